Context: an optimization exercise on an open-source flow, tuned for small area, a short achievable clock period and few clock cycles. The choices shown serve that exercise and are no tape-out recipe.
RTL that was checked went through simulation tests only; none was proved equivalent to the original.
The runs stand in the order in which they began. Some may have run side by side, so a run need not build on the results above it, and the first need not be the original design.
Not every run is shown, and edits may drop behaviour that the tests do not exercise.
No functional check of the RTL was part of runs 2 and 3.
Power is estimated from default activity; no workload was simulated.

===== flow/run.sh =====
#!/bin/bash
# synth_recipe.tcl (not shown) runs the flow's synth.tcl, then flattens the netlist and writes it again
# the make line also repeats each setting of config.mk as NAME=value (left out here)
make -C /OpenROAD-flow-scripts/flow DESIGN_CONFIG=/design/flow/config.mk WORK_HOME=/design/flow/orfs CLKGATE_MAP_FILE= SYNTH_SCRIPT=/design/flow/synth_recipe.tcl finish

===== flow/config.mk =====
export PLATFORM = sky130hd
export DESIGN_NAME = mat_ops_seq
export DESIGN_NICKNAME = mat_ops_seq
export VERILOG_FILES = /design/flow/design.v
export SDC_FILE = /design/flow/constraint.sdc
export NUM_CORES = 4
export LEC_CHECK = 0
export CAP_MARGIN = 20
export CORE_MARGIN = 2
export CORE_UTILIZATION = 40
export PLACE_DENSITY = 0.6
export SLEW_MARGIN = 20

===== flow/constraint.sdc =====
create_clock -name core_clock -period 10.0 [get_ports {clk}]
set_input_delay 2.0000 -clock core_clock [delete_from_list [all_inputs] [get_ports {clk}]]
set_output_delay 2.0000 -clock core_clock [all_outputs]
set_load 0.01 [all_outputs]

===== flow/design.v =====
package mat_ops_pkg;
  typedef enum logic [1:0] {
    OP_ADD = 2'd0,
    OP_SUB = 2'd1,
    OP_TRN = 2'd2,
    OP_MUL = 2'd3
  } op_t;
  typedef enum logic [1:0] {
    ST_IDLE = 2'd0,
    ST_RUN  = 2'd1,
    ST_DONE = 2'd2
  } state_t;
  function automatic int unsigned elem_off(input int unsigned r, input int unsigned c,
                                           input int unsigned n, input int unsigned w);
    elem_off = (n * n - 1 - (r * n + c)) * w;
  endfunction
endpackage
module mat_mac
#(
  parameter int unsigned N = 4,
  parameter int unsigned W = 16
) (
  input  logic         clk,
  input  logic         rst,
  input  logic         clr,
  input  logic         en,
  input  logic [W-1:0] x,
  input  logic [W-1:0] y,
  output logic [W-1:0] sum,
  output logic         big
);
  localparam int unsigned AW = 2 * W + $clog2(N);
  logic [AW-1:0]  acc;
  logic [AW-1:0]  total;
  logic [2*W-1:0] prod;
  assign prod  = {{W{1'b0}}, x} * {{W{1'b0}}, y};
  assign total = (clr ? '0 : acc) + AW'(prod);
  assign sum   = total[W-1:0];
  assign big   = |total[AW-1:W];
  always_ff @(posedge clk) begin
    if (rst) begin
      acc <= '0;
    end else if (en) begin
      acc <= total;
    end
  end
endmodule
module mat_ops_seq
#(
  parameter int unsigned N = 4,
  parameter int unsigned W = 16
) (
  input  logic             clk,
  input  logic             rst,
  input  logic             start,
  input  logic [1:0]       op,
  input  logic [N*N*W-1:0] a,
  input  logic [N*N*W-1:0] b,
  output logic             busy,
  output logic             done,
  output logic [N*N*W-1:0] result,
  output logic             ovf
);
  localparam int unsigned CW = $clog2(N);
  localparam int unsigned FW = N * N * W;
  localparam int unsigned IW = $clog2(FW);
  localparam logic [CW-1:0] LAST = CW'(N - 1);
  mat_ops_pkg::state_t         state;
  mat_ops_pkg::op_t            op_q;
  logic [FW-1:0]  a_q;
  logic [FW-1:0]  b_q;
  logic [FW-1:0]  work;
  logic           work_ovf;
  logic [CW-1:0]  row;
  logic [CW-1:0]  col;
  logic [CW-1:0]  kk;
  logic [W-1:0]   row_data [N];
  logic           row_ovf;
  logic [W:0]     ext;
  logic [W-1:0]   mac_sum;
  logic           mac_big;
  logic           mac_en;
  function automatic logic [IW-1:0] off(input logic [CW-1:0] r, input logic [CW-1:0] c);
    off = IW'(mat_ops_pkg::elem_off(32'(r), 32'(c), N, W));
  endfunction
  always_comb begin
    row_ovf = 1'b0;
    ext     = '0;
    for (int unsigned cc = 0; cc < N; cc++) begin
      row_data[CW'(cc)] = '0;
      case (op_q)
        mat_ops_pkg::OP_ADD: begin
          ext = {1'b0, a_q[off(row, CW'(cc)) +: W]} + {1'b0, b_q[off(row, CW'(cc)) +: W]};
          row_data[CW'(cc)] = ext[W-1:0];
          row_ovf = row_ovf | ext[W];
        end
        mat_ops_pkg::OP_SUB: begin
          ext = {1'b0, a_q[off(row, CW'(cc)) +: W]} - {1'b0, b_q[off(row, CW'(cc)) +: W]};
          row_data[CW'(cc)] = ext[W-1:0];
          row_ovf = row_ovf | ext[W];
        end
        mat_ops_pkg::OP_TRN:  row_data[CW'(cc)] = a_q[off(CW'(cc), row) +: W];
        default: row_data[CW'(cc)] = '0;
      endcase
    end
  end
  assign mac_en = (state == mat_ops_pkg::ST_RUN) && (op_q == mat_ops_pkg::OP_MUL);
  mat_mac #(.N(N), .W(W)) u_mac (
    .clk (clk),
    .rst (rst),
    .clr (kk == '0),
    .en  (mac_en),
    .x   (a_q[off(row, kk) +: W]),
    .y   (b_q[off(kk, col) +: W]),
    .sum (mac_sum),
    .big (mac_big)
  );
  always_ff @(posedge clk) begin
    if (rst) begin
      state    <= mat_ops_pkg::ST_IDLE;
      op_q     <= mat_ops_pkg::OP_ADD;
      a_q      <= '0;
      b_q      <= '0;
      work     <= '0;
      work_ovf <= 1'b0;
      row      <= '0;
      col      <= '0;
      kk       <= '0;
      busy     <= 1'b0;
      done     <= 1'b0;
      result   <= '0;
      ovf      <= 1'b0;
    end else begin
      done <= 1'b0;
      case (state)
        mat_ops_pkg::ST_IDLE: begin
          if (start) begin
            a_q      <= a;
            b_q      <= b;
            op_q     <= mat_ops_pkg::op_t'(op);
            row      <= '0;
            col      <= '0;
            kk       <= '0;
            work_ovf <= 1'b0;
            busy     <= 1'b1;
            state    <= mat_ops_pkg::ST_RUN;
          end
        end
        mat_ops_pkg::ST_RUN: begin
          if (op_q == mat_ops_pkg::OP_MUL) begin
            if (kk == LAST) begin
              work[off(row, col) +: W] <= mac_sum;
              work_ovf <= work_ovf | mac_big;
              kk <= '0;
              if (col == LAST) begin
                col <= '0;
                if (row == LAST) begin
                  busy  <= 1'b0;
                  state <= mat_ops_pkg::ST_DONE;
                end else begin
                  row <= row + 1'b1;
                end
              end else begin
                col <= col + 1'b1;
              end
            end else begin
              kk <= kk + 1'b1;
            end
          end else begin
            for (int unsigned cc = 0; cc < N; cc++) begin
              work[off(row, CW'(cc)) +: W] <= row_data[CW'(cc)];
            end
            work_ovf <= work_ovf | row_ovf;
            if (row == LAST) begin
              busy  <= 1'b0;
              state <= mat_ops_pkg::ST_DONE;
            end else begin
              row <= row + 1'b1;
            end
          end
        end
        mat_ops_pkg::ST_DONE: begin
          result <= work;
          ovf    <= work_ovf;
          done   <= 1'b1;
          state  <= mat_ops_pkg::ST_IDLE;
        end
        default: state <= mat_ops_pkg::ST_IDLE;
      endcase
    end
  end
endmodule

==> load_flow_metrics.sql, run 1 <==
INSERT INTO impl_metrics (metric_group, metric, value, unit) VALUES
('logic_synthesis', 'ys_async_sr_fraction', '0', '%'),
('layout', 'fillerInstances', '16200', ''),
('floorplanning', 'floorplan.die_area', '0.170', 'mm2'),
('logic_synthesis', 'postSynthCellCount', '8163', ''),
('layout', 'multi_input_area', '0.0414', 'mm2'),
('layout', 'design_area', '0.0808', 'mm2'),
('global_routing', 'grt_max_degree', '220', ''),
('status', 'run_status', 'no timing/DRC/antenna violations', ''),
('logic_synthesis', 'synthTopCellsByCount', 'nand2_1 (2006), a21oi_1 (1191), dfxtp_1 (1072)', ''),
('global_routing', 'grt_first_pass_wirelength', '459000', 'um'),
('cts', 'cts_made_buffers', '121', ''),
('power', 'totalPowerFinal', '12.8', 'mW'),
('route', 'drc', '0', ''),
('critical_path', 'setup.worst_path.class', 'reg -> reg', ''),
('sta', 'max_slew.worst_pin.slew', '1360', 'ps'),
('floorplanning', 'core', '0.167', 'mm2'),
('cts', 'ctsRootBufferMaster', 'clkbuf_16', ''),
('route', 'post_drt_wl_per_cell', '30.2', 'um'),
('power', 'power.static_leakage', '29.7', 'nW'),
('cts', 'h_tree_lvl_count', '3', ''),
('sta', 'max-slew-margin-rel', '8.31', '%'),
('layout', 'regArea', '0.0215', 'mm2'),
('route', 'detailed_routing_iteration_count_for_the_pre_antenna_repair_pass', '9', ''),
('sta', 'clock_skew', '93.4', 'ps'),
('global_routing', 'grt_pass1_vias', '62800', ''),
('route', 'viasPerCell', '6.21', ''),
('cts', 'cts_tree', 'done', ''),
('sta', 'postLayoutSetupSlackWorst', '928', 'ps'),
('cts', 'cts_sinks', '1072', ''),
('route', 'num_vias', '67600', ''),
('cts', 'cts_hold_bufs', '0', ''),
('logic_synthesis', 'synth-seq-cells', '1072', ''),
('logic_synthesis', 'synth_edf_count', '0', ''),
('logic_synthesis', 'post_synth_main_area_contributors', 'dfxtp_1 (32%), mux4_2 (12%), nand2_1 (11%), a21oi_1 (8.9%), fa_1 (7.0%)', ''),
('logic_synthesis', 'yosys.cell_count.top_type', 'nand2_1', ''),
('cts', 'cts-root-to-sink-buffers', '3', ''),
('logic_synthesis', 'yosys_warnings', '4', ''),
('run', 'max_cap_viols', '0', ''),
('logic_synthesis', 'main_flop_type_after_synthesis', 'dfxtp_1', ''),
('min_path', 'timing.hold.worst.class', 'reg -> reg', ''),
('sta', 'grt_setup_unrepaired', 'no', ''),
('logic_synthesis', 'synth_nets', '9158', ''),
('critical_path', 'critical_path.max_fanout', '23', ''),
('route', 'drtIter0Drc', '9928', ''),
('critical_path', 'critical_path_end_type', 'register', ''),
('critical_path', 'slowest_stage', 'mux4_2', ''),
('critical_path', 'worstRegToRegCells', '28', ''),
('logic_synthesis', 'post_synth_num_cell_types', '85', ''),
('layout', 'layout.nets', '9549', ''),
('route', 'wl', '329000', 'um'),
('sta', 'hold_viol', '0', ''),
('place', 'place_congestion', '1.06', ''),
('layout', 'drive_gt1_share', '8.96', '%'),
('cts', 'clkTransAtPathRegs', '60', 'ps'),
('global_routing', 'globalRouteOverflowTotal', '0', ''),
('logic_synthesis', 'syn_area_per_cell', '8.19', 'um2'),
('sta', 'finalMaxSlewViolations', '0', ''),
('floorplanning', 'ios', '776', ''),
('route', 'postRouteAntennaNets', '0', ''),
('sta', 'finalWorstPathRequiredPeriod', '9070', 'ps'),
('logic_synthesis', 'synth_largest_area_cell', 'dfxtp_1', ''),
('place', 'placed_cell_area', '0.0763', 'mm2'),
('sta', 'timing.final.crit_share', '90.7', '%'),
('place', 'placement.io_buffers', '775', ''),
('sta', 'fin_tns_setup', '0', 'ps'),
('floorplanning', 'starting_density_of_the_core', '40.1', '%'),
('logic_synthesis', 'synth-seq-area-share', '32.1', '%'),
('global_routing', 'antenna_violations_before_repair', '39', ''),
('critical_path', 'critPathArrivalTime', '9680', 'ps'),
('logic_synthesis', 'syn-cell-area', '0.0669', 'mm2'),
('place', 'place_worst_setup_slack', '932', 'ps');
[per-stage QoR]
stage               utilization (%)  cells  hold slack, ps
CTS                            48.4  10900             454
finish                         48.5  10900             453
detailed placement             45.8  10600             445
global route                   48.4  10900             468
global placement               45.8  10600             438
floorplan                         -   8163             428
[power by group]
part | switching, mW | leakage, nW | total [mW] | internal (mW)
Clock | 2.05 | 2.11 | 4.88 | 2.83
Sequential | 0.368 | 8.74 | 4.86 | 4.49
Combinational | 1.99 | 18.8 | 3.02 | 1.03
Total | 4.41 | 29.7 | 12.8 | 8.35
[critical path, delay by kind of cell, from the launching register on]
family / cells / cell delay [ps]
AOI/OAI and AO/OA: 4 / 900
xor gates and xnor gates: 1 / 150
adders and majority gates: 7 / 3400
buffers and inverters: 8 / 890
DFF: 1 / 640
muxes: 2 / 1250
and+or+nand+nor: 6 / 1680
[kinds of logic after synthesis]
logic type	synth area share [%]
muxes	11.7
buffers and inverters	6.36
DFF	32.1
xor gates and xnor gates	1.01
and+or+nand+nor	17.6
adders and majority gates	11.6
AOI/OAI and AO/OA	19.7
[cell type report]
| class | count | share of cell area, % |
|---|---|---|
| inverters | 475 | 2.21 |
| flip-flops and latches | 1072 | 26.6 |
| well taps | 2204 | 3.41 |
| multi-input cells | 5970 | 51.2 |
| repair buffers | 914 | 11.1 |
| clock inverters | 61 | 1.11 |
| diodes | 14 | 0.0434 |
| clock buffers | 169 | 4.30 |
[layer usage]
metal | vias to the layer above | GRT usage, % | routed length, um
met5 | - | 0 | 222
met4 | 34 | 25.2 | 27200
met3 | 1045 | 11.8 | 42400
met2 | 4654 | 52.4 | 133000
met1 | 32700 | 49.0 | 126000
li1 | 29100 | - | -
[cell usage in the layout (no fill, tap or decap), drive strengths merged, types with 88 or more instances in the layout]
cell and instances:
nand2 2006, a21oi 1191, dfxtp 1072, clkdlybuf4s50 774, inv 476, nor2 406, o21ai 343, mux4 342
ha 244, fa 234, clkbuf 170, a221oi 140, buf 139, nor3 88
[path summary, 6_finish.rpt]
check	end	slack (ps)	start
max reg2reg	work_ovf	930	kk[0]
min reg2reg	result[209]	450	result[209]
min	result[209]	450	result[209]
max	work_ovf	930	kk[0]
[flip-flops by register name (all words and copies together) (netlist names), 2 cells and up]
name	flops
a_q	256
b_q	256
result	256
work	256
u_mac.acc	34
col	2
kk	2
op_q	2
row	2
state	2
Testbench counts, summed over its fixed seeds: cycles 26,520.
==> run 2: changes to the inputs <==
==> flow/design.v (replaced) <==
package mat_ops_pkg;
  typedef enum logic [1:0] {
    OP_ADD = 2'd0,
    OP_SUB = 2'd1,
    OP_TRN = 2'd2,
    OP_MUL = 2'd3
  } op_t;
  function automatic int unsigned elem_off(input int unsigned r, input int unsigned c,
                                           input int unsigned n, input int unsigned w);
    elem_off = (n * n - 1 - (r * n + c)) * w;
  endfunction
endpackage
module mat_mac
#(
  parameter int unsigned W = 16
) (
  input  logic           run,
  input  logic [W-1:0]   acc,
  input  logic [4*W-1:0] x,
  input  logic [W:0]     p01,
  input  logic [W:0]     p23,
  input  logic [7:0]     d,       
  input  logic [W-1:0]   p,
  input  logic [W-1:0]   q,
  input  logic           cin,
  output logic [W+3:0]   total
);
  localparam int unsigned TW = W + 4;
  function automatic logic [W:0] pick(input logic sa, input logic sb, input logic [W-1:0] xa,
                                      input logic [W-1:0] xb, input logic [W:0] pab);
    pick = ({(W+1){sa & ~sb}} & {1'b0, xa}) | ({(W+1){sb & ~sa}} & {1'b0, xb}) |
           ({(W+1){sa & sb}} & pab);
  endfunction
  logic [W:0] u0, v0, u1, v1;
  assign u0 = pick(d[0], d[2], x[0 +: W], x[W +: W], p01);
  assign u1 = pick(d[1], d[3], x[0 +: W], x[W +: W], p01);
  assign v0 = pick(d[4], d[6], x[2*W +: W], x[3*W +: W], p23);
  assign v1 = pick(d[5], d[7], x[2*W +: W], x[3*W +: W], p23);
  logic [TW-1:0] o0, o1, o2, o3, o4;
  assign o0 = TW'(acc);
  assign o1 = TW'(u0);
  assign o2 = TW'(v0);
  assign o3 = TW'(u1) << 1;
  assign o4 = TW'(v1) << 1;
  logic [TW-1:0] s1, c1, s2, c2, s3, c3;
  assign s1 = o1 ^ o2 ^ o3;
  assign c1 = ((o1 & o2) | (o1 & o3) | (o2 & o3)) << 1;
  assign s2 = s1 ^ c1 ^ o4;
  assign c2 = ((s1 & c1) | (s1 & o4) | (c1 & o4)) << 1;
  assign s3 = s2 ^ c2 ^ o0;
  assign c3 = ((s2 & c2) | (s2 & o0) | (c2 & o0)) << 1;
  logic [TW:0] fa, fb, fs;
  assign fa = run ? {s3, 1'b1} : {TW'(p), 1'b1};
  assign fb = run ? {c3, 1'b0} : {TW'(q), cin};
  assign fs = fa + fb;
  assign total = fs[TW:1];
endmodule
module mat_ops_seq
#(
  parameter int unsigned N = 4,
  parameter int unsigned W = 16
) (
  input  logic             clk,
  input  logic             rst,
  input  logic             start,
  input  logic [1:0]       op,
  input  logic [N*N*W-1:0] a,
  input  logic [N*N*W-1:0] b,
  output logic             busy,
  output logic             done,
  output logic [N*N*W-1:0] result,
  output logic             ovf
);
  localparam int unsigned FW = N * N * W;
  function automatic int unsigned off(input int unsigned r, input int unsigned c);
    off = mat_ops_pkg::elem_off(r, c, N, W);
  endfunction
  logic            run;         
  logic [FW-1:0]   as_q;        
  logic [FW-1:0]   bs_q;        
  logic [N*N-1:0]  lost_q;      
  logic [N-1:0][1:0][W:0] p_q;   
  logic [FW-1:0]   res_q;
  logic            ovf_q;
  logic is_sub, is_trn, is_mul;
  assign is_sub = (op == 2'd1);
  assign is_trn = (op == 2'd2);
  assign is_mul = (op == 2'd3);
  logic [N-1:0][N-1:0][W+3:0] total;
  logic [N*N-1:0] big;        
  logic [N*N-1:0] carry;      
  for (genvar r = 0; r < N; r++) begin : g_r
    logic [4*W-1:0] x;
    for (genvar k = 0; k < N; k++) begin : g_k
      assign x[k*W +: W] = as_q[off(r, k) +: W];
    end
    for (genvar c = 0; c < N; c++) begin : g_c
      logic [7:0]   d;
      logic         lost_hit;
      logic [W-1:0] q;
      always_comb begin
        lost_hit = 1'b0;
        for (int unsigned k = 0; k < N; k++) begin
          d[2*k +: 2] = bs_q[off(k, c) +: 2];
          lost_hit = lost_hit | (lost_q[r*N + k] & (|bs_q[off(k, c) +: 2]));
        end
      end
      if (c % 2 == 0) begin : g_pair
        assign q = is_mul ? a[off(r, c + 1) +: W] : (b[off(r, c) +: W] ^ {W{is_sub}});
      end else begin : g_nopair
        assign q = b[off(r, c) +: W] ^ {W{is_sub}};
      end
      mat_mac #(.W(W)) u_mac (
        .run   (run),
        .acc   (res_q[off(r, c) +: W]),
        .x     (x),
        .p01   (p_q[r][0]),
        .p23   (p_q[r][1]),
        .d     (d),
        .p     (a[off(r, c) +: W]),
        .q     (q),
        .cin   (is_sub),
        .total (total[r][c])
      );
      assign big[r*N + c]   = (|total[r][c][W+3:W]) | lost_hit;
      assign carry[r*N + c] = total[r][c][W];
    end
  end
  logic last;
  always_comb begin
    last = 1'b1;
    for (int unsigned i = 0; i < N * N; i++) begin
      if (|bs_q[i*W + 2 +: W - 2]) last = 1'b0;
    end
  end
  always_ff @(posedge clk) begin
    for (int unsigned r = 0; r < N; r++) begin
      for (int unsigned c = 0; c < N; c++) begin
        if (run) begin
          res_q[off(r, c) +: W] <= total[r][c][W-1:0];
        end else if (is_trn) begin
          res_q[off(r, c) +: W] <= a[off(c, r) +: W];
        end else if (is_mul) begin
          res_q[off(r, c) +: W] <= '0;
        end else begin
          res_q[off(r, c) +: W] <= total[r][c][W-1:0];
        end
      end
    end
    if (run) begin
      ovf_q <= ovf_q | (|big);
    end else begin
      ovf_q <= (op == 2'd0) ? (|carry) : is_sub ? ~(&carry) : 1'b0;
    end
    for (int unsigned r = 0; r < N; r++) begin
      if (run) begin
        p_q[r][0] <= p_q[r][0] << 2;
        p_q[r][1] <= p_q[r][1] << 2;
      end else begin
        p_q[r][0] <= total[r][0][W:0];
        p_q[r][1] <= total[r][2][W:0];
      end
    end
    for (int unsigned i = 0; i < N * N; i++) begin
      if (run) begin
        as_q[i*W +: W] <= as_q[i*W +: W] << 2;
        bs_q[i*W +: W] <= bs_q[i*W +: W] >> 2;
        lost_q[N*N-1-i] <= lost_q[N*N-1-i] | (|as_q[i*W + W - 2 +: 2]);
      end else begin
        as_q[i*W +: W] <= a[i*W +: W];
        bs_q[i*W +: W] <= b[i*W +: W];
        lost_q[N*N-1-i] <= 1'b0;
      end
    end
  end
  always_ff @(posedge clk) begin
    if (rst) begin
      run  <= 1'b0;
      done <= 1'b0;
    end else if (run) begin
      run  <= !last;
      done <= last;
    end else begin
      run  <= start && is_mul;
      done <= start && !is_mul;
    end
  end
  assign busy   = run;
  assign result = res_q;
  assign ovf    = ovf_q;
endmodule
--- a/flow/config.mk
+++ b/flow/config.mk
@@ -9,4 +9,5 @@
 export CORE_MARGIN = 2
 export CORE_UTILIZATION = 40
 export PLACE_DENSITY = 0.6
+export SETUP_SLACK_MARGIN = 5
 export SLEW_MARGIN = 20
==> load_flow_metrics.sql, run 2 <==
INSERT INTO impl_metrics (metric_group, metric, value, unit) VALUES
('power', 'power.internal', '16.4', 'mW'),
('critical_path', 'critical_path.max_fanout', '51', ''),
('cts', 'cts_made_buffers', '120', ''),
('route', 'viasPerCell', '6.89', ''),
('critical_path', 'worstRegToRegCells', '19', ''),
('logic_synthesis', 'post_synth_main_area_contributors', 'dfxtp_1 (20%), fa_1 (16%), mux2_2 (15%), nand2_1 (6.7%), a22oi_1 (5.2%)', ''),
('power', 'pwr-share-clk', '15.7', '%'),
('min_path', 'timing.hold.worst.class', 'reg -> reg', ''),
('place', 'placement.io_buffers', '775', ''),
('logic_synthesis', 'synthTopCellsByCount', 'nand2_1 (1674), mux2_2 (1254), dfxtp_1 (923)', ''),
('cts', 'cts_tree', 'done', ''),
('critical_path', 'setup.worst_path.start_class', 'register', ''),
('global_routing', 'grt_pass1_vias', '99000', ''),
('floorplanning', 'die_width', '488', 'um'),
('critical_path', 'cp-endpoint', 'ovf_q', ''),
('power', 'seqPwrFrac', '21.7', '%'),
('sta', 'finalMaxSlewViolations', '0', ''),
('critical_path', 'critPathArrivalTime', '7340', 'ps'),
('layout', 'layout-area-overhead-vs-synth', '32.1', '%'),
('sta', 'grt_setup_unrepaired', 'yes', ''),
('sta', 'clock_skew', '39.2', 'ps'),
('global_routing', 'grt_max_degree', '192', ''),
('route', 'met2_length', '256000', 'um'),
('power', 'powerDensity', '259', 'mW/mm2'),
('place', 'place_hpwl', '452000', 'um'),
('min_path', 'timing.hold.worst_path_depth', '1', ''),
('floorplanning', 'core.rowCount', '177', ''),
('layout', 'drive_gt1_share', '28.1', '%'),
('layout', 'final_cell_mix', 'nand2_1 (1587), mux2_2 (1247), dfxtp_1 (890)', ''),
('floorplanning', 'floorplan.die_area', '0.238', 'mm2'),
('critical_path', 'worst_setup_path_startpoint', 'bs_q[81]', ''),
('critical_path', 'timing.rr.start', 'bs_q[81]', ''),
('sta', 'hold_viol', '0', ''),
('global_routing', 'grt_first_pass_wirelength', '858000', 'um'),
('logic_synthesis', 'syn-cell-area', '0.0938', 'mm2'),
('layout', 'design_area', '0.124', 'mm2'),
('logic_synthesis', 'synth-seq-cells', '923', ''),
('cts', 'h_tree_lvl_count', '3', ''),
('route', 'postRouteAntennaNets', '0', ''),
('power', 'max-vdd-ir-drop', '206', 'uV'),
('status', 'run_status', 'no timing/DRC/antenna violations', ''),
('cts', 'ctsRootBufferMaster', 'clkbuf_16', ''),
('floorplanning', 'core', '0.233', 'mm2'),
('power', 'pwr-share-comb', '62.7', '%'),
('sta', 'fin_tns_setup', '0', 'ps'),
('logic_synthesis', 'yosys.cell_count.top_type', 'nand2_1', ''),
('logic_synthesis', 'synth.top_cell.area_share', '19.7', '%'),
('sta', 'finalSetupViolations', '0', ''),
('logic_synthesis', 'post_synth_num_cell_types', '90', ''),
('sta', 'max_slew.worst_pin.slew', '1320', 'ps'),
('floorplanning', 'ios', '776', ''),
('logic_synthesis', 'syn_area_per_cell', '8.53', 'um2'),
('power', 'power.static_leakage', '51.2', 'nW'),
('global_routing', 'groute.usage.overall', '52.5', '%'),
('layout', 'final_core_util', '53.2', '%'),
('sta', 'fmax', '152', 'MHz'),
('sta', 'fin_hold_ws', '479', 'ps'),
('critical_path', 'timing.critical_path.required', '10760', 'ps'),
('route', 'detailroute.wirelength.met3', '95000', 'um'),
('critical_path', 'worst-r2r-setup-slack', '3420', 'ps'),
('layout', 'layout.nets', '13500', ''),
('critical_path', 'critical_path_end_type', 'register', ''),
('place', 'placed_cell_area', '0.104', 'mm2'),
('logic_synthesis', 'synth_nets', '12700', ''),
('layout', 'reg_top3', 'as_q: 256 flops, bs_q: 256 flops, res_q: 256 flops', ''),
('global_routing', 'globalRouteOverflowTotal', '0', ''),
('route', 'wl', '656000', 'um'),
('place', 'place_congestion', '1.07', ''),
('route', 'drtIter0Drc', '15500', ''),
('route', 'detailed_routing_iteration_count_for_the_pre_antenna_repair_pass', '9', ''),
('logic_synthesis', 'yosys_warnings', '2', ''),
('critical_path', 'setup.worst_path.class', 'reg -> reg', ''),
('floorplanning', 'starting_density_of_the_core', '40.3', '%'),
('cts', 'clk-insertion-delay-late', '880', 'ps'),
('layout', 'final_common_cell', 'nand2_1', ''),
('logic_synthesis', 'synth_edf_count', '0', ''),
('logic_synthesis', 'ys_async_sr_fraction', '0', '%'),
('cts', 'cts_sinks', '923', ''),
('cts', 'cts-root-to-sink-buffers', '3', ''),
('power', 'power.switching', '15.7', 'mW'),
('logic_synthesis', 'main_flop_type_after_synthesis', 'dfxtp_1', ''),
('sta', 'timing.final.crit_share', '65.8', '%'),
('critical_path', 'r2r-end', 'ovf_q', ''),
('run', 'max_cap_viols', '0', ''),
('logic_synthesis', 'postSynthCellCount', '11000', ''),
('floorplanning', 'chipHeight', '488', 'um'),
('route', 'top_signal_layer_used', 'met5', ''),
('global_routing', 'antenna_violations_before_repair', '97', ''),
('cts', 'clkTransAtPathRegs', '80', 'ps'),
('power', 'totalPowerFinal', '32.1', 'mW'),
('logic_synthesis', 'synth_largest_area_cell', 'dfxtp_1', ''),
('route', 'drc', '0', ''),
('sta', 'max-slew-margin-rel', '10.8', '%'),
('route', 'num_vias', '104000', ''),
('cts', 'cts_hold_bufs', '0', ''),
('logic_synthesis', 'synth-seq-area-share', '19.7', '%'),
('route', 'routedLengthMet1', '223000', 'um'),
('sta', 'finalWorstPathRequiredPeriod', '6580', 'ps'),
('power', 'p_sw_share', '48.8', '%'),
('route', 'post_drt_wl_per_cell', '43.4', 'um');
-- run 2: layout make-up --
type	instances	area, um2
Fill cell	21700	109000
Multi-Input combinational cell	8422	75400
Timing Repair Buffer	1638	18800
Sequential cell	923	18600
Tap cell	3132	3920
Clock buffer	166	3450
Inverter	691	2610
Clock inverter	61	933
Antenna cell	96	240
-- run 2: timing repair --
item	4_1_cts	5_1_grt
resized for setup	1066	615
pin swaps	273	325
setup buffers	364	219
setup endpoints to repair	298	205
gates cloned	61	8
-- run 2: logic make-up after synthesis --
group | after synthesis | share of synthesized area (%)
mux | 1274 | 15.3
flops | 923 | 19.7
xor+xnor | 370 | 3.45
simple gates | 2970 | 14.1
buf+inv | 1664 | 6.68
compound gates | 2653 | 19.3
fa+ha+maj | 1152 | 21.5
-- run 2: worst max-delay path, stage by stage (launching register included) --
cell and delay [ps]:
dfxtp_4 770, nor2b_4 290, buf_12 230, a22oi_1 280, fa_1 590, inv_1 100, fa_1 420, and2_1 240
ha_1 450, a21oi_1 280, o22ai_1 130, nor2_2 200, nand4_1 140, or4_4 590, nor4_2 290, and4b_1 250
nand4_1 180, nor4_2 200, a31oi_1 120, a211o_1 290
-- run 2: worst min-delay path by stage --
| stage | start | to |
|---|---|---|
| 2_1_floorplan | bs_q[223] | bs_q[221] |
| 3_3_place_gp | bs_q[206] | bs_q[204] |
| 3_5_place_dp | bs_q[253] | bs_q[251] |
| 4_1_cts | bs_q[253] | bs_q[251] |
| 5_1_grt | bs_q[253] | bs_q[251] |
| 6_report | bs_q[44] | bs_q[42] |
-- run 2: metal layers --
layer | vias up | track usage (%)
met5 | - | 0.776
met4 | 57 | 50.9
met3 | 3112 | 21.7
met2 | 9501 | 72.8
met1 | 51300 | 60.1
li1 | 40400 | -
-- run 2: metrics by stage --
| step | cells | setup WS [ps] |
|---|---|---|
| after floorplan | 11000 | 4030 |
| after global placement | 14100 | 1770 |
| after detailed placement | 14200 | 1790 |
| after CTS | 14800 | 3750 |
| after global routing | 15000 | 3400 |
| final | 15100 | 3420 |
-- run 2: power by group through the flow --
stage	clock network [mW]	logic (mW)	registers, mW
4_1_cts	4.99	18.2	6.72
2_1_floorplan	0	10.1	5.61
3_3_place_gp	0	15.9	6.84
5_1_grt	5.12	21.3	6.88
3_5_place_dp	0	16.1	6.83
6_report	5.03	20.1	6.95
==> run 3: changes to the inputs <==
--- a/flow/design.v
+++ b/flow/design.v
@@ -23,9 +23,10 @@
   input  logic [W-1:0]   p,
   input  logic [W-1:0]   q,
   input  logic           cin,
-  output logic [W+3:0]   total
+  output logic [W-1:0]   sum,
+  output logic           cout,    
+  output logic           big      
 );
-  localparam int unsigned TW = W + 4;
   function automatic logic [W:0] pick(input logic sa, input logic sb, input logic [W-1:0] xa,
                                       input logic [W-1:0] xb, input logic [W:0] pab);
     pick = ({(W+1){sa & ~sb}} & {1'b0, xa}) | ({(W+1){sb & ~sa}} & {1'b0, xb}) |
@@ -36,24 +37,28 @@
   assign u1 = pick(d[1], d[3], x[0 +: W], x[W +: W], p01);
   assign v0 = pick(d[4], d[6], x[2*W +: W], x[3*W +: W], p23);
   assign v1 = pick(d[5], d[7], x[2*W +: W], x[3*W +: W], p23);
-  logic [TW-1:0] o0, o1, o2, o3, o4;
-  assign o0 = TW'(acc);
-  assign o1 = TW'(u0);
-  assign o2 = TW'(v0);
-  assign o3 = TW'(u1) << 1;
-  assign o4 = TW'(v1) << 1;
-  logic [TW-1:0] s1, c1, s2, c2, s3, c3;
+  logic [W-1:0] o0, o1, o2, o3, o4;
+  assign o0 = acc;
+  assign o1 = u0[W-1:0];
+  assign o2 = v0[W-1:0];
+  assign o3 = {u1[W-2:0], 1'b0};
+  assign o4 = {v1[W-2:0], 1'b0};
+  logic [W-1:0] s1, c1, s2, c2, s3, c3;
   assign s1 = o1 ^ o2 ^ o3;
-  assign c1 = ((o1 & o2) | (o1 & o3) | (o2 & o3)) << 1;
-  assign s2 = s1 ^ c1 ^ o4;
-  assign c2 = ((s1 & c1) | (s1 & o4) | (c1 & o4)) << 1;
-  assign s3 = s2 ^ c2 ^ o0;
-  assign c3 = ((s2 & c2) | (s2 & o0) | (c2 & o0)) << 1;
-  logic [TW:0] fa, fb, fs;
-  assign fa = run ? {s3, 1'b1} : {TW'(p), 1'b1};
-  assign fb = run ? {c3, 1'b0} : {TW'(q), cin};
-  assign fs = fa + fb;
-  assign total = fs[TW:1];
+  assign c1 = (o1 & o2) | (o1 & o3) | (o2 & o3);
+  assign s2 = s1 ^ {c1[W-2:0], 1'b0} ^ o4;
+  assign c2 = (s1 & {c1[W-2:0], 1'b0}) | (s1 & o4) | ({c1[W-2:0], 1'b0} & o4);
+  assign s3 = s2 ^ {c2[W-2:0], 1'b0} ^ o0;
+  assign c3 = (s2 & {c2[W-2:0], 1'b0}) | (s2 & o0) | ({c2[W-2:0], 1'b0} & o0);
+  logic [W:0] fa, fb;
+  logic [W+1:0] fs;
+  assign fa = run ? {s3, 1'b1} : {p, 1'b1};
+  assign fb = run ? {c3[W-2:0], 1'b0, 1'b0} : {q, cin};
+  assign fs = {1'b0, fa} + {1'b0, fb};
+  assign sum  = fs[W:1];
+  assign cout = fs[W+1];
+  assign big  = u0[W] | v0[W] | u1[W] | u1[W-1] | v1[W] | v1[W-1] |
+                c1[W-1] | c2[W-1] | c3[W-1] | cout;
 endmodule
 module mat_ops_seq
 #(
@@ -86,7 +91,7 @@
   assign is_sub = (op == 2'd1);
   assign is_trn = (op == 2'd2);
   assign is_mul = (op == 2'd3);
-  logic [N-1:0][N-1:0][W+3:0] total;
+  logic [N-1:0][N-1:0][W-1:0] total;
   logic [N*N-1:0] big;        
   logic [N*N-1:0] carry;      
   for (genvar r = 0; r < N; r++) begin : g_r
@@ -98,6 +103,7 @@
       logic [7:0]   d;
       logic         lost_hit;
       logic [W-1:0] q;
+      logic         mbig;
       always_comb begin
         lost_hit = 1'b0;
         for (int unsigned k = 0; k < N; k++) begin
@@ -120,10 +126,11 @@
         .p     (a[off(r, c) +: W]),
         .q     (q),
         .cin   (is_sub),
-        .total (total[r][c])
+        .sum   (total[r][c]),
+        .cout  (carry[r*N + c]),
+        .big   (mbig)
       );
-      assign big[r*N + c]   = (|total[r][c][W+3:W]) | lost_hit;
-      assign carry[r*N + c] = total[r][c][W];
+      assign big[r*N + c] = mbig | lost_hit;
     end
   end
   logic last;
@@ -137,13 +144,13 @@
     for (int unsigned r = 0; r < N; r++) begin
       for (int unsigned c = 0; c < N; c++) begin
         if (run) begin
-          res_q[off(r, c) +: W] <= total[r][c][W-1:0];
+          res_q[off(r, c) +: W] <= total[r][c];
         end else if (is_trn) begin
           res_q[off(r, c) +: W] <= a[off(c, r) +: W];
         end else if (is_mul) begin
           res_q[off(r, c) +: W] <= '0;
         end else begin
-          res_q[off(r, c) +: W] <= total[r][c][W-1:0];
+          res_q[off(r, c) +: W] <= total[r][c];
         end
       end
     end
@@ -157,8 +164,8 @@
         p_q[r][0] <= p_q[r][0] << 2;
         p_q[r][1] <= p_q[r][1] << 2;
       end else begin
-        p_q[r][0] <= total[r][0][W:0];
-        p_q[r][1] <= total[r][2][W:0];
+        p_q[r][0] <= {carry[r*N], total[r][0]};
+        p_q[r][1] <= {carry[r*N + 2], total[r][2]};
       end
     end
     for (int unsigned i = 0; i < N * N; i++) begin
==> load_flow_metrics.sql, run 3 <==
INSERT INTO impl_metrics (metric_group, metric, value, unit) VALUES
('layout', 'layout.nets', '12400', ''),
('logic_synthesis', 'syn-cell-area', '0.0871', 'mm2'),
('route', 'num_vias', '97300', ''),
('status', 'run_status', 'complete, but fails checks', ''),
('sta', 'fmax', '172', 'MHz'),
('critical_path', 'critical_path_end_type', 'register', ''),
('floorplanning', 'chipHeight', '471', 'um'),
('route', 'wl', '595000', 'um'),
('critical_path', 'path_common_cell', 'o21ai_0', ''),
('route', 'viasPerCell', '6.97', ''),
('sta', 'max_slew.worst_pin.slew', '1580', 'ps'),
('place', 'place_hpwl', '395000', 'um'),
('cts', 'cts-root-to-sink-buffers', '3', ''),
('sta', 'timing.final.crit_share', '58.1', '%'),
('sta', 'finalMaxSlewViolations', '73', ''),
('sta', 'fin_hold_ws', '451', 'ps'),
('critical_path', 'setup.worst_path.class', 'in -> reg', ''),
('critical_path', 'worst_setup_path_startpoint', 'b[217]', ''),
('global_routing', 'antenna_violations_before_repair', '83', ''),
('place', 'place_congestion', '1.07', ''),
('floorplanning', 'die_width', '471', 'um'),
('floorplanning', 'starting_density_of_the_core', '40.2', '%'),
('logic_synthesis', 'synth_nets', '11600', ''),
('cts', 'clk-insertion-delay-late', '910', 'ps'),
('critical_path', 'setup.worst_path.start_class', 'primary input', ''),
('critical_path', 'worst-r2r-setup-slack', '4250', 'ps'),
('critical_path', 'critPathArrivalTime', '6520', 'ps'),
('logic_synthesis', 'synth_largest_area_cell', 'dfxtp_1', ''),
('floorplanning', 'ios', '776', ''),
('logic_synthesis', 'synth-seq-cells', '923', ''),
('critical_path', 'critical_path_buf_inv_count', '3', ''),
('cts', 'clkTransAtPathRegs', '70', 'ps'),
('global_routing', 'grt_first_pass_wirelength', '772000', 'um'),
('logic_synthesis', 'syn_area_per_cell', '8.65', 'um2'),
('run', 'max_cap_viols', '0', ''),
('logic_synthesis', 'synthTopCellsByCount', 'nand2_1 (1593), mux2_2 (1177), dfxtp_1 (923)', ''),
('critical_path', 'slowest_stage', 'a21oi_1', ''),
('min_path', 'timing.hold.worst_path_depth', '1', ''),
('critical_path', 'cpLargestDelayFamily', 'compound AO/OA/AOI/OAI gates', ''),
('layout', 'final_common_cell', 'nand2_1', ''),
('power', 'max-vdd-ir-drop', '191', 'uV'),
('power', 'power.static_leakage', '48.2', 'nW'),
('floorplanning', 'floorplan.die_area', '0.221', 'mm2'),
('critical_path', 'critical_path.max_fanout', '5', ''),
('cts', 'ctsRootBufferMaster', 'clkbuf_16', ''),
('critical_path', 'worstRegToRegCells', '19', ''),
('layout', 'drive_gt1_share', '29.0', '%'),
('route', 'post_drt_wl_per_cell', '42.6', 'um'),
('cts', 'cts_tree', 'done', ''),
('layout', 'final_cell_mix', 'nand2_1 (1519), mux2_2 (1157), dfxtp_1 (890)', ''),
('logic_synthesis', 'synth.top_cell.area_share', '21.2', '%'),
('sta', 'finalSetupViolations', '0', ''),
('global_routing', 'grt_max_degree', '172', ''),
('route', 'detailed_routing_iteration_count_for_the_pre_antenna_repair_pass', '13', ''),
('logic_synthesis', 'yosys_warnings', '2', ''),
('logic_synthesis', 'post_synth_main_area_contributors', 'dfxtp_1 (21%), fa_1 (17%), mux2_2 (15%), nand2_1 (6.9%), a22oi_1 (5.1%)', ''),
('floorplanning', 'core.rowCount', '171', ''),
('sta', 'fin_tns_setup', '0', 'ps'),
('power', 'powerDensity', '261', 'mW/mm2'),
('route', 'drtIter0Drc', '16400', ''),
('place', 'placed_cell_area', '0.0970', 'mm2'),
('layout', 'design_area', '0.116', 'mm2'),
('status', 'layout.failed_checks', 'slew limit', ''),
('critical_path', 'timing.critical_path.required', '10710', 'ps'),
('logic_synthesis', 'yosys.cell_count.top_type', 'nand2_1', ''),
('sta', 'finalWorstPathRequiredPeriod', '5810', 'ps'),
('cts', 'cts_made_buffers', '119', ''),
('sta', 'clock_skew', '111', 'ps'),
('logic_synthesis', 'postSynthCellCount', '10100', ''),
('critical_path', 'worstPathCellList', 'clkdlybuf4s50_1, inv_1, mux2i_1, nor2_1, a21oi_1, o21ai_0, ha_1, nand2_1, o21ai_1, o21ai_0, o211ai_1, buf_4, a31oi_4, nor4_2, nand4_1, or4b_1, nor3_2, nor3b_1', ''),
('sta', 'grt_setup_unrepaired', 'yes', ''),
('logic_synthesis', 'ys_async_sr_fraction', '0', '%'),
('min_path', 'worstHoldEndpoint', 'bs_q[182]', ''),
('sta', 'max-slew-margin-rel', '-5.40', '%'),
('layout', 'reg_top3', 'as_q: 256 flops, bs_q: 256 flops, res_q: 256 flops', ''),
('route', 'postRouteAntennaNets', '0', ''),
('global_routing', 'groute.usage.overall', '50.5', '%'),
('critical_path', 'cpPeakStageDelay', '930', 'ps'),
('global_routing', 'globalRouteOverflowTotal', '0', ''),
('sta', 'hold_viol', '0', ''),
('critical_path', 'timing.rr.start', 'bs_q[112]', ''),
('place', 'placement.io_buffers', '775', ''),
('logic_synthesis', 'synth-seq-area-share', '21.2', '%'),
('cts', 'cts_hold_bufs', '0', ''),
('logic_synthesis', 'main_flop_type_after_synthesis', 'dfxtp_1', ''),
('floorplanning', 'core', '0.217', 'mm2'),
('global_routing', 'grt_pass1_vias', '89300', ''),
('cts', 'h_tree_lvl_count', '3', ''),
('logic_synthesis', 'synth_edf_count', '0', ''),
('critical_path', 'r2r-end', 'ovf_q', ''),
('logic_synthesis', 'post_synth_num_cell_types', '79', ''),
('layout', 'layout-area-overhead-vs-synth', '33.7', '%'),
('route', 'drc', '0', ''),
('min_path', 'hold_path_startpoint', 'bs_q[184]', ''),
('min_path', 'timing.hold.worst.class', 'reg -> reg', ''),
('cts', 'cts_sinks', '923', '');
-- run 3: how the worst max path moves through the flow --
stage	to	slack [ps]	cells past startpoint
2_1_floorplan	ovf_q	4760	18
3_3_place_gp	ovf_q	1760	16
3_5_place_dp	ovf_q	1800	16
4_1_cts	ovf_q	4450	20
5_1_grt	res_q[239]	4190	22
6_report	ovf_q	4190	18
-- run 3: timing repair --
item                                    CTS  global route
pin swaps                               222           432
setup buffers                           340           268
gates cloned                             61            13
gates resized for setup                 754           823
endpoints found under the setup margin  321           181
-- run 3: final cells by class --
cell class                      count  area (um2)
Multi-Input combinational cell   7655       68600
Tap cell                         2854        3570
Timing Repair Buffer             1639       19000
Clock buffer                      166        3410
Clock inverter                     59         823
Fill cell                       19700      100000
Inverter                          566        2150
Sequential cell                   923       18600
Antenna cell                      105         263
-- run 3: metrics by stage --
step	setup slack [ps]	total power [mW]	instances	util [%]
after floorplan	4760	14.8	10100	-
after global placement	1760	21.5	13000	44.8
after detailed placement	1800	21.6	13000	44.8
after CTS	4450	27.9	13600	50.7
after global routing	4190	31.3	13900	53.6
final	4190	30.4	14000	53.7
-- run 3: metal layers --
metal | global-route usage [%] | wire [um] | vias up
li1 | - | - | 37100
met1 | 61.2 | 211000 | 47700
met3 | 29.2 | 106000 | 2768
met5 | 4.28 | 2370 | -
met2 | 64.2 | 215000 | 9625
met4 | 38.4 | 61200 | 68
-- run 3: power breakdown --
| part | switching, mW | leakage [nW] | internal, mW |
|---|---|---|---|
| Clock | 2.11 | 2.05 | 2.75 |
| Sequential | 2.40 | 7.78 | 4.59 |
| Combinational | 10.2 | 38.4 | 8.33 |
-- run 3: cell families after synthesis --
| kind of cell | share of synthesized area (%) |
|---|---|
| AOI/OAI and AO/OA | 18.7 |
| DFF | 21.2 |
| and+or+nand+nor | 13.3 |
| adders and majority gates | 20.9 |
| muxes | 16.2 |
| buffers and inverters | 6.44 |
| xor gates and xnor gates | 3.27 |
-- run 3: worst register-to-register path: cells and delay by family (launching register included) --
kind | cells | cell delay, ps
fa+ha+maj | 3 | 1400
buf+inv | 4 | 590
mux | 1 | 340
simple gates | 7 | 2010
compound gates | 4 | 960
flops | 1 | 350
==> run 4: changes to the inputs <==
==> flow/design.v (replaced) <==
package mat_ops_pkg;
  typedef enum logic [1:0] {
    OP_ADD = 2'd0,
    OP_SUB = 2'd1,
    OP_TRN = 2'd2,
    OP_MUL = 2'd3
  } op_t;
  function automatic int unsigned elem_off(input int unsigned r, input int unsigned c,
                                           input int unsigned n, input int unsigned w);
    elem_off = (n * n - 1 - (r * n + c)) * w;
  endfunction
endpackage
module mat_mac
#(
  parameter int unsigned W = 16
) (
  input  logic           run,
  input  logic [W-1:0]   acc,
  input  logic [4*W-1:0] x,
  input  logic [W:0]     p01,
  input  logic [W:0]     p23,
  input  logic [5:0]     sel,     
  input  logic [W-1:0]   p,
  input  logic [W-1:0]   q,
  input  logic           cin,
  output logic [W-1:0]   sum,
  output logic           cout,    
  output logic           big      
);
  function automatic logic [W:0] pick(input logic [2:0] sel, input logic [W-1:0] xa,
                                      input logic [W-1:0] xb, input logic [W:0] pab);
    pick = ({(W+1){sel[0]}} & {1'b0, xa}) | ({(W+1){sel[1]}} & {1'b0, xb}) |
           ({(W+1){sel[2]}} & pab);
  endfunction
  logic [W:0] u0, v0;
  assign u0 = pick(sel[0 +: 3], x[0 +: W], x[W +: W], p01);
  assign v0 = pick(sel[3 +: 3], x[2*W +: W], x[3*W +: W], p23);
  logic [W-1:0] s3, c3;
  assign s3 = acc ^ u0[W-1:0] ^ v0[W-1:0];
  assign c3 = (acc & u0[W-1:0]) | (acc & v0[W-1:0]) | (u0[W-1:0] & v0[W-1:0]);
  logic [W:0] fa, fb;
  logic [W+1:0] fs;
  assign fa = run ? {s3, 1'b1} : {p, 1'b1};
  assign fb = run ? {c3[W-2:0], 1'b0, 1'b0} : {q, cin};
  assign fs = {1'b0, fa} + {1'b0, fb};
  assign sum  = fs[W:1];
  assign cout = fs[W+1];
  assign big  = u0[W] | v0[W] | c3[W-1] | cout;
endmodule
module mat_ops_seq
#(
  parameter int unsigned N = 4,
  parameter int unsigned W = 16
) (
  input  logic             clk,
  input  logic             rst,
  input  logic             start,
  input  logic [1:0]       op,
  input  logic [N*N*W-1:0] a,
  input  logic [N*N*W-1:0] b,
  output logic             busy,
  output logic             done,
  output logic [N*N*W-1:0] result,
  output logic             ovf
);
  localparam int unsigned FW = N * N * W;
  function automatic int unsigned off(input int unsigned r, input int unsigned c);
    off = mat_ops_pkg::elem_off(r, c, N, W);
  endfunction
  localparam int unsigned NRUN = 9;
  logic [NRUN-1:0] rc;
  logic            run;
  assign run = rc[0];
  logic [FW-1:0]   as_q;        
  logic [FW-1:0]   bs_q;        
  logic [N*N-1:0]  lost_q;      
  logic [N-1:0][1:0][W:0] p_q;   
  logic [N-1:0][5:0] sel_q;   
  logic [FW-1:0]   res_q;
  logic [N*N-1:0]  big_q;       
  logic is_sub, is_trn, is_mul;
  assign is_sub = (op == 2'd1);
  assign is_trn = (op == 2'd2);
  assign is_mul = (op == 2'd3);
  logic [N-1:0][N-1:0][W-1:0] total;
  logic [N*N-1:0] big;        
  logic [N*N-1:0] carry;      
  for (genvar r = 0; r < N; r++) begin : g_r
    logic [4*W-1:0] x;
    for (genvar k = 0; k < N; k++) begin : g_k
      assign x[k*W +: W] = as_q[off(r, k) +: W];
    end
    for (genvar c = 0; c < N; c++) begin : g_c
      logic         lost_hit;
      logic [W-1:0] q;
      logic         mbig;
      always_comb begin
        lost_hit = 1'b0;
        for (int unsigned k = 0; k < N; k++) begin
          lost_hit = lost_hit | (lost_q[r*N + k] & bs_q[off(k, c)]);
        end
      end
      if (c % 2 == 0) begin : g_pair
        assign q = is_mul ? a[off(r, c + 1) +: W] : (b[off(r, c) +: W] ^ {W{is_sub}});
      end else begin : g_nopair
        assign q = b[off(r, c) +: W] ^ {W{is_sub}};
      end
      mat_mac #(.W(W)) u_mac (
        .run   (rc[5 + r]),
        .acc   (res_q[off(r, c) +: W]),
        .x     (x),
        .p01   (p_q[r][0]),
        .p23   (p_q[r][1]),
        .sel   (sel_q[c]),
        .p     (a[off(r, c) +: W]),
        .q     (q),
        .cin   (is_sub),
        .sum   (total[r][c]),
        .cout  (carry[r*N + c]),
        .big   (mbig)
      );
      assign big[r*N + c] = mbig | lost_hit;
    end
  end
  function automatic logic [2:0] dec(input logic sa, input logic sb);
    dec = {sa & sb, sb & ~sa, sa & ~sb};
  endfunction
  logic [N-1:0][5:0] sel_next;   
  logic [N-1:0][5:0] sel_load;   
  always_comb begin
    for (int unsigned c = 0; c < N; c++) begin
      sel_next[c][0 +: 3] = dec(bs_q[off(0, c) + 1], bs_q[off(1, c) + 1]);
      sel_next[c][3 +: 3] = dec(bs_q[off(2, c) + 1], bs_q[off(3, c) + 1]);
      sel_load[c][0 +: 3] = dec(b[off(0, c)], b[off(1, c)]);
      sel_load[c][3 +: 3] = dec(b[off(2, c)], b[off(3, c)]);
    end
  end
  logic last;
  always_comb begin
    last = 1'b1;
    for (int unsigned i = 0; i < N * N; i++) begin
      if (|bs_q[i*W + 1 +: W - 1]) last = 1'b0;
    end
  end
  always_ff @(posedge clk) begin
    for (int unsigned r = 0; r < N; r++) begin
      for (int unsigned c = 0; c < N; c++) begin
        if (rc[3]) begin
          res_q[off(r, c) +: W] <= total[r][c];
        end else if (is_trn) begin
          res_q[off(r, c) +: W] <= a[off(c, r) +: W];
        end else if (is_mul) begin
          res_q[off(r, c) +: W] <= '0;
        end else begin
          res_q[off(r, c) +: W] <= total[r][c];
        end
      end
    end
    if (rc[4]) begin
      big_q <= big_q | big;
    end else begin
      big_q <= (op == 2'd0) ? carry : is_sub ? ~carry : '0;
    end
    for (int unsigned c = 0; c < N; c++) begin
      sel_q[c] <= rc[4] ? sel_next[c] : sel_load[c];
    end
    for (int unsigned r = 0; r < N; r++) begin
      if (rc[4]) begin
        p_q[r][0] <= p_q[r][0] << 1;
        p_q[r][1] <= p_q[r][1] << 1;
      end else begin
        p_q[r][0] <= {carry[r*N], total[r][0]};
        p_q[r][1] <= {carry[r*N + 2], total[r][2]};
      end
    end
    for (int unsigned i = 0; i < N * N; i++) begin
      if (rc[1]) begin
        as_q[i*W +: W] <= as_q[i*W +: W] << 1;
        lost_q[N*N-1-i] <= lost_q[N*N-1-i] | as_q[i*W + W - 1];
      end else begin
        as_q[i*W +: W] <= a[i*W +: W];
        lost_q[N*N-1-i] <= 1'b0;
      end
      if (rc[2]) begin
        bs_q[i*W +: W] <= bs_q[i*W +: W] >> 1;
      end else begin
        bs_q[i*W +: W] <= b[i*W +: W];
      end
    end
  end
  logic busy_q;
  always_ff @(posedge clk) begin
    if (rst) begin
      busy_q <= 1'b0;
    end else if (busy_q) begin
      busy_q <= !last;
    end else begin
      busy_q <= start && is_mul;
    end
  end
  always_ff @(posedge clk) begin
    for (int unsigned i = 0; i < NRUN; i++) begin
      if (rst) begin
        rc[i] <= 1'b0;
      end else if (rc[i]) begin
        rc[i] <= !last;
      end else begin
        rc[i] <= start && is_mul;
      end
    end
  end
  always_ff @(posedge clk) begin
    if (rst) begin
      done <= 1'b0;
    end else if (run) begin
      done <= last;
    end else begin
      done <= start && !is_mul;
    end
  end
  assign busy   = busy_q;
  assign result = res_q;
  assign ovf    = |big_q;
endmodule
==> flow/flow/run.sh (new file) <==
#!/bin/bash
# Standard ORFS layout (standard.sh, standard synthesis), with two changes to how
# the layout is optimised; the SDC, clock period and everything measured are unchanged:
#  - every port still gets its own buffer, but a buf_2 instead of the default delay cell
#  - timing repair aims for extra setup slack, to push the achieved period down
set -euo pipefail
bash standard.sh SETUP_SLACK_MARGIN=5.5 "BUFFER_PORTS_ARGS=-buffer_cell sky130_fd_sc_hd__buf_2" \
  finish > make_finish.log 2>&1
==> flow/standard.sh (new file) <==
#!/bin/bash
# synth_recipe.tcl (not shown) runs the flow's synth.tcl, then flattens the netlist and writes it again
# the make line also repeats each setting of config.mk as NAME=value (left out here)
make -C /OpenROAD-flow-scripts/flow DESIGN_CONFIG=/design/flow/config.mk WORK_HOME=/design/flow/orfs CLKGATE_MAP_FILE= SYNTH_SCRIPT=/design/flow/synth_recipe.tcl "${@:-finish}"
--- a/flow/config.mk
+++ b/flow/config.mk
@@ -7,7 +7,6 @@
 export LEC_CHECK = 0
 export CAP_MARGIN = 20
 export CORE_MARGIN = 2
-export CORE_UTILIZATION = 40
+export CORE_UTILIZATION = 45
 export PLACE_DENSITY = 0.6
-export SETUP_SLACK_MARGIN = 5
-export SLEW_MARGIN = 20
+export SLEW_MARGIN = 30
removed: flow/run.sh
==> load_flow_metrics.sql, run 4 <==
INSERT INTO impl_metrics (metric_group, metric, value, unit) VALUES
('logic_synthesis', 'synth_nets', '8388', ''),
('critical_path', 'setup.worst_path.start_class', 'primary input', ''),
('global_routing', 'globalRouteOverflowTotal', '0', ''),
('place', 'place_hpwl', '273000', 'um'),
('status', 'run_status', 'no timing/DRC/antenna violations', ''),
('min_path', 'hold_path_startpoint', 'bs_q[89]', ''),
('critical_path', 'setup.worst_path.class', 'in -> reg', ''),
('sta', 'hold_viol', '0', ''),
('global_routing', 'grt_pass1_vias', '62400', ''),
('sta', 'finalWorstPathRequiredPeriod', '4580', 'ps'),
('sta', 'fmax', '218', 'MHz'),
('cts', 'clkTransAtPathRegs', '60', 'ps'),
('logic_synthesis', 'syn_area_per_cell', '8.74', 'um2'),
('power', 'max-vdd-ir-drop', '160', 'uV'),
('global_routing', 'grt_max_degree', '191', ''),
('power', 'power.static_leakage', '31.8', 'nW'),
('logic_synthesis', 'synth-seq-area-share', '30.3', '%'),
('critical_path', 'worstRegToRegCells', '15', ''),
('logic_synthesis', 'yosys_warnings', '2', ''),
('sta', 'max-slew-margin-rel', '15.5', '%'),
('critical_path', 'cpPeakStageDelay', '330', 'ps'),
('logic_synthesis', 'postSynthCellCount', '7343', ''),
('floorplanning', 'ios', '776', ''),
('route', 'wl', '361000', 'um'),
('cts', 'cts_tree', 'done', ''),
('cts', 'clk-insertion-delay-late', '780', 'ps'),
('sta', 'fin_tns_setup', '0', 'ps'),
('min_path', 'worstHoldEndpoint', 'bs_q[88]', ''),
('logic_synthesis', 'synthTopCellsByCount', 'dfxtp_1 (971), a21oi_1 (614), o21ai_0 (573)', ''),
('floorplanning', 'die_width', '382', 'um'),
('cts', 'cts-root-to-sink-buffers', '3', ''),
('floorplanning', 'chipHeight', '382', 'um'),
('logic_synthesis', 'syn-cell-area', '0.0642', 'mm2'),
('layout', 'fillerInstances', '13500', ''),
('critical_path', 'worst-r2r-setup-slack', '5520', 'ps'),
('logic_synthesis', 'synth-seq-cells', '971', ''),
('min_path', 'timing.hold.worst_path_depth', '2', ''),
('critical_path', 'slowest_stage', 'ha_2', ''),
('critical_path', 'critical_path_buf_inv_count', '3', ''),
('cts', 'ctsRootBufferMaster', 'clkbuf_16', ''),
('floorplanning', 'core', '0.142', 'mm2'),
('floorplanning', 'floorplan.die_area', '0.146', 'mm2'),
('route', 'viasPerCell', '6.72', ''),
('route', 'postRouteAntennaNets', '0', ''),
('route', 'drtIter0Drc', '13000', ''),
('sta', 'grt_setup_unrepaired', 'yes', ''),
('layout', 'final_cell_mix', 'dfxtp_1 (940), buf_2 (815), a21oi_1 (565)', ''),
('sta', 'timing.final.crit_share', '45.8', '%'),
('logic_synthesis', 'post_synth_num_cell_types', '78', ''),
('layout', 'design_area', '0.0772', 'mm2'),
('floorplanning', 'starting_density_of_the_core', '45.3', '%'),
('layout', 'layout-area-overhead-vs-synth', '20.3', '%'),
('critical_path', 'r2r-end', 'big_q[5]', ''),
('run', 'max_cap_viols', '0', ''),
('layout', 'drive_gt1_share', '24.2', '%'),
('route', 'detailed_routing_iteration_count_for_the_pre_antenna_repair_pass', '17', ''),
('global_routing', 'grt_first_pass_wirelength', '487000', 'um'),
('critical_path', 'critical_path_end_type', 'register', ''),
('route', 'num_vias', '67300', ''),
('logic_synthesis', 'synth_edf_count', '0', ''),
('cts', 'cts_sinks', '971', ''),
('logic_synthesis', 'main_flop_type_after_synthesis', 'dfxtp_1', ''),
('layout', 'reg_top3', 'as_q: 256 flops, bs_q: 256 flops, res_q: 256 flops', ''),
('global_routing', 'groute.usage.overall', '47.1', '%'),
('sta', 'max_slew.worst_pin.slew', '1270', 'ps'),
('sta', 'finalMaxSlewViolations', '0', ''),
('critical_path', 'crit_cells', '16', ''),
('route', 'drc', '0', ''),
('cts', 'h_tree_lvl_count', '3', ''),
('global_routing', 'antenna_violations_before_repair', '53', ''),
('logic_synthesis', 'post_synth_main_area_contributors', 'dfxtp_1 (30%), fa_1 (8.5%), a222oi_1 (8.0%), mux2_2 (7.1%), ha_1 (5.0%)', ''),
('critical_path', 'critPathArrivalTime', '5260', 'ps'),
('layout', 'layout.nets', '9043', ''),
('critical_path', 'cpLargestDelayFamily', 'compound AO/OA/AOI/OAI gates', ''),
('cts', 'cts_made_buffers', '116', ''),
('layout', 'final_common_cell', 'dfxtp_1', ''),
('place', 'place_congestion', '1.03', ''),
('min_path', 'timing.hold.worst.class', 'reg -> reg', ''),
('logic_synthesis', 'synth_largest_area_cell', 'dfxtp_1', ''),
('critical_path', 'critical_path.max_fanout', '8', ''),
('power', 'powerDensity', '226', 'mW/mm2'),
('logic_synthesis', 'synth.top_cell.area_share', '30.3', '%'),
('sta', 'finalSetupViolations', '0', ''),
('critical_path', 'timing.rr.start', 'sel_q[11]', ''),
('place', 'placement.io_buffers', '775', ''),
('sta', 'clock_skew', '24.6', 'ps'),
('critical_path', 'worstPathCellList', 'clkbuf_16, nand2b_4, buf_12, buf_12, xnor2_1, nor2_1, a21oi_1, ha_2, o21a_1, o31a_1, o311ai_2, and3_1, nor3_2, o31a_1, o21a_1, o31ai_1', ''),
('logic_synthesis', 'ys_async_sr_fraction', '0', '%'),
('floorplanning', 'core.rowCount', '138', ''),
('logic_synthesis', 'yosys.cell_count.top_type', 'dfxtp_1', ''),
('route', 'post_drt_wl_per_cell', '36.0', 'um'),
('critical_path', 'timing.critical_path.required', '10680', 'ps'),
('place', 'placed_cell_area', '0.0702', 'mm2');
-- run 4: how the worst max path moves through the flow --
stage / slack [ps] / startpoint / to
after global routing: 5340 / op[1] / res_q[175]
after floorplan: 5050 / op[1] / res_q[203]
final: 5420 / op[1] / res_q[175]
after global placement: 3340 / op[1] / big_q[13]
after CTS: 5500 / op[1] / res_q[207]
after detailed placement: 3280 / op[1] / big_q[13]
-- run 4: where the power goes --
part	leakage (nW)	internal (mW)	switching [mW]
sequential	8.19	4.69	1.30
combinational	21.6	2.69	4.18
clock	1.97	2.68	1.93
-- run 4: worst min-delay path: stages (launching register included) --
cell and delay [ps]:
dfxtp_1 330, nand2_1 50, o21ai_0 60
-- run 4: layout make-up --
| cell class | count | area, um2 | area share, % |
|---|---|---|---|
| antenna | 34 | 85.1 | 0.110 |
| clock buffer | 166 | 3340 | 4.33 |
| clock inverter | 45 | 671 | 0.868 |
| inverter | 467 | 1800 | 2.33 |
| multi-input combinational | 5370 | 42400 | 54.9 |
| sequential | 971 | 19500 | 25.3 |
| tap | 1890 | 2360 | 3.06 |
| timing repair buffer | 1072 | 7010 | 9.07 |
-- run 4: per-stage QoR --
step                total power, mW  util (%)  hold WS [ps]  setup slack (ps)  instances
floorplan                      9.35         -           430              5050       7343
global placement               12.2      49.5           442              3340       9601
detailed placement             12.3      49.6           454              3280       9634
CTS                            16.9      53.2           471              5500       9885
global route                   18.1      54.5           498              5340       9988
finish                         17.5      54.5           468              5420      10000
-- run 4: kinds of logic after synthesis --
group | Yosys count | share of synthesized area [%]
adder cells (fa/ha/maj) | 528 | 13.5
multiplexers | 547 | 9.31
buffers and inverters | 1003 | 5.88
AND/OR/NAND/NOR | 1691 | 12.2
flip-flops | 971 | 30.3
AO/OA/AOI/OAI | 2276 | 24.4
XOR/XNOR | 327 | 4.46
-- run 4: layer usage --
metal / part of all wire, % / track usage, % / up-vias
met5: 0.063 / 0 / -
met4: 8.5 / 31.8 / 36
met2: 41 / 68.3 / 4996
li1: - / - / 28600
met1: 37 / 59.0 / 32600
met3: 14 / 15.7 / 1163
-- run 4: timing repair --
item | 4_1_cts | 5_1_grt
gates cloned | 10 | 5
setup buffers | 30 | 75
setup endpoints to repair | 323 | 107
gates resized for setup | 124 | 191
pin swaps | 39 | 101
hold buffers | 0 | 0
Testbench counts for the RTL of run 4, summed over its fixed seeds: cycles 3,952.
==> run 5: changes to the inputs <==
==> flow/run.sh (new file) <==
#!/bin/bash
# synth_recipe.tcl (not shown) runs the flow's synth.tcl, then flattens the netlist and writes it again
# the make line also repeats each setting of config.mk as NAME=value (left out here)
make -C /OpenROAD-flow-scripts/flow DESIGN_CONFIG=/design/flow/config.mk WORK_HOME=/design/flow/orfs CLKGATE_MAP_FILE= SYNTH_SCRIPT=/design/flow/synth_recipe.tcl finish
--- a/flow/config.mk
+++ b/flow/config.mk
@@ -7,6 +7,7 @@
 export LEC_CHECK = 0
 export CAP_MARGIN = 20
 export CORE_MARGIN = 2
-export CORE_UTILIZATION = 45
+export CORE_UTILIZATION = 40
 export PLACE_DENSITY = 0.6
+export SETUP_SLACK_MARGIN = 5
 export SLEW_MARGIN = 30
removed: flow/flow/run.sh
removed: flow/standard.sh
==> load_flow_metrics.sql, run 5 <==
INSERT INTO impl_metrics (metric_group, metric, value, unit) VALUES
('critical_path', 'setup.worst_path.start_class', 'register', ''),
('layout', 'fillerInstances', '15500', ''),
('layout', 'instances_no_fill', '10100', ''),
('cts', 'ctsRootBufferMaster', 'clkbuf_16', ''),
('sta', 'fin_tns_setup', '0', 'ps'),
('place', 'place_inst', '9808', ''),
('route', 'drtIter0Drc', '13100', ''),
('critical_path', 'critical_path_buf_inv_count', '3', ''),
('cts', 'cts_made_buffers', '115', ''),
('min_path', 'hold_path_startpoint', 'bs_q[89]', ''),
('global_routing', 'grt_max_degree', '213', ''),
('critical_path', 'critical_path.max_fanout', '40', ''),
('power', 'max-vdd-ir-drop', '163', 'uV'),
('logic_synthesis', 'ys_async_sr_fraction', '0', '%'),
('layout', 'final_common_cell', 'dfxtp_1', ''),
('critical_path', 'slowest_stage', 'a222oi_1', ''),
('floorplanning', 'core.rowCount', '147', ''),
('floorplanning', 'floorplan.die_area', '0.164', 'mm2'),
('sta', 'max-slew-margin-rel', '21.6', '%'),
('floorplanning', 'ios', '776', ''),
('min_path', 'timing.hold.worst.class', 'reg -> reg', ''),
('logic_synthesis', 'synth_edf_count', '0', ''),
('cts', 'h_tree_lvl_count', '3', ''),
('critical_path', 'cpLargestDelayFamily', 'compound AO/OA/AOI/OAI gates', ''),
('floorplanning', 'chipHeight', '405', 'um'),
('critical_path', 'setup.worst_path.class', 'reg -> reg', ''),
('global_routing', 'globalRouteOverflowTotal', '0', ''),
('logic_synthesis', 'synth_largest_area_cell', 'dfxtp_1', ''),
('cts', 'cts-root-to-sink-buffers', '3', ''),
('sta', 'finalSetupViolations', '0', ''),
('route', 'detailed_routing_iteration_count_for_the_pre_antenna_repair_pass', '14', ''),
('power', 'powerDensity', '221', 'mW/mm2'),
('sta', 'finalWorstPathRequiredPeriod', '5010', 'ps'),
('critical_path', 'timing.critical_path.required', '10660', 'ps'),
('sta', 'fmax', '200', 'MHz'),
('floorplanning', 'die_width', '405', 'um'),
('status', 'run_status', 'no timing/DRC/antenna violations', ''),
('route', 'viasPerCell', '6.56', ''),
('cts', 'clkTransAtPathRegs', '70', 'ps'),
('logic_synthesis', 'yosys_warnings', '2', ''),
('floorplanning', 'core', '0.160', 'mm2'),
('logic_synthesis', 'synth-seq-cells', '971', ''),
('logic_synthesis', 'post_synth_num_cell_types', '78', ''),
('logic_synthesis', 'syn_area_per_cell', '8.74', 'um2'),
('logic_synthesis', 'post_synth_main_area_contributors', 'dfxtp_1 (30%), fa_1 (8.5%), a222oi_1 (8.0%), mux2_2 (7.1%), ha_1 (5.0%)', ''),
('route', 'post_drt_wl_per_cell', '35.6', 'um'),
('sta', 'fin_hold_ws', '466', 'ps'),
('route', 'num_vias', '66100', ''),
('critical_path', 'critPathArrivalTime', '5670', 'ps'),
('sta', 'finalMaxSlewViolations', '0', ''),
('critical_path', 'worstPathCellList', 'buf_4, buf_6, a222oi_1, fa_1, a21oi_1, inv_1, fa_1, nor2b_1, o21ai_0, nand2b_1, a311o_1, nand3_1, a311oi_2, nand3b_1, nand3_1', ''),
('place', 'placement.io_buffers', '775', ''),
('global_routing', 'antenna_violations_before_repair', '44', ''),
('layout', 'reg_top3', 'as_q: 256 flops, bs_q: 256 flops, res_q: 256 flops', ''),
('route', 'wl', '359000', 'um'),
('layout', 'layout.nets', '8919', ''),
('logic_synthesis', 'postSynthCellCount', '7343', ''),
('logic_synthesis', 'yosys.cell_count.top_type', 'dfxtp_1', ''),
('critical_path', 'worst_setup_path_startpoint', 'sel_q[10]', ''),
('layout', 'regArea', '0.0195', 'mm2'),
('global_routing', 'grt_first_pass_wirelength', '487000', 'um'),
('layout', 'layout-area-overhead-vs-synth', '22.5', '%'),
('critical_path', 'timing.rr.start', 'sel_q[10]', ''),
('route', 'postRouteAntennaNets', '0', ''),
('global_routing', 'groute.usage.overall', '42.0', '%'),
('logic_synthesis', 'synthTopCellsByCount', 'dfxtp_1 (971), a21oi_1 (614), o21ai_0 (573)', ''),
('layout', 'multi_input_area', '0.0414', 'mm2'),
('sta', 'max_slew.worst_pin.slew', '1180', 'ps'),
('layout', 'drive_gt1_share', '11.4', '%'),
('floorplanning', 'starting_density_of_the_core', '40.1', '%'),
('logic_synthesis', 'main_flop_type_after_synthesis', 'dfxtp_1', ''),
('run', 'max_cap_viols', '0', ''),
('sta', 'hold_viol', '0', ''),
('sta', 'clock_skew', '40.6', 'ps'),
('sta', 'timing.final.crit_share', '50.1', '%'),
('global_routing', 'grt_pass1_vias', '61700', ''),
('power', 'power.static_leakage', '30.6', 'nW'),
('route', 'drc', '0', ''),
('critical_path', 'cpPeakStageDelay', '950', 'ps'),
('cts', 'clk-insertion-delay-late', '780', 'ps'),
('cts', 'cts_tree', 'done', ''),
('critical_path', 'critical_path_end_type', 'register', ''),
('place', 'place_congestion', '1.01', ''),
('sta', 'grt_setup_unrepaired', 'yes', ''),
('logic_synthesis', 'synth-seq-area-share', '30.3', '%'),
('logic_synthesis', 'syn-cell-area', '0.0642', 'mm2'),
('logic_synthesis', 'synth.top_cell.area_share', '30.3', '%'),
('cts', 'cts_sinks', '971', ''),
('logic_synthesis', 'synth_nets', '8388', ''),
('place', 'place_hpwl', '274000', 'um'),
('layout', 'final_cell_mix', 'dfxtp_1 (940), clkdlybuf4s50_1 (771), a21oi_1 (607)', '');
## run 5: worst paths after layout
| path | end | slack, ps | cells after the start |
|---|---|---|---|
| worst min register to register | bs_q[88] | 470 | 2 |
| worst max register to register | res_q[111] | 4990 | 15 |
| worst min-delay path | bs_q[88] | 470 | 2 |
| worst max-delay path | res_q[111] | 4990 | 15 |
## run 5: worst register-to-register path: cells and delay by family, from the launching register on
kind                       cells  cell delay (ps)
and+or+nand+nor                5              780
adders and majority gates      2             1040
DFF                            1              310
buffers and inverters          3              750
AOI/OAI and AO/OA              5             2040
## run 5: logic make-up (layout without fill, tap and decap cells)
| logic type | Yosys count | in the layout | synth area share (%) |
|---|---|---|---|
| AOI/OAI and AO/OA | 2276 | 2276 | 24.4 |
| and+or+nand+nor | 1691 | 1692 | 12.2 |
| DFF | 971 | 971 | 30.3 |
| adders and majority gates | 528 | 528 | 13.5 |
| xor gates and xnor gates | 327 | 327 | 4.46 |
| buffers and inverters | 1003 | 1634 | 5.88 |
| other | 0 | 14 | 0 |
| muxes | 547 | 547 | 9.31 |
## run 5: power breakdown
part           leakage [nW]  internal (mW)  switching (mW)  total [mW]
clock network          1.93           2.59            1.93        4.52
logic                  20.5           2.89            3.99        6.88
registers              8.19           4.69            1.32        6.00
total                  30.6           10.2            7.23        17.4
## run 5: cell type report
| class | instances | share of cell area (%) |
|---|---|---|
| antenna | 14 | 0.0446 |
| clock buffer | 166 | 4.21 |
| clock inverter | 52 | 0.826 |
| inverter | 467 | 2.27 |
| multi-input combinational | 5370 | 52.6 |
| sequential | 971 | 24.8 |
| tap | 2086 | 3.32 |
| timing repair buffer | 949 | 11.9 |
## run 5: timing repair
item                       4_1_cts  5_1_grt
pin swaps                        4        5
setup endpoints to repair      217      106
cloned                           3        2
hold buffers                     0        0
gates resized for setup         43       69
setup buffers                   11        7
## run 5: layer usage
metal	part of all wire [%]	vias up	track usage [%]
li1	-	28300	-
met1	38	32100	53.5
met2	41	4738	61.5
met3	13	943	13.9
met4	7.5	42	25.1
met5	0.071	-	0
## run 5: stage by stage
stage	utilization [%]	total power, mW	setup slack (ps)	area, um2
after floorplan	-	9.25	5000	64300
after global placement	46.0	12.5	3140	73700
after detailed placement	46.1	12.6	3080	73800
after CTS	48.8	17.1	4930	78200
after global routing	49.1	18.1	4890	78600
final	49.1	17.4	4990	78600
==> run 6: changes to the inputs <==
==> flow/flow/run.sh (new file) <==
#!/bin/bash
# Standard ORFS layout (standard.sh, standard synthesis), with two changes to how
# the layout is optimised; the SDC, clock period and everything measured are unchanged:
#  - every port still gets its own buffer, but a buf_2 instead of the default delay cell
#  - timing repair aims for extra setup slack, to push the achieved period down
set -euo pipefail
bash standard.sh SETUP_SLACK_MARGIN=5.3 "BUFFER_PORTS_ARGS=-buffer_cell sky130_fd_sc_hd__buf_2" \
  finish > make_finish.log 2>&1
==> flow/standard.sh (new file) <==
#!/bin/bash
# synth_recipe.tcl (not shown) runs the flow's synth.tcl, then flattens the netlist and writes it again
# the make line also repeats each setting of config.mk as NAME=value (left out here)
make -C /OpenROAD-flow-scripts/flow DESIGN_CONFIG=/design/flow/config.mk WORK_HOME=/design/flow/orfs CLKGATE_MAP_FILE= SYNTH_SCRIPT=/design/flow/synth_recipe.tcl "${@:-finish}"
--- a/flow/config.mk
+++ b/flow/config.mk
@@ -7,7 +7,6 @@
 export LEC_CHECK = 0
 export CAP_MARGIN = 20
 export CORE_MARGIN = 2
-export CORE_UTILIZATION = 40
+export CORE_UTILIZATION = 45
 export PLACE_DENSITY = 0.6
-export SETUP_SLACK_MARGIN = 5
 export SLEW_MARGIN = 30
removed: flow/run.sh
==> load_flow_metrics.sql, run 6 <==
INSERT INTO impl_metrics (metric_group, metric, value, unit) VALUES
('sta', 'hold_viol', '0', ''),
('place', 'place_congestion', '1.03', ''),
('cts', 'ctsRootBufferMaster', 'clkbuf_16', ''),
('sta', 'finalSetupViolations', '0', ''),
('layout', 'final_core_util', '53.6', '%'),
('cts', 'cts_made_buffers', '115', ''),
('critical_path', 'critical_path.max_fanout', '32', ''),
('global_routing', 'antenna_violations_before_repair', '53', ''),
('sta', 'finalWorstPathRequiredPeriod', '4730', 'ps'),
('critical_path', 'critical_path_end_type', 'register', ''),
('sta', 'timing.final.crit_share', '47.3', '%'),
('route', 'viasPerCell', '6.78', ''),
('logic_synthesis', 'synth_nets', '8388', ''),
('logic_synthesis', 'synth_edf_count', '0', ''),
('critical_path', 'critPathArrivalTime', '5350', 'ps'),
('global_routing', 'grt_first_pass_wirelength', '485000', 'um'),
('place', 'placement.io_buffers', '775', ''),
('floorplanning', 'core', '0.142', 'mm2'),
('logic_synthesis', 'synth_largest_area_cell', 'dfxtp_1', ''),
('global_routing', 'globalRouteOverflowTotal', '0', ''),
('cts', 'h_tree_lvl_count', '3', ''),
('power', 'max-vdd-ir-drop', '162', 'uV'),
('floorplanning', 'core.rowCount', '138', ''),
('route', 'drc', '0', ''),
('logic_synthesis', 'syn-cell-area', '0.0642', 'mm2'),
('floorplanning', 'floorplan.die_area', '0.146', 'mm2'),
('min_path', 'timing.hold.worst_path_depth', '1', ''),
('route', 'num_vias', '67300', ''),
('floorplanning', 'chipHeight', '382', 'um'),
('status', 'run_status', 'no timing/DRC/antenna violations', ''),
('floorplanning', 'die_width', '382', 'um'),
('sta', 'max-slew-margin-rel', '21.1', '%'),
('cts', 'cts_hold_bufs', '0', ''),
('logic_synthesis', 'ys_async_sr_fraction', '0', '%'),
('logic_synthesis', 'post_synth_num_cell_types', '78', ''),
('sta', 'grt_setup_unrepaired', 'yes', ''),
('layout', 'layout.nets', '8959', ''),
('min_path', 'timing.hold.worst.class', 'reg -> reg', ''),
('cts', 'clkTransAtPathRegs', '60', 'ps'),
('cts', 'cts-root-to-sink-buffers', '3', ''),
('logic_synthesis', 'main_flop_type_after_synthesis', 'dfxtp_1', ''),
('critical_path', 'setup.worst_path.class', 'reg -> reg', ''),
('global_routing', 'grt_max_degree', '201', ''),
('power', 'powerDensity', '228', 'mW/mm2'),
('place', 'place_hpwl', '268000', 'um'),
('cts', 'clk-insertion-delay-late', '790', 'ps'),
('logic_synthesis', 'syn_area_per_cell', '8.74', 'um2'),
('power', 'power.static_leakage', '31.3', 'nW'),
('layout', 'final_cell_mix', 'dfxtp_1 (940), buf_2 (813), a21oi_1 (594)', ''),
('critical_path', 'setup.worst_path.start_class', 'register', ''),
('critical_path', 'worstRegToRegCells', '15', ''),
('logic_synthesis', 'post_synth_main_area_contributors', 'dfxtp_1 (30%), fa_1 (8.5%), a222oi_1 (8.0%), mux2_2 (7.1%), ha_1 (5.0%)', ''),
('logic_synthesis', 'postSynthCellCount', '7343', ''),
('route', 'post_drt_wl_per_cell', '36.5', 'um'),
('route', 'wl', '362000', 'um'),
('logic_synthesis', 'yosys_warnings', '2', ''),
('power', 'totalPowerFinal', '17.3', 'mW'),
('sta', 'clock_skew', '42.4', 'ps'),
('cts', 'cts_sinks', '971', ''),
('floorplanning', 'ios', '776', ''),
('layout', 'layout-area-overhead-vs-synth', '18.1', '%'),
('global_routing', 'groute.usage.overall', '46.7', '%'),
('sta', 'fmax', '212', 'MHz'),
('logic_synthesis', 'synth.top_cell.area_share', '30.3', '%'),
('sta', 'fin_hold_ws', '484', 'ps'),
('sta', 'max_slew.worst_pin.slew', '1180', 'ps'),
('layout', 'final_common_cell', 'dfxtp_1', ''),
('layout', 'reg_top3', 'as_q: 256 flops, bs_q: 256 flops, res_q: 256 flops', ''),
('run', 'max_cap_viols', '0', ''),
('logic_synthesis', 'synth-seq-area-share', '30.3', '%'),
('route', 'postRouteAntennaNets', '0', ''),
('sta', 'finalMaxSlewViolations', '0', ''),
('logic_synthesis', 'synth-seq-cells', '971', ''),
('floorplanning', 'starting_density_of_the_core', '45.3', '%'),
('logic_synthesis', 'synthTopCellsByCount', 'dfxtp_1 (971), a21oi_1 (614), o21ai_0 (573)', ''),
('layout', 'drive_gt1_share', '22.1', '%'),
('logic_synthesis', 'yosys.cell_count.top_type', 'dfxtp_1', ''),
('route', 'drtIter0Drc', '13500', ''),
('route', 'detailed_routing_iteration_count_for_the_pre_antenna_repair_pass', '15', ''),
('critical_path', 'timing.critical_path.required', '10620', 'ps'),
('cts', 'cts_tree', 'done', ''),
('global_routing', 'grt_pass1_vias', '61700', ''),
('sta', 'fin_tns_setup', '0', 'ps');
run 6: kinds of logic (layout without fill, tap and decap cells):
logic type               count (synthesis)  count (layout)  share of synthesized area (%)
AO/OA/AOI/OAI                         2276            2276                           24.4
AND/OR/NAND/NOR                       1691            1691                           12.2
buffers and inverters                 1003            1674                           5.88
flip-flops                             971             971                           30.3
multiplexers                           547             547                           9.31
adder cells (fa/ha/maj)                528             528                           13.5
XOR/XNOR                               327             327                           4.46
other                                    0              26                              0
run 6: cell type report:
type	count	area, um2
fillers	13600	65800
diodes	26	65.1
inverters	467	1790
flip-flops and latches	971	19500
clock inverters	55	778
multi-input cells	5369	41700
well taps	1890	2360
clock buffers	162	3330
repair buffers	990	6260
run 6: worst paths after layout:
check               endpoint  slack, ps  startpoint
hold / removal     bs_q[185]        480   bs_q[186]
setup reg to reg  res_q[239]       5270    sel_q[7]
setup / recovery  res_q[239]       5270    sel_q[7]
hold reg to reg    bs_q[185]        480   bs_q[186]
run 6: routing by layer:
metal | track usage, % | vias to the layer above | part of all wire (%)
li1 | - | 28400 | -
met1 | 60.1 | 32700 | 37
met2 | 66.7 | 5159 | 41
met3 | 15.4 | 1068 | 14
met4 | 30.1 | 32 | 8.3
met5 | 0 | - | 0.056
run 6: timing repair:
| action | CTS | global route |
|---|---|---|
| setup endpoints to repair | 220 | 87 |
| gates resized for setup | 50 | 79 |
| hold endpoints to repair | 0 | 0 |
| pin swaps | 5 | 22 |
| setup buffers | 4 | 36 |
| cloned | 9 | 10 |
run 6: power breakdown:
part	total (mW)	switching (mW)	internal [mW]
sequential	5.99	1.30	4.69
combinational	6.62	4.07	2.55
clock	4.69	1.93	2.76
total	17.3	7.30	10.0
run 6: critical path, cell delays in order (launching register included):
cell and delay (ps):
dfxtp_2 450, buf_4 320, buf_6 290, a222oi_1 800, fa_1 550, a21oi_1 250
inv_1 100, fa_1 450, nor2b_1 260, o31ai_2 130, a21oi_1 250, o211ai_1 180
nand3_1 150, a31oi_1 110, xor2_1 160, o21ai_0 90
run 6: per-stage QoR:
step | instance area, um2 | worst slack [ps] | instances
floorplan | 64800 | 5050 | 7343
global placement | 69900 | 3700 | 9587
detailed placement | 70100 | 3710 | 9618
CTS | 74700 | 5300 | 9848
global route | 75800 | 5260 | 9914
finish | 75800 | 5270 | 9930

==> port drivers added, routing unchanged <==
No port has a modelled driver above. Below, the same layouts with a new extraction and two added sets of constraints. Step 1 sets driving cells, clkbuf_16 on the clock port and buf_2 on the other inputs (assumed; they add their load-dependent delay and slew). Step 2, shift: input delay + t, output delay - t, t = (earliest + latest rising clock arrival at the registers) / 2. This alone moves slack from input paths to output paths. Three values: ideal ports, drivers, drivers and shift; two values: the first two.
run | t, ns | setup WS [ns] | worst data-port slew with drivers (ns) | pins driven straight from the clock port
run 1 | 0.880 | 0.928 / 0.928 / 0.928 | 0.15 | 1
run 2 | 0.970 | 3.425 / 3.425 / 2.762 | 0.24 | 1
run 3 | 0.954 | 4.189 / 4.019 / 3.065 | 0.55 | 1
run 4 | 0.856 | 5.420 / 5.203 / 4.347 | 0.34 | 1
run 5 | 0.856 | 4.989 / 4.932 / 4.076 | 0.26 | 1
run 6 | 0.855 | 5.273 / 5.077 / 4.222 | 0.37 | 1
The setup slack of run 3, which loses most, moves by -0.170 ns with the drivers and by -1.124 ns with both steps.
